Context: an optimization exercise on an open-source flow, tuned for small area, a short achievable clock period and few clock cycles per item. The choices shown serve that exercise and are no tape-out recipe. Function was checked by simulation only, so behaviour that the tests miss may differ from the original. Runs are listed by start time; runs that overlapped did not see each other's results, and the first one shown may already differ from the original design. Some runs may be left out. An edit can pass the tests and still lose a function that they never use. Power and IR drop assume default switching activity.

[constraint.sdc]
create_clock -name core_clock -period 10.0 [get_ports {clk}]
set_input_delay 2.0000 -clock core_clock [delete_from_list [all_inputs] [get_ports {clk}]]
set_output_delay 2.0000 -clock core_clock [all_outputs]
set_load 0.01 [all_outputs]
[run.sh]
#!/bin/bash
# synth_recipe.tcl (not shown) runs the flow's synth.tcl, then flattens the netlist and writes it again
# the make line also repeats each setting of config.mk as NAME=value (left out here)
make -C /OpenROAD-flow-scripts/flow DESIGN_CONFIG=/design/flow/config.mk WORK_HOME=/design/flow/orfs CLKGATE_MAP_FILE= SYNTH_SCRIPT=/design/flow/synth_recipe.tcl finish
[config.mk]
export PLATFORM = sky130hd
export DESIGN_NAME = ex_unit
export DESIGN_NICKNAME = ex_unit
export VERILOG_FILES = /design/flow/design.v
export SDC_FILE = /design/flow/constraint.sdc
export NUM_CORES = 4
export LEC_CHECK = 0
export CAP_MARGIN = 40
export CORE_MARGIN = 2
export CORE_UTILIZATION = 40
export PLACE_DENSITY = 0.6
export SLEW_MARGIN = 20
[design.v]
package ex_pkg;
    typedef enum logic [2:0] {
        KIND_ALU,
        KIND_BRANCH,
        KIND_JAL,
        KIND_JALR,
        KIND_DIV
    } op_kind_e;
    typedef enum logic [3:0] {
        ALU_ADD, ALU_SUB, ALU_SLL, ALU_SRL,
        ALU_SRA, ALU_AND, ALU_OR,  ALU_XOR,
        ALU_SLT, ALU_SLTU, ALU_EQ, ALU_NE,
        ALU_LT,  ALU_GE,  ALU_LTU, ALU_GEU
    } alu_op_e;
    typedef enum logic [1:0] {
        DIV_DIV,
        DIV_DIVU,
        DIV_REM,
        DIV_REMU
    } div_op_e;
    typedef enum logic [1:0] {
        SRC1_ZERO,
        SRC1_PC,
        SRC1_RS1
    } src1_sel_e;
    typedef enum logic {
        SRC2_IMM,
        SRC2_RS2
    } src2_sel_e;
    typedef struct packed {
        logic [32-1:0]   pc;
        logic [32-1:0]   imm;
        logic [32-1:0]   rs1_data;
        logic [32-1:0]   rs2_data;
        logic [5-1:0] rd_addr;
        logic               rd_we;
        op_kind_e           kind;
        alu_op_e            alu_op;
        div_op_e            div_op;
        src1_sel_e          src1_sel;
        src2_sel_e          src2_sel;
        logic               pred_taken;      
        logic [32-1:0]   pred_pc;         
    } id_ex_t;
    typedef struct packed {
        logic [32-1:0]   pc;
        logic [5-1:0] rd_addr;
        logic               rd_we;
        logic [32-1:0]   rd_wdata;
    } ex_mem_t;
    typedef struct packed {
        logic               is_branch;
        logic               taken;
        logic [32-1:0]   target;
        logic               miss;
        logic [32-1:0]   redirect_pc;
    } branch_res_t;
endpackage
`timescale 1ns/1ps
module ex_decode (
    input  logic             clk,
    input  logic             rst_n,
    input  logic             in_valid,
    input  ex_pkg::id_ex_t           in_bits,
    input  logic             accept,
    input  logic             div_busy,
    output logic [32-1:0] operand_a,
    output logic [32-1:0] operand_b,
    output ex_pkg::alu_op_e          alu_op,
    output logic             div_start,
    output ex_pkg::div_op_e          div_op,
    output logic [32-1:0] dividend,
    output logic [32-1:0] divisor,
    output logic             issue_valid,
    output ex_pkg::id_ex_t           issue_bits
);
    logic is_div;
    logic is_jump;
    assign is_div  = (in_bits.kind == ex_pkg::KIND_DIV);
    assign is_jump = (in_bits.kind == ex_pkg::KIND_JAL) || (in_bits.kind == ex_pkg::KIND_JALR);
    always_comb begin
        case (in_bits.src1_sel)
            ex_pkg::SRC1_PC:  operand_a = in_bits.pc;        
            ex_pkg::SRC1_RS1: operand_a = in_bits.rs1_data;
            default:  operand_a = '0;                
        endcase
    end
    assign operand_b = (in_bits.src2_sel == ex_pkg::SRC2_RS2) ? in_bits.rs2_data : in_bits.imm;
    assign alu_op = is_jump ? ex_pkg::ALU_ADD : in_bits.alu_op;
    assign div_start   = accept && is_div;
    assign div_op      = in_bits.div_op;
    assign dividend    = in_bits.rs1_data;
    assign divisor     = in_bits.rs2_data;
    assign issue_valid = accept && !is_div;    
    assign issue_bits  = in_bits;
endmodule
`timescale 1ns/1ps
module ex_alu (
    input  logic [32-1:0] operand_a,
    input  logic [32-1:0] operand_b,
    input  ex_pkg::alu_op_e          alu_op,
    output logic [32-1:0] alu_out
);
    logic [5-1:0] shamt;
    logic                lt_s;
    logic                lt_u;
    logic                eq;
    assign shamt = operand_b[5-1:0];
    assign lt_s  = $signed(operand_a) < $signed(operand_b);
    assign lt_u  = operand_a < operand_b;
    assign eq    = operand_a == operand_b;
    always_comb begin
        alu_out = '0;
        case (alu_op)
            ex_pkg::ALU_ADD:  alu_out = operand_a + operand_b;
            ex_pkg::ALU_SUB:  alu_out = operand_a - operand_b;
            ex_pkg::ALU_SLL:  alu_out = operand_a << shamt;
            ex_pkg::ALU_SRL:  alu_out = operand_a >> shamt;
            ex_pkg::ALU_SRA:  alu_out = $signed(operand_a) >>> shamt;     
            ex_pkg::ALU_AND:  alu_out = operand_a & operand_b;
            ex_pkg::ALU_OR:   alu_out = operand_a | operand_b;
            ex_pkg::ALU_XOR:  alu_out = operand_a ^ operand_b;
            ex_pkg::ALU_SLT,
            ex_pkg::ALU_LT:   alu_out[0] = lt_s;
            ex_pkg::ALU_SLTU,
            ex_pkg::ALU_LTU:  alu_out[0] = lt_u;
            ex_pkg::ALU_EQ:   alu_out[0] = eq;
            ex_pkg::ALU_NE:   alu_out[0] = !eq;
            ex_pkg::ALU_GE:   alu_out[0] = !lt_s;
            ex_pkg::ALU_GEU:  alu_out[0] = !lt_u;
            default:  alu_out = '0;
        endcase
    end
endmodule
`timescale 1ns/1ps
module ex_divider (
    input  logic             clk,
    input  logic             rst_n,
    input  logic             start,
    input  ex_pkg::div_op_e          div_op,
    input  logic [32-1:0] dividend,
    input  logic [32-1:0] divisor,
    output logic             busy,
    output logic             done,
    output logic [32-1:0] result
);
    logic                  signed_op;
    logic                  a_neg;
    logic                  b_neg;
    logic [32-1:0]      a_mag;
    logic [32-1:0]      b_mag;
    logic [6-1:0] count;
    logic [32-1:0]      quot_q;       
    logic [32-1:0]      rem_q;
    logic [32-1:0]      div_mag_q;
    logic [32-1:0]      dividend_q;
    logic                  want_rem_q;
    logic                  q_neg_q;
    logic                  r_neg_q;
    logic                  zero_q;
    logic [32:0]        rem_shift;
    logic [32:0]        rem_diff;
    logic [32-1:0]      quot_fix;
    logic [32-1:0]      rem_fix;
    assign signed_op = (div_op == ex_pkg::DIV_DIV) || (div_op == ex_pkg::DIV_REM);
    assign a_neg     = signed_op && dividend[32-1];
    assign b_neg     = signed_op && divisor[32-1];
    assign a_mag     = a_neg ? -dividend : dividend;    
    assign b_mag     = b_neg ? -divisor : divisor;
    assign rem_shift = {rem_q, quot_q[32-1]};
    assign rem_diff  = rem_shift - {1'b0, div_mag_q};
    always_ff @(posedge clk) begin
        if (!rst_n) begin
            busy  <= 1'b0;
            done  <= 1'b0;
            count <= '0;
        end else begin
            done <= 1'b0;
            if (start) begin
                busy  <= 1'b1;
                count <= '0;
            end else if (busy) begin
                count <= count + 1'b1;
                if (count == 6'(32 - 1)) begin
                    busy <= 1'b0;    
                    done <= 1'b1;
                end
            end
        end
    end
    always_ff @(posedge clk) begin
        if (start) begin
            quot_q     <= a_mag;
            rem_q      <= '0;
            div_mag_q  <= b_mag;
            dividend_q <= dividend;
            want_rem_q <= (div_op == ex_pkg::DIV_REM) || (div_op == ex_pkg::DIV_REMU);
            q_neg_q    <= a_neg ^ b_neg;
            r_neg_q    <= a_neg;                  
            zero_q     <= (divisor == '0);
        end else if (busy) begin
            quot_q <= {quot_q[32-2:0], !rem_diff[32]};
            rem_q  <= rem_diff[32] ? rem_shift[32-1:0] : rem_diff[32-1:0];
        end
    end
    assign quot_fix = q_neg_q ? -quot_q : quot_q;
    assign rem_fix  = r_neg_q ? -rem_q : rem_q;
    always_comb begin
        if (zero_q) begin
            result = want_rem_q ? dividend_q : '1;
        end else begin
            result = want_rem_q ? rem_fix : quot_fix;
        end
    end
endmodule
`timescale 1ns/1ps
module ex_resolve (
    input  logic             clk,
    input  logic             rst_n,
    input  logic             issue_valid,
    input  ex_pkg::id_ex_t           issue_bits,
    input  logic             div_start,
    input  logic [32-1:0] alu_out,
    input  logic             div_done,
    input  logic [32-1:0] div_result,
    input  logic             out_ready,
    output logic             out_valid,
    output ex_pkg::ex_mem_t          out_bits,
    output ex_pkg::branch_res_t      out_branch,
    output logic             out_full
);
    logic               is_jump;
    logic               is_cond;
    logic [32-1:0]   pc_step;
    logic [32-1:0]   pc_imm;
    logic               load;
    ex_pkg::ex_mem_t            next_bits;
    ex_pkg::branch_res_t        next_branch;
    logic [32-1:0]   div_pc;
    logic [5-1:0] div_rd_addr;
    logic               div_rd_we;
    assign is_jump = (issue_bits.kind == ex_pkg::KIND_JAL) || (issue_bits.kind == ex_pkg::KIND_JALR);
    assign is_cond = (issue_bits.kind == ex_pkg::KIND_BRANCH);
    assign pc_step = issue_bits.pc + 32'(4);
    assign pc_imm  = issue_bits.pc + issue_bits.imm;
    always_ff @(posedge clk) begin
        if (div_start) begin
            div_pc      <= issue_bits.pc;
            div_rd_addr <= issue_bits.rd_addr;
            div_rd_we   <= issue_bits.rd_we;
        end
    end
    always_comb begin
        next_bits   = '0;
        next_branch = '0;
        if (div_done) begin
            next_bits.pc       = div_pc;
            next_bits.rd_addr  = div_rd_addr;
            next_bits.rd_we    = div_rd_we;
            next_bits.rd_wdata = div_result;
        end else begin
            next_bits.pc       = issue_bits.pc;
            next_bits.rd_addr  = issue_bits.rd_addr;
            next_bits.rd_we    = issue_bits.rd_we;
            next_bits.rd_wdata = is_jump ? pc_step : alu_out;    
            if (is_jump || is_cond) begin
                next_branch.is_branch = 1'b1;
                next_branch.taken     = is_jump || alu_out[0];
                next_branch.target    = is_jump ? alu_out : pc_imm;
                if (next_branch.taken) begin
                    next_branch.miss = !issue_bits.pred_taken ||
                                       (issue_bits.pred_pc != next_branch.target);
                    next_branch.redirect_pc = next_branch.target;
                end else begin
                    next_branch.miss        = issue_bits.pred_taken;
                    next_branch.redirect_pc = pc_step;
                end
            end
        end
    end
    assign load = issue_valid || div_done;
    always_ff @(posedge clk) begin
        if (!rst_n) begin
            out_valid <= 1'b0;
        end else if (load) begin
            out_valid <= 1'b1;
        end else if (out_ready) begin
            out_valid <= 1'b0;
        end
    end
    always_ff @(posedge clk) begin
        if (load) begin
            out_bits   <= next_bits;
            out_branch <= next_branch;
        end
    end
    assign out_full = out_valid;
endmodule
`timescale 1ns/1ps
module ex_stage (
    input  logic        clk,
    input  logic        rst_n,
    input  logic        in_valid,
    input  ex_pkg::id_ex_t      in_bits,
    output logic        in_ready,
    output logic        out_valid,
    output ex_pkg::ex_mem_t     out_bits,
    output ex_pkg::branch_res_t out_branch,
    input  logic        out_ready
);
    logic             accept;
    logic [32-1:0] operand_a;
    logic [32-1:0] operand_b;
    ex_pkg::alu_op_e          alu_op;
    logic [32-1:0] alu_out;
    logic             div_start;
    ex_pkg::div_op_e          div_op;
    logic [32-1:0] dividend;
    logic [32-1:0] divisor;
    logic             div_busy;
    logic             div_done;
    logic [32-1:0] div_result;
    logic             issue_valid;
    ex_pkg::id_ex_t           issue_bits;
    logic             out_full;
    assign in_ready = !div_busy && !div_done && !(out_full && !out_ready);
    assign accept   = in_valid && in_ready;
    ex_decode i_decode (
        .clk         (clk),
        .rst_n       (rst_n),
        .in_valid    (in_valid),
        .in_bits     (in_bits),
        .accept      (accept),
        .div_busy    (div_busy),
        .operand_a   (operand_a),
        .operand_b   (operand_b),
        .alu_op      (alu_op),
        .div_start   (div_start),
        .div_op      (div_op),
        .dividend    (dividend),
        .divisor     (divisor),
        .issue_valid (issue_valid),
        .issue_bits  (issue_bits)
    );
    ex_alu i_alu (
        .operand_a (operand_a),
        .operand_b (operand_b),
        .alu_op    (alu_op),
        .alu_out   (alu_out)
    );
    ex_divider i_divider (
        .clk      (clk),
        .rst_n    (rst_n),
        .start    (div_start),
        .div_op   (div_op),
        .dividend (dividend),
        .divisor  (divisor),
        .busy     (div_busy),
        .done     (div_done),
        .result   (div_result)
    );
    ex_resolve i_resolve (
        .clk         (clk),
        .rst_n       (rst_n),
        .issue_valid (issue_valid),
        .issue_bits  (issue_bits),
        .div_start   (div_start),
        .alu_out     (alu_out),
        .div_done    (div_done),
        .div_result  (div_result),
        .out_ready   (out_ready),
        .out_valid   (out_valid),
        .out_bits    (out_bits),
        .out_branch  (out_branch),
        .out_full    (out_full)
    );
endmodule
`timescale 1ns/1ps
module ex_unit (
    input  logic               clk,
    input  logic               rst_n,
    input  logic               in_valid,
    output logic               in_ready,
    input  logic [32-1:0]   in_pc,
    input  logic [32-1:0]   in_imm,
    input  logic [32-1:0]   in_rs1_data,
    input  logic [32-1:0]   in_rs2_data,
    input  logic [5-1:0] in_rd_addr,
    input  logic               in_rd_we,
    input  logic [2:0]         in_kind,
    input  logic [3:0]         in_alu_op,
    input  logic [1:0]         in_div_op,
    input  logic [1:0]         in_src1_sel,
    input  logic               in_src2_sel,
    input  logic               in_pred_taken,
    input  logic [32-1:0]   in_pred_pc,
    output logic               out_valid,
    input  logic               out_ready,
    output logic [32-1:0]   out_pc,
    output logic [5-1:0] out_rd_addr,
    output logic               out_rd_we,
    output logic [32-1:0]   out_rd_wdata,
    output logic               out_is_branch,
    output logic               out_taken,
    output logic [32-1:0]   out_target,
    output logic               out_miss,
    output logic [32-1:0]   out_redirect_pc
);
    ex_pkg::id_ex_t      in_bits;
    ex_pkg::ex_mem_t     out_bits;
    ex_pkg::branch_res_t out_branch;
    always_comb begin
        in_bits            = '0;
        in_bits.pc         = in_pc;
        in_bits.imm        = in_imm;
        in_bits.rs1_data   = in_rs1_data;
        in_bits.rs2_data   = in_rs2_data;
        in_bits.rd_addr    = in_rd_addr;
        in_bits.rd_we      = in_rd_we;
        in_bits.kind       = ex_pkg::op_kind_e'(in_kind);
        in_bits.alu_op     = ex_pkg::alu_op_e'(in_alu_op);
        in_bits.div_op     = ex_pkg::div_op_e'(in_div_op);
        in_bits.src1_sel   = ex_pkg::src1_sel_e'(in_src1_sel);
        in_bits.src2_sel   = ex_pkg::src2_sel_e'(in_src2_sel);
        in_bits.pred_taken = in_pred_taken;
        in_bits.pred_pc    = in_pred_pc;
    end
    ex_stage i_stage (
        .clk        (clk),
        .rst_n      (rst_n),
        .in_valid   (in_valid),
        .in_bits    (in_bits),
        .in_ready   (in_ready),
        .out_valid  (out_valid),
        .out_bits   (out_bits),
        .out_branch (out_branch),
        .out_ready  (out_ready)
    );
    assign out_pc          = out_bits.pc;
    assign out_rd_addr     = out_bits.rd_addr;
    assign out_rd_we       = out_bits.rd_we;
    assign out_rd_wdata    = out_bits.rd_wdata;
    assign out_is_branch   = out_branch.is_branch;
    assign out_taken       = out_branch.taken;
    assign out_target      = out_branch.target;
    assign out_miss        = out_branch.miss;
    assign out_redirect_pc = out_branch.redirect_pc;
endmodule
==> flow_summary.toml, run 1 <==
[timing]
setup_viol = 0
tightest_slew_ps = 1100
rsz0062_at_grt = "no"
fin_tns_setup_ps = 0
worst_clock_skew_ps = 21.0
fmax_mhz = 117
finalMaxSlewViolations = 0
finalCritPeriodShare_pct = 85.2
period_minus_slack_ps = 8520
hold_violations = 0
slew_headroom_pct = 26.8

[yosys]
synthMuxAreaShare_pct = 4.91
yosys_warnings = 5
synth_area_sq_um = 30000
synth_xor_area_share_pct = 7.63
synth_top_area_cell = "edfxtp_1"
synthArstFlopShare_pct = 0
synth-simple-area-share_pct = 19.3
synth_comb_area_leader = "compound AO/OA/AOI/OAI gates"
synthCells = 3653
synth_enable_flop_cells = 275
synth_nets = 4008
ys_ff_latch = 316
ys.flop_type = "edfxtp_1"
synthTopCellsByArea = "edfxtp_1, ha_1, o21ai_0"
synth-seq-area-share_pct = 30.2
syn_avg_cell_area_sq_um = 8.22
synth-compound-area-share_pct = 25.5
synthAdderAreaFrac_pct = 7.27
synth.distinct_cells = 88
yosysTopAreaCellShare_pct = 27.5

[power_and_ir_drop]
vdd_drop_max_mv = 0.0990
clkPwrFrac_pct = 22.7
p_switching_w = 0.00242
p_leak_nw = 13.5
switching_share_pct = 42.3
seq_power_share_pct = 30.8
power.density_nw_per_um2 = 159
power_w = 0.00571
combPwrFrac_pct = 46.6
p_int_w = 0.00330

[route]
maxUsedRoutingLayer = "met5"
drtAntennaViolNets = 0
firstDrtPassIters = 9
vias = 32871
finalWirelength_um = 170000
drcViolationCount = 0
wl_met2_um = 72300
wl_met3_um = 16700
vias_per_cell = 6.67
drtIter0Drc = 4334
wl_met1_um = 64900
wl_per_cell_um = 34.5

[grt]
overflow = 0
grt_pass1_vias = 30788
grt_max_degree = 66
antenna_found_initial = 12
grt_use_total_pct = 42.7
grt_first_pass_wirelength_um = 236000

[clock_network]
numCtsBuffers = 35
post_cts_buffers = 0
cts_tree = "done"
root_buffer = "clkbuf_16"
ctsResizeCount = 0
cts.path.max_buffers = 3
path_clk_slew_ps = 60
htree_levels = 2
cts_hold_buf = 0
clkSinkCount = 316
clk_latency_ps = 540

[floorplan]
core_sq_um = 74400
die_h_um = 278
io_pins = 322
start_util_pct = 40.3
rows = 100
fp.dieArea_sq_um = 77300
die-width_um = 278

[setup_path]
crit_required_ps = 10290
critical-path-top-delay-family = "compound AO/OA/AOI/OAI gates"
critical-path-max-stage-delay_ps = 540
crit_fanout = 17
crit_top_cell = "buf_4"
critPathKind = "input pin to flop"
cp_data_arrival_time_ps = 8800
startpoint_type = "input pin"
crit_path_end_kind = "flop"
crit_slowest_cell = "ha_1"
critical_path_buf_inv_count = 6
crit_chain = "clkdlybuf4s50_1 -> inv_1 -> ha_1 -> buf_4 -> a22oi_1 -> nor2_1 -> inv_1 -> fa_1 -> o21bai_1 -> a221oi_1 -> buf_4 -> nor3_1 -> o21ai_0 -> o31ai_1 -> buf_4 -> a21oi_1 -> or4_1 -> a22oi_1 -> o221ai_1 -> xor2_1 -> o41ai_1 -> nor4_1 -> nor2_1"

[finish]
syn_to_final_growth_pct = 19.8
stdcell_count = 4930
nFillCells = 7376
layout_commonest_cell = "nor2_1"
num-nets-final = 4286
final_cell_mix = "nor2_1, clkdlybuf4s50_1, nand2_1, o21ai_0, edfxtp_1"
drive_gt1_share_pct = 8.69

[placement]
dp.cells = 4854
place.gp.congestion = 1.14
io_buffers = 321
dp_hpwl_um = 135000

[run_status]
status = "no timing/DRC/antenna violations"

[min_path]
hp-class = "flop to flop"

[flow_run]
drv_cap = 0
==> final timing paths <==
check / start / end / slack (ps) / cells after the start
max: in_src1_sel[1] / i_stage.i_resolve.out_branch[32] / 1480 / 23
min: i_stage.i_divider.count[5] / i_stage.i_divider.done / 470 / 1
min reg2reg: i_stage.i_divider.count[5] / i_stage.i_divider.done / 470 / 1
max reg2reg: i_stage.i_divider.quot_q[31] / i_stage.i_divider.rem_q[29] / 5000 / 16
==> synth_stat cells, types with 64 or more instances <==
master    instances
ha_1            168
nand2_1         319
nor3_1           91
edfxtp_1        275
nor4_1          108
xor2_1          117
mux2_2           67
a21oi_1         267
a22oi_1          64
xnor2_1         129
nor2_1          354
inv_1           170
clkbuf_1        180
o21ai_0         282
nand3_1          79
==> state kept, by name, indices dropped and copies added, names as in the netlist <==
signal,count
i_stage.i_divider.r_neg_q,1
i_stage.i_divider.busy,1
i_stage.i_resolve.div_rd_we,1
i_stage.i_resolve.out_branch,67
i_stage.i_divider.count,6
i_stage.i_resolve.div_pc,32
i_stage.i_divider.want_rem_q,1
i_stage.i_divider.rem_q,32
i_stage.i_divider.q_neg_q,1
i_stage.i_divider.dividend_q,32
i_stage.i_divider.done,1
i_stage.i_divider.quot_q,32
i_stage.i_resolve.div_rd_addr,5
i_stage.i_resolve.out_bits,70
i_stage.i_divider.div_mag_q,32
i_stage.i_divider.zero_q,1
i_stage.i_resolve.out_valid,1
==> layer usage <==
metal  up-vias  GRT usage [%]
met2      2190           65.2
met1     15836           53.3
met3       544           8.23
met4         6           32.8
met5         -              0
li1      14295              -
==> power by group through the flow <==
stage	combinational (W)	clock, W	sequential (W)
final	0.00266	0.00130	0.00176
after global routing	0.00282	0.00136	0.00178
after global placement	0.00257	0	0.00178
after CTS	0.00258	0.00131	0.00176
after detailed placement	0.00256	0	0.00178
after floorplan	0.00156	0	0.00175
==> area by class of cell <==
class	instances	area [sq um]	area share [%]
Antenna cell	3	7.51	0.0209
Clock buffer	47	976	2.71
Clock inverter	17	148	0.410
Inverter	172	648	1.80
Multi-Input combinational cell	2932	19600	54.3
Sequential cell	316	9080	25.2
Tap cell	969	1210	3.37
Timing Repair Buffer	474	4360	12.1
==> through the flow <==
stage | utilization, % | area (sq um) | worst slack (ps) | hold slack (ps)
after floorplan | - | 30000 | 2220 | 436
after global placement | 46.5 | 34600 | 1320 | 455
after detailed placement | 46.7 | 34800 | 1200 | 452
after CTS | 48.2 | 35900 | 1700 | 469
after global routing | 48.3 | 36000 | 1040 | 492
final | 48.3 | 36000 | 1480 | 468
==> worst reg2reg max path, delay by kind of cell, from the launching register on <==
kind                     cells  cell delay [ps]
buffers and inverters        3              980
flip-flops                   1              400
AO/OA/AOI/OAI                9             2820
AND/OR/NAND/NOR              1               70
adder cells (fa/ha/maj)      2              480
XOR/XNOR                     1              160
==> logic make-up (layout without fill, tap and decap cells) <==
logic type,Yosys count,in the layout
adder cells (fa/ha/maj),172,172
AND/OR/NAND/NOR,1210,1210
buffers and inverters,405,710
other,0,3
flip-flops,316,316
AO/OA/AOI/OAI,1167,1167
multiplexers,131,131
XOR/XNOR,252,252
Testbench counts, summed over its fixed seeds: cycles 13,009, items 3,200.
==> run 2, diff against run 1 <==
==> design.v (replaced) <==
package ex_pkg;
    typedef enum logic [2:0] {
        KIND_ALU,
        KIND_BRANCH,
        KIND_JAL,
        KIND_JALR,
        KIND_DIV
    } op_kind_e;
    typedef enum logic [3:0] {
        ALU_ADD, ALU_SUB, ALU_SLL, ALU_SRL,
        ALU_SRA, ALU_AND, ALU_OR,  ALU_XOR,
        ALU_SLT, ALU_SLTU, ALU_EQ, ALU_NE,
        ALU_LT,  ALU_GE,  ALU_LTU, ALU_GEU
    } alu_op_e;
    typedef enum logic [1:0] {
        DIV_DIV,
        DIV_DIVU,
        DIV_REM,
        DIV_REMU
    } div_op_e;
    typedef enum logic [1:0] {
        SRC1_ZERO,
        SRC1_PC,
        SRC1_RS1
    } src1_sel_e;
    typedef enum logic {
        SRC2_IMM,
        SRC2_RS2
    } src2_sel_e;
    typedef struct packed {
        logic [32-1:0]   pc;
        logic [32-1:0]   imm;
        logic [32-1:0]   rs1_data;
        logic [32-1:0]   rs2_data;
        logic [5-1:0] rd_addr;
        logic               rd_we;
        op_kind_e           kind;
        alu_op_e            alu_op;
        div_op_e            div_op;
        src1_sel_e          src1_sel;
        src2_sel_e          src2_sel;
        logic               pred_taken;      
        logic [32-1:0]   pred_pc;         
    } id_ex_t;
    typedef struct packed {
        logic [32-1:0]   pc;
        logic [5-1:0] rd_addr;
        logic               rd_we;
        logic [32-1:0]   rd_wdata;
    } ex_mem_t;
    typedef struct packed {
        logic               is_branch;
        logic               taken;
        logic [32-1:0]   target;
        logic               miss;
        logic [32-1:0]   redirect_pc;
    } branch_res_t;
endpackage
`timescale 1ns/1ps
module ex_decode (
    input  logic [32-1:0] pc,
    input  logic [32-1:0] imm,
    input  logic [32-1:0] rs1_data,
    input  logic [32-1:0] rs2_data,
    input  logic [2:0]       kind,
    input  logic [3:0]       op,
    input  logic [1:0]       src1_sel,
    input  logic             src2_sel,
    output logic [32-1:0] operand_a,
    output logic [32-1:0] operand_b,
    output logic [3:0]       alu_op,
    output logic             is_div,
    output logic             is_jump,
    output logic             is_cond
);
    assign is_div  = (kind == 3'd4);
    assign is_jump = (kind == 3'd2) || (kind == 3'd3);
    assign is_cond = (kind == 3'd1);
    always_comb begin
        case (src1_sel)
            2'd1:    operand_a = pc;
            2'd2:    operand_a = rs1_data;
            default: operand_a = '0;
        endcase
    end
    assign operand_b = src2_sel ? rs2_data : imm;
    assign alu_op    = is_jump ? 4'd0 : op;
endmodule
`timescale 1ns/1ps
module ex_alu (
    input  logic [32-1:0] operand_a,
    input  logic [32-1:0] operand_b,
    input  logic [3:0]       alu_op,
    output logic [32-1:0] alu_out,
    output logic             cmp_out
);
    logic             sub;
    logic [32:0]   sum;
    logic             lt_s;
    logic             lt_u;
    logic             eq;
    logic             rev;
    logic             fill;
    logic [32-1:0] sh_in;
    logic [32-1:0] sh_res;
    logic [32-1:0] sh_out;
    function automatic logic [32-1:0] bitrev(input logic [32-1:0] x);
        for (int i = 0; i < 32; i++) bitrev[i] = x[32-1-i];
    endfunction
    assign sub  = (alu_op != 4'd0);
    assign sum  = {1'b0, operand_a} + {1'b0, operand_b ^ {32{sub}}} + {{32{1'b0}}, sub};
    assign lt_u = !sum[32];
    assign lt_s = (operand_a[32-1] ^ operand_b[32-1]) ? operand_a[32-1] : sum[32-1];
    assign eq   = (operand_a == operand_b);
    assign rev   = (alu_op == 4'd2);
    assign fill  = (alu_op == 4'd4) && operand_a[32-1];
    assign sh_in = rev ? bitrev(operand_a) : operand_a;
    always_comb begin
        sh_res = sh_in;
        for (int s = 0; s < 5; s++) begin
            if (operand_b[s]) sh_res = (sh_res >> (1 << s)) | ({32{fill}} << (32 - (1 << s)));
        end
    end
    assign sh_out = rev ? bitrev(sh_res) : sh_res;
    always_comb begin
        case (alu_op)
            4'd8, 4'd12: cmp_out = lt_s;
            4'd9, 4'd14: cmp_out = lt_u;
            4'd10:       cmp_out = eq;
            4'd11:       cmp_out = !eq;
            4'd13:       cmp_out = !lt_s;
            default:     cmp_out = !lt_u;
        endcase
    end
    always_comb begin
        case (alu_op)
            4'd0, 4'd1:       alu_out = sum[32-1:0];
            4'd2, 4'd3, 4'd4: alu_out = sh_out;
            4'd5:             alu_out = operand_a & operand_b;
            4'd6:             alu_out = operand_a | operand_b;
            4'd7:             alu_out = operand_a ^ operand_b;
            default:          alu_out = {{(32-1){1'b0}}, cmp_out};
        endcase
    end
endmodule
`timescale 1ns/1ps
module ex_divider (
    input  logic             clk,
    input  logic             rst_n,
    input  logic             req,         
    input  logic             take,        
    input  logic [1:0]       div_op,
    input  logic [32-1:0] dividend,
    input  logic [32-1:0] divisor,
    output logic             ready,       
    output logic [32-1:0] result
);
    localparam logic [1:0] S_IDLE = 2'd0, S_NORM = 2'd1, S_ITER = 2'd2;
    logic [1:0]            state;
    logic [32-1:0]      rem_q;        
    logic [32-1:0]      quot_q;
    logic [32-1:0]      dsr_q;        
    logic [4:0]            count;
    logic                  want_rem_q;
    logic                  neg_q;        
    logic                  signed_op;
    logic                  a_neg;
    logic                  b_neg;
    logic [32-1:0]      a_mag;
    logic [32-1:0]      b_mag;
    logic [5:0]            lz_r;
    logic [5:0]            lz_d;
    logic [4:0]            shift;
    logic                  dsr_zero;
    logic                  early;
    logic [32:0]        diff;
    logic                  ge;
    logic [32-1:0]      rem_nx;
    logic [32-1:0]      quot_nx;
    logic [32-1:0]      fin;
    logic [32-1:0]      fin_signed;
    function automatic logic [5:0] lzc(input logic [32-1:0] x);
        lzc = 6'd32;
        for (int i = 0; i < 32; i++) if (x[i]) lzc = 6'(32 - 1 - i);
    endfunction
    assign signed_op = !div_op[0];
    assign a_neg     = signed_op && dividend[32-1];
    assign b_neg     = signed_op && divisor[32-1];
    assign a_mag     = a_neg ? -dividend : dividend;
    assign b_mag     = b_neg ? -divisor : divisor;
    assign lz_r     = lzc(rem_q);
    assign lz_d     = lzc(dsr_q);
    assign shift    = 5'(lz_d - lz_r);
    assign dsr_zero = (dsr_q == '0);
    assign early    = dsr_zero || (rem_q < dsr_q);
    assign diff    = {1'b0, rem_q} - {1'b0, dsr_q};
    assign ge      = !diff[32];
    assign rem_nx  = ge ? diff[32-1:0] : rem_q;
    assign quot_nx = {quot_q[32-2:0], ge};
    assign fin        = want_rem_q ? rem_nx : quot_nx;
    assign fin_signed = neg_q ? -fin : fin;
    assign ready  = (state == S_NORM && early) || (state == S_ITER && count == 5'd0);
    assign result = (state == S_NORM) ? (want_rem_q ? dividend : {32{dsr_zero}}) : fin_signed;
    always_ff @(posedge clk) begin
        if (!rst_n) begin
            state <= S_IDLE;
        end else begin
            case (state)
                S_IDLE:  if (req) state <= S_NORM;
                S_NORM:  if (!early) state <= S_ITER;
                         else if (take) state <= S_IDLE;
                default: if (take) state <= S_IDLE;
            endcase
        end
    end
    always_ff @(posedge clk) begin
        case (state)
            S_IDLE: begin
                rem_q      <= a_mag;
                dsr_q      <= b_mag;
                want_rem_q <= div_op[1];
                neg_q      <= div_op[1] ? a_neg : (a_neg ^ b_neg);
            end
            S_NORM: begin
                if (!early) begin
                    dsr_q  <= dsr_q << shift;
                    count  <= shift;
                    quot_q <= '0;
                end
            end
            default: begin
                if (count != 5'd0) begin
                    rem_q  <= rem_nx;
                    quot_q <= quot_nx;
                    dsr_q  <= dsr_q >> 1;
                    count  <= count - 5'd1;
                end
            end
        endcase
    end
endmodule
`timescale 1ns/1ps
module ex_resolve (
    input  logic               clk,
    input  logic               rst_n,
    input  logic               load,
    input  logic               out_ready,
    input  logic [32-1:0]   pc,
    input  logic [32-1:0]   imm,
    input  logic [5-1:0] rd_addr,
    input  logic               rd_we,
    input  logic               pred_taken,
    input  logic [32-1:0]   pred_pc,
    input  logic               is_div,
    input  logic               is_jump,
    input  logic               is_cond,
    input  logic [32-1:0]   alu_out,
    input  logic               cmp_out,
    input  logic [32-1:0]   div_result,
    output logic               out_valid,
    output logic [32-1:0]   out_pc,
    output logic [5-1:0] out_rd_addr,
    output logic               out_rd_we,
    output logic [32-1:0]   out_rd_wdata,
    output logic               out_is_branch,
    output logic               out_taken,
    output logic [32-1:0]   out_target,
    output logic               out_miss,
    output logic [32-1:0]   out_redirect_pc
);
    logic [32-1:0]   pc_imm;
    logic [32-1:0]   target;
    logic               taken;
    logic               miss;
    logic [32-1:0]   res_nx;
    logic [32-1:0]   res_q;
    logic               jump_q;
    logic               cond_q;
    logic               taken_q;
    logic               miss_q;
    logic [32-1:0]   pc_step;
    assign pc_imm = pc + imm;
    assign target = is_jump ? alu_out : pc_imm;
    assign taken  = is_jump || (is_cond && cmp_out);
    assign miss   = taken ? (!pred_taken || (pred_pc != target)) : (is_cond && pred_taken);
    always_comb begin
        if (is_div)       res_nx = div_result;
        else if (is_cond) res_nx = pc_imm;
        else              res_nx = alu_out;
    end
    always_ff @(posedge clk) begin
        if (!rst_n) begin
            out_valid <= 1'b0;
        end else if (load) begin
            out_valid <= 1'b1;
        end else if (out_ready) begin
            out_valid <= 1'b0;
        end
    end
    always_ff @(posedge clk) begin
        if (load) begin
            out_pc      <= pc;
            out_rd_addr <= rd_addr;
            out_rd_we   <= rd_we;
            res_q       <= res_nx;
            jump_q      <= is_jump;
            cond_q      <= is_cond;
            taken_q     <= taken;
            miss_q      <= miss;
        end
    end
    assign pc_step         = {out_pc[32-1:2] + 30'd1, out_pc[1:0]};
    assign out_is_branch   = jump_q || cond_q;
    assign out_taken       = taken_q;
    assign out_miss        = miss_q;
    assign out_target      = out_is_branch ? res_q : '0;
    assign out_redirect_pc = taken_q ? res_q : (cond_q ? pc_step : '0);
    assign out_rd_wdata    = jump_q ? pc_step : (cond_q ? {{(32-1){1'b0}}, taken_q} : res_q);
endmodule
`timescale 1ns/1ps
module ex_stage (
    input  logic               clk,
    input  logic               rst_n,
    input  logic               in_valid,
    output logic               in_ready,
    input  logic [32-1:0]   in_pc,
    input  logic [32-1:0]   in_imm,
    input  logic [32-1:0]   in_rs1_data,
    input  logic [32-1:0]   in_rs2_data,
    input  logic [5-1:0] in_rd_addr,
    input  logic               in_rd_we,
    input  logic [2:0]         in_kind,
    input  logic [3:0]         in_alu_op,
    input  logic [1:0]         in_div_op,
    input  logic [1:0]         in_src1_sel,
    input  logic               in_src2_sel,
    input  logic               in_pred_taken,
    input  logic [32-1:0]   in_pred_pc,
    output logic               out_valid,
    input  logic               out_ready,
    output logic [32-1:0]   out_pc,
    output logic [5-1:0] out_rd_addr,
    output logic               out_rd_we,
    output logic [32-1:0]   out_rd_wdata,
    output logic               out_is_branch,
    output logic               out_taken,
    output logic [32-1:0]   out_target,
    output logic               out_miss,
    output logic [32-1:0]   out_redirect_pc
);
    logic [32-1:0] operand_a;
    logic [32-1:0] operand_b;
    logic [3:0]       alu_op;
    logic             is_div;
    logic             is_jump;
    logic             is_cond;
    logic [32-1:0] alu_out;
    logic             cmp_out;
    logic             div_ready;
    logic [32-1:0] div_result;
    logic             slot_free;
    logic             accept;
    assign slot_free = !out_valid || out_ready;
    assign in_ready  = slot_free && (!is_div || div_ready);
    assign accept    = in_valid && in_ready;
    ex_decode i_decode (
        .pc        (in_pc),
        .imm       (in_imm),
        .rs1_data  (in_rs1_data),
        .rs2_data  (in_rs2_data),
        .kind      (in_kind),
        .op        (in_alu_op),
        .src1_sel  (in_src1_sel),
        .src2_sel  (in_src2_sel),
        .operand_a (operand_a),
        .operand_b (operand_b),
        .alu_op    (alu_op),
        .is_div    (is_div),
        .is_jump   (is_jump),
        .is_cond   (is_cond)
    );
    ex_alu i_alu (
        .operand_a (operand_a),
        .operand_b (operand_b),
        .alu_op    (alu_op),
        .alu_out   (alu_out),
        .cmp_out   (cmp_out)
    );
    ex_divider i_divider (
        .clk      (clk),
        .rst_n    (rst_n),
        .req      (in_valid && is_div),
        .take     (accept),
        .div_op   (in_div_op),
        .dividend (in_rs1_data),
        .divisor  (in_rs2_data),
        .ready    (div_ready),
        .result   (div_result)
    );
    ex_resolve i_resolve (
        .clk             (clk),
        .rst_n           (rst_n),
        .load            (accept),
        .out_ready       (out_ready),
        .pc              (in_pc),
        .imm             (in_imm),
        .rd_addr         (in_rd_addr),
        .rd_we           (in_rd_we),
        .pred_taken      (in_pred_taken),
        .pred_pc         (in_pred_pc),
        .is_div          (is_div),
        .is_jump         (is_jump),
        .is_cond         (is_cond),
        .alu_out         (alu_out),
        .cmp_out         (cmp_out),
        .div_result      (div_result),
        .out_valid       (out_valid),
        .out_pc          (out_pc),
        .out_rd_addr     (out_rd_addr),
        .out_rd_we       (out_rd_we),
        .out_rd_wdata    (out_rd_wdata),
        .out_is_branch   (out_is_branch),
        .out_taken       (out_taken),
        .out_target      (out_target),
        .out_miss        (out_miss),
        .out_redirect_pc (out_redirect_pc)
    );
endmodule
`timescale 1ns/1ps
module ex_unit (
    input  logic               clk,
    input  logic               rst_n,
    input  logic               in_valid,
    output logic               in_ready,
    input  logic [32-1:0]   in_pc,
    input  logic [32-1:0]   in_imm,
    input  logic [32-1:0]   in_rs1_data,
    input  logic [32-1:0]   in_rs2_data,
    input  logic [5-1:0] in_rd_addr,
    input  logic               in_rd_we,
    input  logic [2:0]         in_kind,
    input  logic [3:0]         in_alu_op,
    input  logic [1:0]         in_div_op,
    input  logic [1:0]         in_src1_sel,
    input  logic               in_src2_sel,
    input  logic               in_pred_taken,
    input  logic [32-1:0]   in_pred_pc,
    output logic               out_valid,
    input  logic               out_ready,
    output logic [32-1:0]   out_pc,
    output logic [5-1:0] out_rd_addr,
    output logic               out_rd_we,
    output logic [32-1:0]   out_rd_wdata,
    output logic               out_is_branch,
    output logic               out_taken,
    output logic [32-1:0]   out_target,
    output logic               out_miss,
    output logic [32-1:0]   out_redirect_pc
);
    ex_stage i_stage (
        .clk             (clk),
        .rst_n           (rst_n),
        .in_valid        (in_valid),
        .in_ready        (in_ready),
        .in_pc           (in_pc),
        .in_imm          (in_imm),
        .in_rs1_data     (in_rs1_data),
        .in_rs2_data     (in_rs2_data),
        .in_rd_addr      (in_rd_addr),
        .in_rd_we        (in_rd_we),
        .in_kind         (in_kind),
        .in_alu_op       (in_alu_op),
        .in_div_op       (in_div_op),
        .in_src1_sel     (in_src1_sel),
        .in_src2_sel     (in_src2_sel),
        .in_pred_taken   (in_pred_taken),
        .in_pred_pc      (in_pred_pc),
        .out_valid       (out_valid),
        .out_ready       (out_ready),
        .out_pc          (out_pc),
        .out_rd_addr     (out_rd_addr),
        .out_rd_we       (out_rd_we),
        .out_rd_wdata    (out_rd_wdata),
        .out_is_branch   (out_is_branch),
        .out_taken       (out_taken),
        .out_target      (out_target),
        .out_miss        (out_miss),
        .out_redirect_pc (out_redirect_pc)
    );
endmodule
==> flow_summary.toml, run 2 <==
[run_status]
status = "no timing/DRC/antenna violations"

[finish]
final_cell_mix = "nand2_1, nor2_1, clkdlybuf4s50_1, a21oi_1, o21ai_0"
layout_commonest_cell = "nand2_1"
num-nets-final = 4230
syn_to_final_growth_pct = 18.0
drive_gt1_share_pct = 6.95

[route]
finalWirelength_um = 155000
drcViolationCount = 0
drtIter0Drc = 5049
vias = 32390
drtAntennaViolNets = 0
vias_per_cell = 6.71
firstDrtPassIters = 6
wl_per_cell_um = 32.1

[min_path]
hold_start = "i_stage.i_divider.quot_q[0]"
min_to = "i_stage.i_divider.quot_q[1]"
min_path_cells = 1
hp-class = "flop to flop"

[power_and_ir_drop]
power.density_nw_per_um2 = 156
p_leak_nw = 12.4
vdd_drop_max_mv = 0.126
power_w = 0.00513

[grt]
overflow = 0
grt_pass1_vias = 28706
grt_use_total_pct = 42.2
grt_first_pass_wirelength_um = 216000
antenna_found_initial = 18
grt_max_degree = 66

[setup_path]
critical-path-max-stage-delay_ps = 770
rrSetupSlack_ps = 3760
crit_required_ps = 10260
crit_top_cell = "mux2i_1"
crit_fanout = 31
r2r-start = "i_stage.i_divider.rem_q[1]"
critPathKind = "input pin to flop"
cp_data_arrival_time_ps = 8160
startpoint_type = "input pin"
rr_endpoint = "i_stage.i_divider.dsr_q[30]"
crit_slowest_cell = "mux2i_1"
critical-path-top-delay-family = "compound AO/OA/AOI/OAI gates"
reg2regPathDepth = 24
critical_path_buf_inv_count = 4
crit_chain = "clkdlybuf4s50_1 -> inv_1 -> ha_1 -> buf_4 -> a22oi_1 -> or2_2 -> clkinv_1 -> mux2i_1 -> mux2i_1 -> o221ai_1 -> o211ai_1 -> a211oi_1 -> o2111ai_1 -> xor2_1 -> o41ai_1 -> nor4b_1 -> nor2_1"
crit_path_end_kind = "flop"

[yosys]
synthArstFlopShare_pct = 0
synth_comb_area_leader = "compound AO/OA/AOI/OAI gates"
synth_nets = 4025
synthCells = 3669
synth_common_cells = "nand2_1, nor2_1, a21oi_1"
synthTopCellsByArea = "edfxtp_1, ha_1, a21oi_1"
synth_xor_area_share_pct = 8.56
synth-compound-area-share_pct = 32.3
ys_ff_latch = 179
ys.flop_type = "edfxtp_1"
synth_top_area_cell = "edfxtp_1"
synth_enable_flop_cells = 176
synth.most_common_cell = "nand2_1"
synth.distinct_cells = 111
synth-simple-area-share_pct = 20.2
synth-seq-area-share_pct = 19.2
yosys_warnings = 4
synthMuxAreaShare_pct = 5.91
synthAdderAreaFrac_pct = 7.89
yosysTopAreaCellShare_pct = 19.0
synth_area_sq_um = 27800
syn_avg_cell_area_sq_um = 7.58

[timing]
fin_tns_setup_ps = 0
hold_violations = 0
finalCritPeriodShare_pct = 79.0
slew_headroom_pct = 28.9
fmax_mhz = 127
finalMaxSlewViolations = 0
setup_viol = 0
worst_clock_skew_ps = 27.3
layout_setup_ws_ps = 2100
rsz0062_at_grt = "no"
hold_ws_ps = 553
tightest_slew_ps = 1070
period_minus_slack_ps = 7900

[placement]
place.gp.congestion = 1.10
dp_hpwl_um = 126000
io_buffers = 321
pre_cts_slack_ps = 1980

[floorplan]
rows = 96
io_pins = 322
start_util_pct = 40.5
die_h_um = 268
die-width_um = 268
fp.dieArea_sq_um = 71700
core_sq_um = 68700

[clock_network]
cts_hold_buf = 0
cts.path.max_buffers = 2
path_clk_slew_ps = 90
root_buffer = "clkbuf_16"
clk_latency_ps = 510
numCtsBuffers = 17
post_cts_buffers = 0
cts_tree = "done"
ctsResizeCount = 0
htree_levels = 4
clkSinkCount = 179

[flow_run]
drv_cap = 0
## run 2: report_power, final
group	internal, W	switching, W
combinational	0.00119	0.00212
clock	0.000404	0.000373
sequential	0.000925	0.000114
total	0.00252	0.00261
## run 2: worst reg2reg max path: cells and delay by family, from the launching register on
family / cells / cell delay [ps]
compound gates: 16 / 3490
fa+ha+maj: 2 / 770
buf+inv: 1 / 300
flops: 1 / 490
mux: 2 / 530
simple gates: 3 / 410
## run 2: through the flow
step,utilization (%),cell area [sq um],instances
3_5_place_dp,46.8,32100,4780
2_1_floorplan,-,27800,3669
4_1_cts,47.7,32800,4812
3_3_place_gp,46.5,31900,4758
5_1_grt,47.7,32800,4818
6_report,47.8,32800,4826
## run 2: cell families after synthesis
| group | count (synthesis) |
|---|---|
| AO/OA/AOI/OAI | 1316 |
| flip-flops | 179 |
| AND/OR/NAND/NOR | 1193 |
| multiplexers | 133 |
| adder cells (fa/ha/maj) | 173 |
| buffers and inverters | 413 |
| XOR/XNOR | 262 |
## run 2: area by class of cell
class / instances / area (sq um)
inverter: 164 / 616
multi-input combinational: 3077 / 21000
clock inverter: 13 / 190
tap: 931 / 1160
sequential: 179 / 5350
antenna: 8 / 20.0
clock buffer: 19 / 433
timing repair buffer: 435 / 4070
fill: 7039 / 35900
## run 2: metal layers
| layer | routed length (um) | GRT usage [%] |
|---|---|---|
| met5 | 78 | 0 |
| met4 | 9150 | 22.0 |
| met3 | 19000 | 13.0 |
| met2 | 62700 | 59.4 |
| met1 | 64200 | 57.6 |
## run 2: how the worst max path moves through the flow
stage,to,startpoint,depth (start not counted)
after floorplan,i_stage.i_resolve.miss_q,in_src2_sel,18
after detailed placement,i_stage.i_resolve.miss_q,in_src1_sel[0],17
after global placement,i_stage.i_resolve.res_q[31],in_alu_op[0],18
final,i_stage.i_resolve.miss_q,in_src1_sel[0],17
after CTS,i_stage.i_resolve.miss_q,in_src1_sel[0],17
after global routing,i_stage.i_resolve.miss_q,in_kind[2],19
Testbench counts for the RTL of run 2, summed over its fixed seeds: cycles 5,496, items 3,200.
==> run 3, diff against run 2 <==
--- a/design.v
+++ b/design.v
@@ -74,27 +74,69 @@
     output logic             is_cond
 );
-    assign is_div  = (kind == 3'd4);
-    assign is_jump = (kind == 3'd2) || (kind == 3'd3);
-    assign is_cond = (kind == 3'd1);
-    always_comb begin
-        case (src1_sel)
-            2'd1:    operand_a = pc;
-            2'd2:    operand_a = rs1_data;
-            default: operand_a = '0;
-        endcase
-    end
-    assign operand_b = src2_sel ? rs2_data : imm;
+    logic sel_pc;
+    logic sel_rs1;
+    logic sel_rs2;
+    assign is_div  = kind[2];                        
+    assign is_jump = !kind[2] && kind[1];
+    assign is_cond = !kind[2] && !kind[1] && kind[0];
+    assign sel_pc  = !is_div && (src1_sel == 2'd1);
+    assign sel_rs1 = !is_div && (src1_sel == 2'd2);
+    assign sel_rs2 = is_div || src2_sel;
+    assign operand_a = ({32{sel_pc}} & pc) | ({32{sel_rs1}} & rs1_data);
+    assign operand_b = sel_rs2 ? rs2_data : imm;
     assign alu_op    = is_jump ? 4'd0 : op;
 endmodule
 `timescale 1ns/1ps
+module ex_add #(
+    parameter int W = 32
+) (
+    input  logic [W-1:0] a,
+    input  logic [W-1:0] b,
+    input  logic         cin,
+    output logic [W-1:0] sum,
+    output logic         cout
+);
+    localparam int L = (W <= 16) ? 4 : (W <= 32) ? 5 : 6;
+    logic [W-1:0] g [L+1];
+    logic [W-1:0] p [L+1];
+    logic [W-1:0] pr;
+    assign pr   = a ^ b;
+    assign g[0] = (a & b) | {{(W-1){1'b0}}, pr[0] & cin};
+    assign p[0] = pr;
+    for (genvar l = 0; l < L; l++) begin : g_lvl
+        for (genvar i = 0; i < W; i++) begin : g_bit
+            if ((i >> l) & 1) begin : g_op
+                localparam int J = ((i >> l) << l) - 1;
+                assign g[l+1][i] = g[l][i] | (p[l][i] & g[l][J]);
+                assign p[l+1][i] = p[l][i] & p[l][J];
+            end else begin : g_pass
+                assign g[l+1][i] = g[l][i];
+                assign p[l+1][i] = p[l][i];
+            end
+        end
+    end
+    assign sum  = pr ^ {g[L][W-2:0], cin};
+    assign cout = g[L][W-1];
+endmodule
 module ex_alu (
     input  logic [32-1:0] operand_a,
     input  logic [32-1:0] operand_b,
     input  logic [3:0]       alu_op,
+    input  logic             force_en,     
+    input  logic             force_sub,
+    input  logic             norm,         
+    input  logic [32-1:0] norm_val,
+    input  logic [4:0]       norm_amt,
     output logic [32-1:0] alu_out,
-    output logic             cmp_out
+    output logic [32-1:0] sum_out,
+    output logic             cmp_out,
+    output logic [32-1:0] sh_out
 );
     logic             sub;
-    logic [32:0]   sum;
+    logic [32-1:0] b_in;
+    logic [32-1:0] sum;
+    logic             cout;
+    logic [32-1:0] gen;
+    logic [32-1:0] prop;
     logic             lt_s;
     logic             lt_u;
@@ -102,22 +144,34 @@
     logic             rev;
     logic             fill;
+    logic [4:0]       amt;
+    logic [32-1:0] sh_src;
     logic [32-1:0] sh_in;
     logic [32-1:0] sh_res;
-    logic [32-1:0] sh_out;
     function automatic logic [32-1:0] bitrev(input logic [32-1:0] x);
         for (int i = 0; i < 32; i++) bitrev[i] = x[32-1-i];
     endfunction
-    assign sub  = (alu_op != 4'd0);
-    assign sum  = {1'b0, operand_a} + {1'b0, operand_b ^ {32{sub}}} + {{32{1'b0}}, sub};
-    assign lt_u = !sum[32];
+    assign sub  = force_en ? force_sub : (alu_op[3] || (alu_op == 4'd1));
+    assign b_in = operand_b ^ {32{sub}};
+    ex_add #(.W(32)) i_add (
+        .a    (operand_a),
+        .b    (b_in),
+        .cin  (sub),
+        .sum  (sum),
+        .cout (cout)
+    );
+    assign gen  = operand_a & b_in;
+    assign prop = operand_a ^ b_in;
+    assign lt_u = !cout;
     assign lt_s = (operand_a[32-1] ^ operand_b[32-1]) ? operand_a[32-1] : sum[32-1];
-    assign eq   = (operand_a == operand_b);
-    assign rev   = (alu_op == 4'd2);
-    assign fill  = (alu_op == 4'd4) && operand_a[32-1];
-    assign sh_in = rev ? bitrev(operand_a) : operand_a;
+    assign eq   = &prop;                  
+    assign rev    = norm || (alu_op == 4'd2);
+    assign fill   = !norm && (alu_op == 4'd4) && operand_a[32-1];
+    assign amt    = norm ? norm_amt : operand_b[5-1:0];
+    assign sh_src = norm ? norm_val : operand_a;
+    assign sh_in  = rev ? bitrev(sh_src) : sh_src;
     always_comb begin
         sh_res = sh_in;
         for (int s = 0; s < 5; s++) begin
-            if (operand_b[s]) sh_res = (sh_res >> (1 << s)) | ({32{fill}} << (32 - (1 << s)));
+            if (amt[s]) sh_res = (sh_res >> (1 << s)) | ({32{fill}} << (32 - (1 << s)));
         end
     end
@@ -135,14 +189,43 @@
     always_comb begin
         case (alu_op)
-            4'd0, 4'd1:       alu_out = sum[32-1:0];
+            4'd0, 4'd1:       alu_out = sum;
             4'd2, 4'd3, 4'd4: alu_out = sh_out;
-            4'd5:             alu_out = operand_a & operand_b;
-            4'd6:             alu_out = operand_a | operand_b;
-            4'd7:             alu_out = operand_a ^ operand_b;
+            4'd5:             alu_out = gen;
+            4'd6:             alu_out = gen | prop;
+            4'd7:             alu_out = prop;
             default:          alu_out = {{(32-1){1'b0}}, cmp_out};
         endcase
     end
+    assign sum_out = sum;
 endmodule
 `timescale 1ns/1ps
+module ex_lzc (
+    input  logic [32-1:0] x,
+    output logic [4:0]       cnt,
+    output logic             zero
+);
+    logic [15:0] v1;  logic [15:0]     c1;
+    logic [7:0]  v2;  logic [7:0][1:0] c2;
+    logic [3:0]  v3;  logic [3:0][2:0] c3;
+    logic [1:0]  v4;  logic [1:0][3:0] c4;
+    for (genvar i = 0; i < 16; i++) begin : g_l1
+        assign v1[i] = x[2*i+1] | x[2*i];
+        assign c1[i] = !x[2*i+1];
+    end
+    for (genvar i = 0; i < 8; i++) begin : g_l2
+        assign v2[i] = v1[2*i+1] | v1[2*i];
+        assign c2[i] = v1[2*i+1] ? {1'b0, c1[2*i+1]} : {1'b1, c1[2*i]};
+    end
+    for (genvar i = 0; i < 4; i++) begin : g_l3
+        assign v3[i] = v2[2*i+1] | v2[2*i];
+        assign c3[i] = v2[2*i+1] ? {1'b0, c2[2*i+1]} : {1'b1, c2[2*i]};
+    end
+    for (genvar i = 0; i < 2; i++) begin : g_l4
+        assign v4[i] = v3[2*i+1] | v3[2*i];
+        assign c4[i] = v3[2*i+1] ? {1'b0, c3[2*i+1]} : {1'b1, c3[2*i]};
+    end
+    assign zero = !(v4[1] | v4[0]);
+    assign cnt  = v4[1] ? {1'b0, c4[1]} : {1'b1, c4[0]};
+endmodule
 module ex_divider (
     input  logic             clk,
@@ -153,13 +236,18 @@
     input  logic [32-1:0] dividend,
     input  logic [32-1:0] divisor,
-    output logic             ready,       
+    input  logic [32-1:0] divisor_mag,  
+    input  logic [32-1:0] sh_out,       
+    output logic             norm,         
+    output logic [32-1:0] norm_val,
+    output logic [4:0]       norm_amt,
+    output logic             ready,        
     output logic [32-1:0] result
 );
-    localparam logic [1:0] S_IDLE = 2'd0, S_NORM = 2'd1, S_ITER = 2'd2;
+    localparam logic [1:0] S_IDLE = 2'd0, S_NORM = 2'd1, S_ITER = 2'd2, S_FIN = 2'd3;
     logic [1:0]            state;
     logic [32-1:0]      rem_q;        
     logic [32-1:0]      quot_q;
-    logic [32-1:0]      dsr_q;        
-    logic [4:0]            count;
+    logic [32:0]        dsr_q;        
+    logic [3:0]            count;        
     logic                  want_rem_q;
     logic                  neg_q;        
@@ -167,39 +255,43 @@
     logic                  a_neg;
     logic                  b_neg;
-    logic [32-1:0]      a_mag;
-    logic [32-1:0]      b_mag;
-    logic [5:0]            lz_r;
-    logic [5:0]            lz_d;
-    logic [4:0]            shift;
+    logic [32-1:0]      neg_in;
+    logic                  neg_en;
+    logic [32-1:0]      neg_or;       
+    logic [32-1:0]      neg_out;
+    logic [4:0]            lz_r;
+    logic [4:0]            lz_d;
+    logic                  rem_zero;
     logic                  dsr_zero;
     logic                  early;
-    logic [32:0]        diff;
-    logic                  ge;
-    logic [32-1:0]      rem_nx;
-    logic [32-1:0]      quot_nx;
-    logic [32-1:0]      fin;
-    logic [32-1:0]      fin_signed;
-    function automatic logic [5:0] lzc(input logic [32-1:0] x);
-        lzc = 6'd32;
-        for (int i = 0; i < 32; i++) if (x[i]) lzc = 6'(32 - 1 - i);
-    endfunction
+    logic [32:0]        diff_a;
+    logic                  ge_a;
+    logic [32-1:0]      rem_a;
+    logic [32-1:0]      diff_b;
+    logic                  ge_b;
+    logic [32-1:0]      rem_b;
     assign signed_op = !div_op[0];
     assign a_neg     = signed_op && dividend[32-1];
     assign b_neg     = signed_op && divisor[32-1];
-    assign a_mag     = a_neg ? -dividend : dividend;
-    assign b_mag     = b_neg ? -divisor : divisor;
-    assign lz_r     = lzc(rem_q);
-    assign lz_d     = lzc(dsr_q);
-    assign shift    = 5'(lz_d - lz_r);
-    assign dsr_zero = (dsr_q == '0);
-    assign early    = dsr_zero || (rem_q < dsr_q);
-    assign diff    = {1'b0, rem_q} - {1'b0, dsr_q};
-    assign ge      = !diff[32];
-    assign rem_nx  = ge ? diff[32-1:0] : rem_q;
-    assign quot_nx = {quot_q[32-2:0], ge};
-    assign fin        = want_rem_q ? rem_nx : quot_nx;
-    assign fin_signed = neg_q ? -fin : fin;
-    assign ready  = (state == S_NORM && early) || (state == S_ITER && count == 5'd0);
-    assign result = (state == S_NORM) ? (want_rem_q ? dividend : {32{dsr_zero}}) : fin_signed;
+    assign neg_in = (state == S_FIN) ? (want_rem_q ? rem_q : quot_q) : dividend;
+    assign neg_en = (state == S_FIN) ? neg_q : ((state == S_IDLE) && a_neg);
+    always_comb begin
+        logic [32-1:0] o;
+        o = {neg_in[32-2:0], 1'b0};
+        for (int s = 1; s < 32; s = s * 2) o = o | (o << s);
+        neg_or = o;
+    end
+    assign neg_out = neg_in ^ (neg_or & {32{neg_en}});
+    ex_lzc i_lz_r (.x(rem_q), .cnt(lz_r), .zero(rem_zero));
+    ex_lzc i_lz_d (.x(dsr_q[32-1:0]), .cnt(lz_d), .zero(dsr_zero));
+    assign {ge_a, diff_a} = {1'b1, 1'b0, rem_q} - {1'b0, dsr_q};
+    assign rem_a = ge_a ? diff_a[32-1:0] : rem_q;
+    assign {ge_b, diff_b} = {1'b1, rem_a} - {1'b0, dsr_q[32:1]};
+    assign rem_b = ge_b ? diff_b : rem_a;
+    assign early    = dsr_zero || !ge_a;
+    assign norm     = (state == S_NORM);
+    assign norm_val = dsr_q[32-1:0];
+    assign norm_amt = lz_d - lz_r;
+    assign ready  = (state == S_NORM && early) || (state == S_FIN);
+    assign result = (state == S_NORM && !want_rem_q) ? {32{dsr_zero}} : neg_out;
     always_ff @(posedge clk) begin
         if (!rst_n) begin
@@ -210,4 +302,5 @@
                 S_NORM:  if (!early) state <= S_ITER;
                          else if (take) state <= S_IDLE;
+                S_ITER:  if (count == 4'd0) state <= S_FIN;
                 default: if (take) state <= S_IDLE;
             endcase
@@ -217,6 +310,6 @@
         case (state)
             S_IDLE: begin
-                rem_q      <= a_mag;
-                dsr_q      <= b_mag;
+                rem_q      <= neg_out;
+                dsr_q      <= {1'b0, divisor_mag};
                 want_rem_q <= div_op[1];
                 neg_q      <= div_op[1] ? a_neg : (a_neg ^ b_neg);
@@ -224,17 +317,16 @@
             S_NORM: begin
                 if (!early) begin
-                    dsr_q  <= dsr_q << shift;
-                    count  <= shift;
+                    dsr_q  <= norm_amt[0] ? {1'b0, sh_out} : {sh_out, 1'b0};
+                    count  <= norm_amt[4:1];
                     quot_q <= '0;
                 end
             end
-            default: begin
-                if (count != 5'd0) begin
-                    rem_q  <= rem_nx;
-                    quot_q <= quot_nx;
-                    dsr_q  <= dsr_q >> 1;
-                    count  <= count - 5'd1;
-                end
+            S_ITER: begin
+                rem_q  <= rem_b;
+                quot_q <= {quot_q[32-3:0], ge_a, ge_b};
+                dsr_q  <= dsr_q >> 2;
+                count  <= count - 4'd1;
             end
+            default: ;
         endcase
     end
@@ -255,4 +347,6 @@
     input  logic               is_jump,
     input  logic               is_cond,
+    input  logic [32-1:0]   operand_a,
+    input  logic [32-1:0]   operand_b,
     input  logic [32-1:0]   alu_out,
     input  logic               cmp_out,
@@ -270,18 +364,37 @@
 );
     logic [32-1:0]   pc_imm;
-    logic [32-1:0]   target;
+    logic               pc_imm_co;
+    logic [32-1:0]   pc_step;
+    logic               hit_cond;
+    logic               hit_jump;
     logic               taken;
     logic               miss;
     logic [32-1:0]   res_nx;
     logic [32-1:0]   res_q;
-    logic               jump_q;
-    logic               cond_q;
+    logic               branch_q;
     logic               taken_q;
     logic               miss_q;
-    logic [32-1:0]   pc_step;
-    assign pc_imm = pc + imm;
-    assign target = is_jump ? alu_out : pc_imm;
-    assign taken  = is_jump || (is_cond && cmp_out);
-    assign miss   = taken ? (!pred_taken || (pred_pc != target)) : (is_cond && pred_taken);
+    logic               jump_q;      
+    logic               plain_q;     
+    logic               cond_taken_q;
+    logic               not_taken_q;
+    function automatic logic sum_is(input logic [32-1:0] a, input logic [32-1:0] b,
+                                    input logic [32-1:0] k);
+        logic [32-1:0] c;
+        c = {(a[32-2:0] & b[32-2:0]) | ((a[32-2:0] ^ b[32-2:0]) & ~k[32-2:0]), 1'b0};
+        sum_is = ((a ^ b ^ k) == c);
+    endfunction
+    ex_add #(.W(32)) i_pc_imm (
+        .a    (pc),
+        .b    (imm),
+        .cin  (1'b0),
+        .sum  (pc_imm),
+        .cout (pc_imm_co)
+    );
+    assign hit_cond = (pc_imm == pred_pc);
+    assign hit_jump = sum_is(operand_a, operand_b, pred_pc);
+    assign taken = is_jump || (is_cond && cmp_out);
+    assign miss  = is_jump ? (!pred_taken || !hit_jump)
+                           : (is_cond && (cmp_out ? (!pred_taken || !hit_cond) : pred_taken));
     always_comb begin
         if (is_div)       res_nx = div_result;
@@ -300,21 +413,27 @@
     always_ff @(posedge clk) begin
         if (load) begin
-            out_pc      <= pc;
-            out_rd_addr <= rd_addr;
-            out_rd_we   <= rd_we;
-            res_q       <= res_nx;
-            jump_q      <= is_jump;
-            cond_q      <= is_cond;
-            taken_q     <= taken;
-            miss_q      <= miss;
+            out_pc       <= pc;
+            out_rd_addr  <= rd_addr;
+            out_rd_we    <= rd_we;
+            res_q        <= res_nx;
+            branch_q     <= is_jump || is_cond;
+            taken_q      <= taken;
+            miss_q       <= miss;
+            jump_q       <= is_jump;
+            plain_q      <= !is_jump && !is_cond;
+            cond_taken_q <= is_cond && cmp_out;
+            not_taken_q  <= is_cond && !cmp_out;
         end
     end
     assign pc_step         = {out_pc[32-1:2] + 30'd1, out_pc[1:0]};
-    assign out_is_branch   = jump_q || cond_q;
+    assign out_is_branch   = branch_q;
     assign out_taken       = taken_q;
     assign out_miss        = miss_q;
-    assign out_target      = out_is_branch ? res_q : '0;
-    assign out_redirect_pc = taken_q ? res_q : (cond_q ? pc_step : '0);
-    assign out_rd_wdata    = jump_q ? pc_step : (cond_q ? {{(32-1){1'b0}}, taken_q} : res_q);
+    assign out_target      = {32{branch_q}} & res_q;
+    assign out_redirect_pc = ({32{taken_q}} & res_q) |
+                             ({32{not_taken_q}} & pc_step);
+    assign out_rd_wdata    = ({32{plain_q}} & res_q) |
+                             ({32{jump_q}} & pc_step) |
+                             {{(32-1){1'b0}}, cond_taken_q};
 endmodule
 `timescale 1ns/1ps
@@ -357,4 +476,9 @@
     logic [32-1:0] alu_out;
     logic             cmp_out;
+    logic [32-1:0] sum_out;
+    logic [32-1:0] sh_out;
+    logic             norm;
+    logic [32-1:0] norm_val;
+    logic [4:0]       norm_amt;
     logic             div_ready;
     logic [32-1:0] div_result;
@@ -384,6 +508,13 @@
         .operand_b (operand_b),
         .alu_op    (alu_op),
+        .force_en  (is_div),
+        .force_sub (!in_div_op[0] && in_rs2_data[32-1]),
+        .norm      (norm),
+        .norm_val  (norm_val),
+        .norm_amt  (norm_amt),
         .alu_out   (alu_out),
-        .cmp_out   (cmp_out)
+        .sum_out   (sum_out),
+        .cmp_out   (cmp_out),
+        .sh_out    (sh_out)
     );
     ex_divider i_divider (
@@ -394,7 +525,12 @@
         .div_op   (in_div_op),
         .dividend (in_rs1_data),
-        .divisor  (in_rs2_data),
-        .ready    (div_ready),
-        .result   (div_result)
+        .divisor     (in_rs2_data),
+        .divisor_mag (sum_out),
+        .sh_out      (sh_out),
+        .norm        (norm),
+        .norm_val    (norm_val),
+        .norm_amt    (norm_amt),
+        .ready       (div_ready),
+        .result      (div_result)
     );
     ex_resolve i_resolve (
@@ -412,4 +548,6 @@
         .is_jump         (is_jump),
         .is_cond         (is_cond),
+        .operand_a       (operand_a),
+        .operand_b       (operand_b),
         .alu_out         (alu_out),
         .cmp_out         (cmp_out),
==> flow/run.sh (new file) <==
#!/bin/bash
# The standard ORFS layout (standard.sh), with every port buffered by a
# buf_2 instead of the default buffer the ORFS picks for buffer_ports.
# The whole ORFS run's output goes to orfs_flow.log here; ORFS's own per-step
# logs stay under orfs/logs/.
set -euo pipefail
cd "$(dirname "$0")/.."
export BUFFER_PORTS_ARGS="-buffer_cell sky130_fd_sc_hd__buf_2"
bash standard.sh > orfs_flow.log 2>&1
==> standard.sh (new file) <==
#!/bin/bash
# synth_recipe.tcl (not shown) runs the flow's synth.tcl, then flattens the netlist and writes it again
# the make line also repeats each setting of config.mk as NAME=value (left out here)
make -C /OpenROAD-flow-scripts/flow DESIGN_CONFIG=/design/flow/config.mk WORK_HOME=/design/flow/orfs CLKGATE_MAP_FILE= SYNTH_SCRIPT=/design/flow/synth_recipe.tcl "${@:-finish}"
--- a/config.mk
+++ b/config.mk
@@ -10,3 +10,4 @@
 export CORE_UTILIZATION = 40
 export PLACE_DENSITY = 0.6
+export SETUP_SLACK_MARGIN = 4
 export SLEW_MARGIN = 20
removed: run.sh
==> flow_summary.toml, run 3 <==
[route]
vias = 29928
drtAntennaViolNets = 0
wl_met3_um = 16900
drcViolationCount = 0
wl_met1_um = 53700
wl_per_cell_um = 30.8
maxUsedRoutingLayer = "met5"
firstDrtPassIters = 7
wl_met2_um = 58600
drtIter0Drc = 4706
finalWirelength_um = 139000
vias_per_cell = 6.64

[grt]
overflow = 0
grt_first_pass_wirelength_um = 193000
antenna_found_initial = 7
grt_use_total_pct = 38.2
grt_pass1_vias = 27202
grt_max_degree = 65

[yosys]
synthTopCellsByArea = "edfxtp_1, ha_1, a21oi_1"
ys.flop_type = "edfxtp_1"
syn_avg_cell_area_sq_um = 8.13
synth_common_cells = "nor2_1, a21oi_1, inv_1"
ys_ff_latch = 183
synth.distinct_cells = 105
synth_nets = 3687
synth.most_common_cell = "nor2_1"
synth_area_sq_um = 26800
synth-seq-area-share_pct = 20.4
yosys_warnings = 6
synthArstFlopShare_pct = 0
synth_top_area_cell = "edfxtp_1"
yosysTopAreaCellShare_pct = 20.2
synth_enable_flop_cells = 180
synthCells = 3292

[finish]
largest_reg_flops = 33
final_cell_mix = "buf_2, nor2_1, a21oi_1, inv_1, nand2_1"
regMostFlops = "i_stage.i_divider.dsr_q"
syn_to_final_growth_pct = 19.9
drive_gt1_share_pct = 22.2
layout_commonest_cell = "buf_2"
num-nets-final = 4022

[placement]
dp_hpwl_um = 109000
place.gp.congestion = 1.08
pre_cts_slack_ps = 2200
io_buffers = 321

[setup_path]
cp_data_arrival_time_ps = 6400
reg2regPathDepth = 26
critPathKind = "input pin to flop"
crit_fanout = 27
rr_endpoint = "i_stage.i_divider.rem_q[15]"
rrSetupSlack_ps = 3970
crit_path_end_kind = "flop"
cp-startpoint = "in_kind[2]"
startpoint_type = "input pin"
endpoint = "i_stage.i_resolve.res_q[0]"
r2r-start = "i_stage.i_divider.dsr_q[1]"
crit_required_ps = 10250

[floorplan]
die-width_um = 263
start_util_pct = 40.6
io_pins = 322
fp.dieArea_sq_um = 69000
rows = 94
die_h_um = 263
core_sq_um = 66000

[timing]
worst_clock_skew_ps = 29.6
period_minus_slack_ps = 6150
rsz0062_at_grt = "yes"
finalCritPeriodShare_pct = 61.5
hold_violations = 0
fin_tns_setup_ps = 0
slew_headroom_pct = 32.3
layout_setup_ws_ps = 3850
setup_viol = 0
fmax_mhz = 163
tightest_slew_ps = 1010
finalMaxSlewViolations = 0

[flow_run]
drv_cap = 0

[clock_network]
root_buffer = "clkbuf_16"
cts_tree = "done"
htree_levels = 4
clk_latency_ps = 520
cts.path.max_buffers = 2
clkSinkCount = 183
numCtsBuffers = 17
path_clk_slew_ps = 90

[run_status]
status = "no timing/DRC/antenna violations"

[min_path]
hp-class = "flop to flop"
-- run 3: changes by cell type after synthesis, moves of 36 or more --
cell	previous run	this run
nand2_1	361	188
o21ai_0	268	139
a211oi_1	123	51
nor2_1	350	294
nand3b_1	4	55
clkbuf_1	180	133
o21ai_1	5	50
fa_1	4	44
inv_1	162	200
mux2i_1	100	136
-- run 3: cells by family (layout without fill, tap and decap cells) --
kind of cell	Yosys count	count (layout)	share of synthesized area, %
AO/OA/AOI/OAI	1060	1060	26.8
adder cells (fa/ha/maj)	212	212	11.1
flip-flops	183	183	20.4
buffers and inverters	401	749	5.98
XOR/XNOR	244	244	8.40
multiplexers	205	205	8.52
AND/OR/NAND/NOR	987	987	18.7
other	0	3	0
-- run 3: routing by layer --
metal  global-route usage [%]  vias to the layer above
met5                        0                        -
met4                     21.1                        2
met3                     10.5                      428
met2                     57.0                     2112
met1                     49.9                    14443
li1                         -                    12943
-- run 3: how the worst min path moves through the flow --
stage                                            start                            to  slack, ps  depth (start not counted)
after floorplan            i_stage.i_divider.quot_q[1]   i_stage.i_divider.quot_q[3]        520                          1
after global placement     i_stage.i_divider.quot_q[2]   i_stage.i_divider.quot_q[4]        540                          1
after detailed placement  i_stage.i_divider.quot_q[17]  i_stage.i_divider.quot_q[19]        540                          1
after CTS                 i_stage.i_divider.quot_q[17]  i_stage.i_divider.quot_q[19]        560                          1
after global routing      i_stage.i_divider.quot_q[29]  i_stage.i_divider.quot_q[31]        590                          1
final                     i_stage.i_divider.quot_q[17]  i_stage.i_divider.quot_q[19]        560                          1
-- run 3: cell type report --
| class | instances | area (sq um) |
|---|---|---|
| Timing Repair Buffer | 514 | 3380 |
| Clock buffer | 18 | 429 |
| Antenna cell | 3 | 7.51 |
| Tap cell | 864 | 1080 |
| Inverter | 203 | 769 |
| Fill cell | 6514 | 33900 |
| Sequential cell | 183 | 5470 |
| Multi-Input combinational cell | 2708 | 20800 |
| Clock inverter | 14 | 159 |
-- run 3: what timing repair did --
action / in CTS / in global routing
gates resized for setup: 104 / 141
setup buffers: 44 / 48
hold buffers: 0 / 0
pin swaps: 23 / 54
cloned: 1 / 6
setup endpoints to repair: 93 / 87
endpoints found under the hold margin: 0 / 0
-- run 3: through the flow --
step                utilization [%]  hold slack [ps]  cell area (sq um)  std cells
floorplan                         -              521              26800       3292
global placement               44.4              541              29300       4353
detailed placement             44.6              541              29400       4369
CTS                            46.9              562              30900       4446
global route                   48.6              588              32100       4504
finish                         48.7              561              32100       4507
-- run 3: critical path, cell delays in order --
cell and delay, ps:
buf_2 280, buf_6 320, nand2_1 110, o32a_4 250, buf_6 200, xnor2_1 180, ha_2 510, nand4b_1 390
nor4_4 380, nand3_1 210, xnor2_1 170, a211oi_1 270, o21ai_0 170, a211oi_1 330, nor2_1 210, o211ai_1 270
a31oi_1 100
Testbench counts for the RTL of run 3, summed over its fixed seeds: cycles 4,685, items 3,200.
Power of run 3 is not shown: the default activity estimate is doubtful for this run.
==> run 4, diff against run 3 <==
--- a/design.v
+++ b/design.v
@@ -67,4 +67,6 @@
     input  logic [1:0]       src1_sel,
     input  logic             src2_sel,
+    input  logic             norm,         
+    input  logic [32-1:0] norm_val,
     output logic [32-1:0] operand_a,
     output logic [32-1:0] operand_b,
@@ -72,5 +74,6 @@
     output logic             is_div,
     output logic             is_jump,
-    output logic             is_cond
+    output logic             is_cond,
+    output logic [8:0]       res_sel       
 );
     logic sel_pc;
@@ -83,7 +86,19 @@
     assign sel_rs1 = !is_div && (src1_sel == 2'd2);
     assign sel_rs2 = is_div || src2_sel;
-    assign operand_a = ({32{sel_pc}} & pc) | ({32{sel_rs1}} & rs1_data);
+    assign operand_a = ({32{sel_pc}} & pc) | ({32{sel_rs1}} & rs1_data) |
+                       ({32{norm}} & norm_val);
     assign operand_b = sel_rs2 ? rs2_data : imm;
     assign alu_op    = is_jump ? 4'd0 : op;
+    logic is_alu;
+    assign is_alu     = !kind[2] && !kind[1] && !kind[0];
+    assign res_sel[0] = is_jump || (is_alu && (op == 4'd0 || op == 4'd1));
+    assign res_sel[1] = is_alu && (op == 4'd3 || op == 4'd4);
+    assign res_sel[2] = is_alu && (op == 4'd2);
+    assign res_sel[3] = is_alu && (op == 4'd5);
+    assign res_sel[4] = is_alu && (op == 4'd6);
+    assign res_sel[5] = is_alu && (op == 4'd7);
+    assign res_sel[6] = is_alu && op[3];
+    assign res_sel[7] = is_cond;
+    assign res_sel[8] = is_div;
 endmodule
 `timescale 1ns/1ps
@@ -126,17 +141,14 @@
     input  logic             force_sub,
     input  logic             norm,         
-    input  logic [32-1:0] norm_val,
     input  logic [4:0]       norm_amt,
-    output logic [32-1:0] alu_out,
-    output logic [32-1:0] sum_out,
-    output logic             cmp_out,
-    output logic [32-1:0] sh_out
+    output logic [32-1:0] sum,
+    output logic [32-1:0] gen,          
+    output logic [32-1:0] prop,         
+    output logic [32-1:0] sh_res,       
+    output logic             cmp_out
 );
     logic             sub;
     logic [32-1:0] b_in;
-    logic [32-1:0] sum;
     logic             cout;
-    logic [32-1:0] gen;
-    logic [32-1:0] prop;
     logic             lt_s;
     logic             lt_u;
@@ -145,7 +157,5 @@
     logic             fill;
     logic [4:0]       amt;
-    logic [32-1:0] sh_src;
     logic [32-1:0] sh_in;
-    logic [32-1:0] sh_res;
     function automatic logic [32-1:0] bitrev(input logic [32-1:0] x);
         for (int i = 0; i < 32; i++) bitrev[i] = x[32-1-i];
@@ -165,9 +175,8 @@
     assign lt_s = (operand_a[32-1] ^ operand_b[32-1]) ? operand_a[32-1] : sum[32-1];
     assign eq   = &prop;                  
-    assign rev    = norm || (alu_op == 4'd2);
-    assign fill   = !norm && (alu_op == 4'd4) && operand_a[32-1];
-    assign amt    = norm ? norm_amt : operand_b[5-1:0];
-    assign sh_src = norm ? norm_val : operand_a;
-    assign sh_in  = rev ? bitrev(sh_src) : sh_src;
+    assign rev   = norm || (alu_op == 4'd2);
+    assign fill  = !norm && (alu_op == 4'd4) && operand_a[32-1];
+    assign amt   = norm ? norm_amt : operand_b[5-1:0];
+    assign sh_in = rev ? bitrev(operand_a) : operand_a;
     always_comb begin
         sh_res = sh_in;
@@ -176,5 +185,4 @@
         end
     end
-    assign sh_out = rev ? bitrev(sh_res) : sh_res;
     always_comb begin
         case (alu_op)
@@ -187,15 +195,4 @@
         endcase
     end
-    always_comb begin
-        case (alu_op)
-            4'd0, 4'd1:       alu_out = sum;
-            4'd2, 4'd3, 4'd4: alu_out = sh_out;
-            4'd5:             alu_out = gen;
-            4'd6:             alu_out = gen | prop;
-            4'd7:             alu_out = prop;
-            default:          alu_out = {{(32-1){1'b0}}, cmp_out};
-        endcase
-    end
-    assign sum_out = sum;
 endmodule
 `timescale 1ns/1ps
@@ -237,5 +234,5 @@
     input  logic [32-1:0] divisor,
     input  logic [32-1:0] divisor_mag,  
-    input  logic [32-1:0] sh_out,       
+    input  logic [32-1:0] sh_left,      
     output logic             norm,         
     output logic [32-1:0] norm_val,
@@ -317,5 +314,5 @@
             S_NORM: begin
                 if (!early) begin
-                    dsr_q  <= norm_amt[0] ? {1'b0, sh_out} : {sh_out, 1'b0};
+                    dsr_q  <= norm_amt[0] ? {1'b0, sh_left} : {sh_left, 1'b0};
                     count  <= norm_amt[4:1];
                     quot_q <= '0;
@@ -349,5 +346,9 @@
     input  logic [32-1:0]   operand_a,
     input  logic [32-1:0]   operand_b,
-    input  logic [32-1:0]   alu_out,
+    input  logic [8:0]         res_sel,
+    input  logic [32-1:0]   sum,
+    input  logic [32-1:0]   gen,
+    input  logic [32-1:0]   prop,
+    input  logic [32-1:0]   sh_res,
     input  logic               cmp_out,
     input  logic [32-1:0]   div_result,
@@ -397,9 +398,16 @@
     assign miss  = is_jump ? (!pred_taken || !hit_jump)
                            : (is_cond && (cmp_out ? (!pred_taken || !hit_cond) : pred_taken));
-    always_comb begin
-        if (is_div)       res_nx = div_result;
-        else if (is_cond) res_nx = pc_imm;
-        else              res_nx = alu_out;
-    end
+    function automatic logic [32-1:0] bitrev(input logic [32-1:0] x);
+        for (int i = 0; i < 32; i++) bitrev[i] = x[32-1-i];
+    endfunction
+    assign res_nx = ({32{res_sel[0]}} & sum) |
+                    ({32{res_sel[1]}} & sh_res) |
+                    ({32{res_sel[2]}} & bitrev(sh_res)) |
+                    ({32{res_sel[3]}} & gen) |
+                    ({32{res_sel[4]}} & (gen | prop)) |
+                    ({32{res_sel[5]}} & prop) |
+                    {{(32-1){1'b0}}, res_sel[6] & cmp_out} |
+                    ({32{res_sel[7]}} & pc_imm) |
+                    ({32{res_sel[8]}} & div_result);
     always_ff @(posedge clk) begin
         if (!rst_n) begin
@@ -474,8 +482,10 @@
     logic             is_jump;
     logic             is_cond;
-    logic [32-1:0] alu_out;
+    logic [32-1:0] sum;
+    logic [32-1:0] gen;
+    logic [32-1:0] prop;
+    logic [32-1:0] sh_res;
+    logic [8:0]       res_sel;
     logic             cmp_out;
-    logic [32-1:0] sum_out;
-    logic [32-1:0] sh_out;
     logic             norm;
     logic [32-1:0] norm_val;
@@ -485,4 +495,7 @@
     logic             slot_free;
     logic             accept;
+    function automatic logic [32-1:0] bitrev(input logic [32-1:0] x);
+        for (int i = 0; i < 32; i++) bitrev[i] = x[32-1-i];
+    endfunction
     assign slot_free = !out_valid || out_ready;
     assign in_ready  = slot_free && (!is_div || div_ready);
@@ -497,4 +510,6 @@
         .src1_sel  (in_src1_sel),
         .src2_sel  (in_src2_sel),
+        .norm      (norm),
+        .norm_val  (norm_val),
         .operand_a (operand_a),
         .operand_b (operand_b),
@@ -502,5 +517,6 @@
         .is_div    (is_div),
         .is_jump   (is_jump),
-        .is_cond   (is_cond)
+        .is_cond   (is_cond),
+        .res_sel   (res_sel)
     );
     ex_alu i_alu (
@@ -511,10 +527,10 @@
         .force_sub (!in_div_op[0] && in_rs2_data[32-1]),
         .norm      (norm),
-        .norm_val  (norm_val),
         .norm_amt  (norm_amt),
-        .alu_out   (alu_out),
-        .sum_out   (sum_out),
-        .cmp_out   (cmp_out),
-        .sh_out    (sh_out)
+        .sum       (sum),
+        .gen       (gen),
+        .prop      (prop),
+        .sh_res    (sh_res),
+        .cmp_out   (cmp_out)
     );
     ex_divider i_divider (
@@ -526,6 +542,6 @@
         .dividend (in_rs1_data),
         .divisor     (in_rs2_data),
-        .divisor_mag (sum_out),
-        .sh_out      (sh_out),
+        .divisor_mag (sum),
+        .sh_left     (bitrev(sh_res)),
         .norm        (norm),
         .norm_val    (norm_val),
@@ -550,5 +566,9 @@
         .operand_a       (operand_a),
         .operand_b       (operand_b),
-        .alu_out         (alu_out),
+        .res_sel         (res_sel),
+        .sum             (sum),
+        .gen             (gen),
+        .prop            (prop),
+        .sh_res          (sh_res),
         .cmp_out         (cmp_out),
         .div_result      (div_result),
==> flow/run.sh (replaced) <==
#!/bin/bash
# The standard ORFS layout (standard.sh), with every port buffered by a
# buf_1 instead of the default buffer the ORFS picks for buffer_ports.
# The whole ORFS run's output goes to orfs_flow.log here; ORFS's own per-step
# logs stay under orfs/logs/.
set -euo pipefail
cd "$(dirname "$0")/.."
export BUFFER_PORTS_ARGS="-buffer_cell sky130_fd_sc_hd__buf_1"
bash standard.sh > orfs_flow.log 2>&1
==> flow_summary.toml, run 4 <==
[run_status]
status = "no timing/DRC/antenna violations"

[clock_network]
path_clk_slew_ps = 100
cts.path.max_buffers = 2
cts_tree = "done"
clkSinkCount = 183
clk_latency_ps = 540
htree_levels = 4
root_buffer = "clkbuf_16"
numCtsBuffers = 17
cts_hold_buf = 0

[timing]
tightest_slew_ps = 1070
hold_violations = 0
finalCritPeriodShare_pct = 63.3
finalMaxSlewViolations = 0
slew_headroom_pct = 28.4
worst_clock_skew_ps = 34.1
setup_viol = 0
fin_tns_setup_ps = 0
period_minus_slack_ps = 6330
rsz0062_at_grt = "yes"
fmax_mhz = 158

[grt]
antenna_found_initial = 6
grt_first_pass_wirelength_um = 179000
overflow = 0
grt_max_degree = 77
grt_pass1_vias = 24933
grt_use_total_pct = 39.0

[setup_path]
crit_required_ps = 10300
startpoint_type = "input pin"
crit_chain = "buf_12 -> ha_4 -> fa_2 -> a211oi_4 -> o211a_1 -> nor2_2 -> a311o_2 -> inv_2 -> fa_2 -> xnor2_2 -> a2111oi_2 -> nand4_1 -> nor4_2 -> nand4_1 -> a2111oi_2 -> nand4_1 -> nor4_4 -> nand4_1 -> nor4_2 -> nand4_1 -> o31a_1"
critPathKind = "input pin to flop"
critical-path-max-stage-delay_ps = 490
cp_data_arrival_time_ps = 6630
cp-startpoint = "in_imm[0]"
crit_fanout = 3
crit_path_end_kind = "flop"
crit_slowest_cell = "fa_2"
crit_top_cell = "nand4_1"
r2r-start = "i_stage.i_divider.dsr_q[3]"

[floorplan]
core_sq_um = 61800
die-width_um = 254
die_h_um = 254
rows = 91
io_pins = 322
start_util_pct = 40.5
fp.dieArea_sq_um = 64600

[route]
finalWirelength_um = 132000
wl_per_cell_um = 30.6
vias = 27977
drtIter0Drc = 4354
drtAntennaViolNets = 0
vias_per_cell = 6.52
firstDrtPassIters = 7
drcViolationCount = 0

[yosys]
synthCells = 2990
synth_common_cells = "nor2_1, a21oi_1, nand2_1"
ys.flop_type = "edfxtp_1"
synth_top_area_cell = "edfxtp_1"
ys_ff_latch = 183
synth.most_common_cell = "nor2_1"
synth_area_sq_um = 25000
synth.distinct_cells = 102
synth_nets = 3385
synth-seq-area-share_pct = 21.8
synthArstFlopShare_pct = 0
synth_enable_flop_cells = 180
yosys_warnings = 7
synthTopCellsByArea = "edfxtp_1, ha_1, mux2i_1"
syn_avg_cell_area_sq_um = 8.37
yosysTopAreaCellShare_pct = 21.6

[finish]
multi_input_area_sq_um = 20000
regMostFlops = "i_stage.i_divider.dsr_q"
largest_reg_flops = 33
layout_commonest_cell = "buf_1"
layout.area.seq_sq_um = 5470
drive_gt1_share_pct = 19.7
num-nets-final = 3833
final_cell_mix = "buf_1, nor2_1, a21oi_1, nand2_1, buf_4"
nFillCells = 5876
fin_area_sq_um = 31800
syn_to_final_growth_pct = 27.0

[placement]
placed_area_sq_um = 27400
dp_hpwl_um = 101000
place.gp.congestion = 1.13
io_buffers = 321

[flow_run]
drv_cap = 0

[min_path]
hp-class = "flop to flop"
hold_start = "i_stage.i_divider.state[0]"
==> run 4: what timing repair did <==
action / in CTS / in global routing
endpoints found under the setup margin: 98 / 97
pin swaps: 81 / 74
setup buffers: 78 / 99
gates resized for setup: 208 / 196
cloned: 9 / 3
endpoints found under the hold margin: 0 / 0
==> run 4: kinds of logic (layout without fill, tap and decap cells) <==
kind of cell,Yosys count,after routing,share of synthesized area [%]
compound gates,884,884,23.9
xor+xnor,262,262,9.23
fa+ha+maj,212,212,11.9
buf+inv,329,790,5.38
flops,183,183,21.8
mux,243,243,10.5
other cells,0,4,0
simple gates,877,877,17.3
==> run 4: stage by stage <==
stage / worst slack [ps] / cells / util [%] / hold slack [ps]
2_1_floorplan: 3760 / 2990 / - / 491
3_3_place_gp: 2340 / 4038 / 43.7 / 520
3_5_place_dp: 2250 / 4066 / 44.3 / 528
4_1_cts: 3500 / 4185 / 48.1 / 540
5_1_grt: 3460 / 4289 / 51.4 / 583
6_report: 3670 / 4292 / 51.4 / 544
==> run 4: layer usage <==
| layer | GRT usage [%] | wire length [um] |
|---|---|---|
| met1 | 49.2 | 49300 |
| met2 | 58.6 | 55200 |
| met3 | 10.8 | 16600 |
| met4 | 24.6 | 10400 |
| met5 | 0 | 27 |
==> run 4: critical path: cells and delay by family <==
kind | cells | cell delay (ps)
buf+inv | 2 | 200
simple gates | 9 | 1520
compound gates | 6 | 1670
xor+xnor | 1 | 170
fa+ha+maj | 3 | 1070
==> run 4: path summary, 6_finish.rpt <==
kind / endpoint / slack [ps] / cells after the start
max: i_stage.i_resolve.miss_q / 3670 / 21
min: i_stage.i_divider.state[0] / 540 / 2
max reg2reg: i_stage.i_divider.rem_q[17] / 3730 / 29
min reg2reg: i_stage.i_divider.state[0] / 540 / 2
==> run 4: area by class of cell <==
type                    instances  share of cell area (%)
clock inverters                14                   0.481
multi-input cells            2478                    63.1
flip-flops and latches        183                    17.2
clock buffers                  18                    1.35
repair buffers                589                    12.5
well taps                     837                    3.30
inverters                     169                    2.00
diodes                          4                  0.0315
Testbench counts for the RTL of run 4, summed over its fixed seeds: cycles 4,685, items 3,200.
Power of run 4 is not shown: the default activity estimate is doubtful for this run.
==> run 5, diff against run 4 <==
--- a/config.mk
+++ b/config.mk
@@ -6,8 +6,10 @@
 export NUM_CORES = 4
 export LEC_CHECK = 0
+export ABC_AREA = 1
 export CAP_MARGIN = 40
 export CORE_MARGIN = 2
 export CORE_UTILIZATION = 40
 export PLACE_DENSITY = 0.6
-export SETUP_SLACK_MARGIN = 4
+export SETUP_SLACK_MARGIN = 5
 export SLEW_MARGIN = 20
+export TNS_END_PERCENT = 5
==> flow_summary.toml, run 5 <==
[finish]
num-nets-final = 4943
layout_commonest_cell = "nand2_1"
regMostFlops = "i_stage.i_divider.dsr_q"
syn_to_final_growth_pct = 23.6
utilization_pct = 49.8
final_cell_mix = "nand2_1, nand3_1, inv_1, buf_1, nor2_1"
largest_reg_flops = 33
layout.area.seq_sq_um = 5470
nFillCells = 6882
multi_input_area_sq_um = 20200
drive_gt1_share_pct = 14.5

[clock_network]
cts.path.max_buffers = 2
root_buffer = "clkbuf_16"
numCtsBuffers = 17
htree_levels = 4
clk_latency_ps = 530
clkSinkCount = 183
path_clk_slew_ps = 90
cts_tree = "done"

[setup_path]
rrSetupSlack_ps = 4780
crit_required_ps = 10170
cp_data_arrival_time_ps = 5550
reg2regPathDepth = 23
critical_path_buf_inv_count = 6
crit_slowest_cell = "o21ai_1"
endpoint = "i_stage.i_resolve.res_q[31]"
cp_num_cells = 19
crit_fanout = 8
critical-path-top-delay-family = "simple AND/OR/NAND/NOR gates"
crit_chain = "buf_1 -> inv_1 -> o21ai_1 -> o21ai_4 -> buf_12 -> buf_8 -> buf_16 -> xnor2_2 -> ha_1 -> inv_2 -> nor2_1 -> nor2_1 -> nand2_1 -> a21oi_4 -> nand3b_1 -> nand3_1 -> nand4_1 -> a21oi_1 -> nand4_1"
startpoint_type = "input pin"
rr_endpoint = "i_stage.i_resolve.res_q[27]"
critPathKind = "input pin to flop"
cp-startpoint = "in_rs2_data[31]"
r2r-start = "i_stage.i_divider.dsr_q[6]"
critical-path-max-stage-delay_ps = 470
crit_path_end_kind = "flop"

[run_status]
status = "no timing/DRC/antenna violations"

[yosys]
ys.flop_type = "edfxtp_1"
synth.most_common_cell = "nand2_1"
synth_nets = 4552
yosysTopAreaCellShare_pct = 20.4
syn_avg_cell_area_sq_um = 6.38
synthCells = 4157
synth_top_area_cell = "edfxtp_1"
synth_area_sq_um = 26500
synthTopCellsByArea = "edfxtp_1, nand2_1, nand3_1"
synth_common_cells = "nand2_1, nand3_1, inv_1"
ys_ff_latch = 183
synth-seq-area-share_pct = 20.6
synth_enable_flop_cells = 180
yosys_warnings = 7
synth.distinct_cells = 70
synthArstFlopShare_pct = 0

[route]
drcViolationCount = 0
drtIter0Drc = 4252
drtAntennaViolNets = 0
vias = 32539
vias_per_cell = 5.99
firstDrtPassIters = 6
finalWirelength_um = 145000
wl_per_cell_um = 26.8

[timing]
tightest_slew_ps = 1120
finalMaxSlewViolations = 0
period_minus_slack_ps = 5380
slew_headroom_pct = 25.0
setup_viol = 0
finalCritPeriodShare_pct = 53.8
rsz0062_at_grt = "yes"
fin_tns_setup_ps = 0
layout_setup_ws_ps = 4620
fmax_mhz = 186
worst_clock_skew_ps = 31.0
hold_violations = 0

[floorplan]
rows = 94
start_util_pct = 40.3
die_h_um = 261
die-width_um = 261
fp.dieArea_sq_um = 68400
io_pins = 322
core_sq_um = 65700

[grt]
grt_first_pass_wirelength_um = 202000
grt_use_total_pct = 41.2
grt_pass1_vias = 29383
grt_max_degree = 67
overflow = 0
antenna_found_initial = 7

[flow_run]
drv_cap = 0

[placement]
io_buffers = 321
place.gp.congestion = 1.07
dp_hpwl_um = 116000
pre_cts_slack_ps = 3110

[min_path]
hold_start = "i_stage.i_divider.quot_q[8]"
hp-class = "flop to flop"
-- run 5: cells by family (layout without fill, tap and decap cells) --
| logic type | after synthesis | count (layout) | share of synthesized area [%] |
|---|---|---|---|
| mux | 26 | 26 | 1.02 |
| simple gates | 2213 | 2215 | 36.4 |
| compound gates | 640 | 640 | 14.2 |
| flops | 183 | 183 | 20.6 |
| buf+inv | 716 | 1118 | 11.0 |
| fa+ha+maj | 212 | 212 | 11.2 |
| other cells | 0 | 6 | 0 |
| xor+xnor | 167 | 167 | 5.52 |
-- run 5: per-layer routing --
metal | GRT usage (%) | up-vias | part of all wire, %
met5 | 0 | - | 0.018
met4 | 19.9 | 4 | 5.4
met3 | 12.3 | 354 | 12
met2 | 60.3 | 2032 | 42
met1 | 55.2 | 15476 | 41
li1 | - | 14673 | -
-- run 5: worst min-delay path, delay by kind of cell, from the launching register on --
kind	cells	cell delay, ps
DFF	1	360
buffers and inverters	1	40
and+or+nand+nor	1	50
-- run 5: worst min path at each step --
stage | endpoint | slack [ps] | cells past startpoint
2_1_floorplan | i_stage.i_divider.quot_q[10] | 510 | 2
4_1_cts | i_stage.i_divider.quot_q[10] | 540 | 2
3_5_place_dp | i_stage.i_divider.quot_q[15] | 520 | 2
3_3_place_gp | i_stage.i_divider.quot_q[21] | 510 | 2
5_1_grt | i_stage.i_divider.quot_q[6] | 570 | 2
6_report | i_stage.i_divider.quot_q[10] | 540 | 2
-- run 5: repair_timing --
action | 4_1_cts | 5_1_grt
endpoints found under the setup margin | 157 | 118
setup buffers | 82 | 53
hold buffers | 0 | 0
endpoints found under the hold margin | 0 | 0
pin swaps | 70 | 40
cloned | 6 | 2
gates resized for setup | 299 | 142
-- run 5: metrics by stage --
stage	hold WS, ps	cell area [sq um]	instances
floorplan	507	26700	4157
global placement	515	28600	5238
detailed placement	524	28800	5250
CTS	544	31600	5370
global route	566	32800	5425
finish	539	32800	5431
-- run 5: final cells by class --
class / instances / share of cell area [%]
Multi-Input combinational cell: 3260 / 61.6
Timing Repair Buffer: 518 / 9.78
Sequential cell: 183 / 16.7
Clock inverter: 15 / 0.554
Tap cell: 864 / 3.30
Clock buffer: 17 / 1.30
Inverter: 568 / 6.73
Antenna cell: 6 / 0.0458
Power of run 5 is not shown: the default activity estimate is doubtful for this run.
==> run 6, diff against run 5 <==
--- a/config.mk
+++ b/config.mk
@@ -9,6 +9,6 @@
 export CAP_MARGIN = 40
 export CORE_MARGIN = 2
-export CORE_UTILIZATION = 40
-export PLACE_DENSITY = 0.6
+export CORE_UTILIZATION = 50
+export PLACE_DENSITY = 0.7
 export SETUP_SLACK_MARGIN = 5
 export SLEW_MARGIN = 20
==> flow_summary.toml, run 6 <==
[clock_network]
htree_levels = 4
root_buffer = "clkbuf_16"
clkSinkCount = 183
numCtsBuffers = 17
cts_tree = "done"
clk_latency_ps = 530
cts.path.max_buffers = 2
path_clk_slew_ps = 80

[timing]
tightest_slew_ps = 887
period_minus_slack_ps = 5260
fin_tns_setup_ps = 0
fmax_mhz = 190
setup_viol = 0
finalMaxSlewViolations = 0
worst_clock_skew_ps = 15.8
hold_violations = 0
slew_headroom_pct = 40.9
hold_ws_ps = 542
finalCritPeriodShare_pct = 52.6
rsz0062_at_grt = "yes"

[min_path]
min_path_cells = 2
hp-class = "flop to flop"

[finish]
drive_gt1_share_pct = 15.4
nFillCells = 4973
num-nets-final = 4950
final_cell_mix = "nand2_1, nand3_1, inv_1, buf_1, nor2_1"
multi_input_area_sq_um = 20300
utilization_pct = 62.4
syn_to_final_growth_pct = 23.5
layout_commonest_cell = "nand2_1"
layout.area.seq_sq_um = 5470
largest_reg_flops = 33
fin_area_sq_um = 32800
regMostFlops = "i_stage.i_divider.dsr_q"

[placement]
placed_area_sq_um = 28600
dp_hpwl_um = 108000
io_buffers = 321
place.gp.congestion = 1.07

[floorplan]
io_pins = 322
rows = 84
start_util_pct = 50.6
die-width_um = 234
die_h_um = 234
fp.dieArea_sq_um = 54900
core_sq_um = 52400

[route]
drtIter0Drc = 5285
vias_per_cell = 6.33
firstDrtPassIters = 18
drcViolationCount = 0
wl_per_cell_um = 26.3
vias = 33325
finalWirelength_um = 139000
drtAntennaViolNets = 0

[yosys]
synth_area_sq_um = 26500
ys.flop_type = "edfxtp_1"
synth.distinct_cells = 70
synth_comb_area_leader = "simple AND/OR/NAND/NOR gates"
synth_top_area_cell = "edfxtp_1"
synth.most_common_cell = "nand2_1"
synthCells = 4157
syn_avg_cell_area_sq_um = 6.38
synth-seq-area-share_pct = 20.6
synthTopCellsByArea = "edfxtp_1, nand2_1, nand3_1"
synth-compound-area-share_pct = 14.2
synth_common_cells = "nand2_1, nand3_1, inv_1"
synthAdderAreaFrac_pct = 11.2
synth_nets = 4552
yosysTopAreaCellShare_pct = 20.4
synth_xor_area_share_pct = 5.52
yosys_warnings = 7
synth-simple-area-share_pct = 36.4
synthMuxAreaShare_pct = 1.02
synthArstFlopShare_pct = 0
ys_ff_latch = 183
synth_enable_flop_cells = 180

[grt]
grt_first_pass_wirelength_um = 189000
overflow = 0
antenna_found_initial = 11
grt_use_total_pct = 48.0
grt_pass1_vias = 28860
grt_max_degree = 67

[setup_path]
startpoint_type = "input pin"
critical_path_buf_inv_count = 8
critical-path-top-delay-family = "compound AO/OA/AOI/OAI gates"
crit_slowest_cell = "a211oi_1"
cp_data_arrival_time_ps = 5390
crit_fanout = 7
cp_num_cells = 18
reg2regPathDepth = 19
crit_path_end_kind = "flop"
crit_chain = "clkbuf_2 -> nand2_8 -> inv_8 -> nor2_4 -> inv_2 -> o31ai_4 -> o21ai_4 -> buf_12 -> buf_16 -> xor2_4 -> inv_2 -> fa_2 -> inv_1 -> fa_1 -> inv_1 -> o22ai_1 -> a211oi_1 -> nand4_1"
critical-path-max-stage-delay_ps = 590
critPathKind = "input pin to flop"
crit_required_ps = 10130

[flow_run]
drv_cap = 0

[run_status]
status = "no timing/DRC/antenna violations"
run 6: tightest hold or removal path, delay by kind of cell, from the launching register on:
| kind | cells | cell delay, ps |
|---|---|---|
| AND/OR/NAND/NOR | 1 | 60 |
| flip-flops | 1 | 350 |
| buffers and inverters | 1 | 50 |
run 6: cell type report:
class	count	share of cell area, %
clock buffer	17	1.30
timing repair buffer	525	9.83
sequential	183	16.7
timing repair inverter	1	0.0267
tap	688	2.63
antenna	11	0.0840
clock inverter	15	0.623
inverter	568	6.79
multi-input combinational	3259	62.0
run 6: final timing paths:
kind                                                   from                          end  slack (ps)
worst min register to register  i_stage.i_divider.quot_q[0]  i_stage.i_divider.quot_q[2]         540
worst max register to register  i_stage.i_divider.dsr_q[15]   i_stage.i_resolve.res_q[2]        4800
worst max-delay path                             in_kind[1]   i_stage.i_resolve.res_q[2]        4740
worst min-delay path            i_stage.i_divider.quot_q[0]  i_stage.i_divider.quot_q[2]         540
run 6: per-layer routing:
metal	share of wire, %	track usage [%]	vias up
li1	-	-	14667
met1	38	62.8	15479
met2	40	67.1	2696
met3	16	20.3	477
met4	5.9	24.0	6
met5	0.066	0	-
run 6: cells by family after synthesis:
logic type,Yosys count
and+or+nand+nor,2213
AOI/OAI and AO/OA,640
adders and majority gates,212
muxes,26
DFF,183
buffers and inverters,716
xor gates and xnor gates,167
run 6: what timing repair did:
action,in CTS,in global routing
setup buffers,44,103
gates resized for setup,226,273
setup endpoints to repair,110,120
pin swaps,47,85
cloned,3,5
hold buffers,0,0
run 6: metrics by stage:
| step | cells | setup slack, ps |
|---|---|---|
| 2_1_floorplan | 4157 | 4790 |
| 3_3_place_gp | 5055 | 2960 |
| 3_5_place_dp | 5066 | 3190 |
| 4_1_cts | 5145 | 4870 |
| 5_1_grt | 5256 | 4760 |
| 6_report | 5267 | 4740 |
Power of run 6 is not shown: the default activity estimate is doubtful for this run.
==> run 7, diff against run 6 <==
--- a/design.v
+++ b/design.v
@@ -393,5 +393,5 @@
         .cout (pc_imm_co)
     );
-    assign hit_cond = (pc_imm == pred_pc);
+    assign hit_cond = sum_is(pc, imm, pred_pc);
     assign hit_jump = sum_is(operand_a, operand_b, pred_pc);
     assign taken = is_jump || (is_cond && cmp_out);
--- a/config.mk
+++ b/config.mk
@@ -9,6 +9,6 @@
 export CAP_MARGIN = 40
 export CORE_MARGIN = 2
-export CORE_UTILIZATION = 50
-export PLACE_DENSITY = 0.7
+export CORE_UTILIZATION = 40
+export PLACE_DENSITY = 0.6
 export SETUP_SLACK_MARGIN = 5
 export SLEW_MARGIN = 20
==> flow_summary.toml, run 7 <==
[flow_run]
drv_cap = 0

[clock_network]
cts_tree = "done"
cts_hold_buf = 0
numCtsBuffers = 17
root_buffer = "clkbuf_16"
clkSinkCount = 183
clk_latency_ps = 540
htree_levels = 4
cts.path.max_buffers = 2
path_clk_slew_ps = 110

[route]
vias = 32333
firstDrtPassIters = 6
drcViolationCount = 0
wl_per_cell_um = 25.7
drtIter0Drc = 4575
drtAntennaViolNets = 0
vias_per_cell = 6.02
finalWirelength_um = 138000

[timing]
finalCritPeriodShare_pct = 51.1
slew_headroom_pct = 36.1
period_minus_slack_ps = 5110
finalMaxSlewViolations = 0
fmax_mhz = 196
hold_violations = 0
worst_clock_skew_ps = 28.4
rsz0062_at_grt = "yes"
setup_viol = 0
fin_tns_setup_ps = 0
tightest_slew_ps = 951

[floorplan]
die_h_um = 263
die-width_um = 263
core_sq_um = 66900
start_util_pct = 40.2
io_pins = 322
rows = 95
fp.dieArea_sq_um = 69400

[grt]
grt_first_pass_wirelength_um = 196000
grt_max_degree = 65
grt_pass1_vias = 29279
overflow = 0
grt_use_total_pct = 38.3
antenna_found_initial = 6

[setup_path]
crit_slowest_cell = "fa_1"
startpoint_type = "input pin"
critical_path_buf_inv_count = 7
crit_chain = "buf_8 -> nor2_4 -> a32o_2 -> buf_12 -> buf_12 -> xnor2_4 -> inv_2 -> fa_2 -> inv_2 -> nand3_2 -> nand2_2 -> buf_4 -> inv_1 -> fa_1 -> xnor2_1 -> a221oi_1 -> o21ai_1 -> a21oi_2 -> o211ai_1"
cp_data_arrival_time_ps = 5340
critPathKind = "input pin to flop"
crit_required_ps = 10230
critical-path-top-delay-family = "compound AO/OA/AOI/OAI gates"
critical-path-max-stage-delay_ps = 380
crit_fanout = 10
crit_path_end_kind = "flop"

[finish]
regMostFlops = "i_stage.i_divider.dsr_q"
syn_to_final_growth_pct = 20.9
final_cell_mix = "nand2_1, nand3_1, inv_1, buf_1, nor2_1"
num-nets-final = 4909
layout_commonest_cell = "nand2_1"
largest_reg_flops = 33
fin_area_sq_um = 32500
drive_gt1_share_pct = 12.8

[run_status]
status = "no timing/DRC/antenna violations"

[placement]
io_buffers = 321
placed_area_sq_um = 29000
dp_hpwl_um = 109000
place.gp.congestion = 1.08

[yosys]
synthCells = 4124
yosys_warnings = 7
synth.distinct_cells = 67
synthArstFlopShare_pct = 0
synth.most_common_cell = "nand2_1"
synth_top_area_cell = "edfxtp_1"
ys_ff_latch = 183
synth_enable_flop_cells = 180
ys.flop_type = "edfxtp_1"
synth_area_sq_um = 26900
yosysTopAreaCellShare_pct = 20.1
synth_common_cells = "nand2_1, nand3_1, inv_1"
synth-seq-area-share_pct = 20.3
synthTopCellsByArea = "edfxtp_1, nand2_1, nand3_1"
syn_avg_cell_area_sq_um = 6.53
synth_nets = 4550

[min_path]
hp-class = "flop to flop"
-- run 7: changes by cell type after synthesis, sizes merged, moves of 13 or more --
| cell | change |
|---|---|
| nand2 | -103 |
| nand4 | +32 |
| fa | +31 |
| xnor2 | +28 |
| a21oi | -26 |
| xor2 | -20 |
| or2 | +16 |
| buf | +13 |
| o22ai | -13 |
-- run 7: tightest hold or removal path: cells and delay by family (launching register included) --
family	cells	cell delay, ps
buffers and inverters	1	40
DFF	1	350
and+or+nand+nor	1	60
-- run 7: metrics by stage --
stage	util, %	hold slack (ps)	setup slack [ps]	std cells
6_report	48.6	529	4890	5370
5_1_grt	48.6	551	4760	5369
4_1_cts	46.3	532	4920	5296
3_5_place_dp	43.3	521	3060	5198
3_3_place_gp	43.1	512	2770	5192
2_1_floorplan	-	507	4940	4124
-- run 7: cells by family after synthesis --
| logic type | Yosys count | synth area share (%) |
|---|---|---|
| simple gates | 2154 | 35.1 |
| fa+ha+maj | 243 | 13.4 |
| buf+inv | 719 | 10.7 |
| xor+xnor | 175 | 5.69 |
| mux | 26 | 1.01 |
| compound gates | 624 | 13.7 |
| flops | 183 | 20.3 |
-- run 7: layout make-up --
type,count,area (sq um)
Tap cell,873,1090
Fill cell,6957,34400
Clock inverter,15,178
Multi-Input combinational cell,3225,20200
Clock buffer,17,425
Timing Repair Buffer,494,2950
Antenna cell,1,2.50
Inverter,562,2180
Sequential cell,183,5470
-- run 7: final timing paths --
path,to,cells past startpoint,from,slack [ps]
setup / recovery,i_stage.i_resolve.res_q[5],19,in_kind[2],4890
setup reg to reg,i_stage.i_divider.dsr_q[23],21,i_stage.i_divider.rem_q[30],4920
hold / removal,i_stage.i_divider.quot_q[3],2,i_stage.i_divider.quot_q[1],530
hold reg to reg,i_stage.i_divider.quot_q[3],2,i_stage.i_divider.quot_q[1],530
-- run 7: per-layer routing --
layer / global-route usage (%) / wire length [um] / vias to the layer above
met5: 0 / 62 / -
met4: 21.4 / 9390 / 10
met3: 8.94 / 16000 / 451
met2: 55.6 / 56200 / 2035
met1: 52.2 / 56400 / 15277
li1: - / - / 14560
-- run 7: what timing repair did --
item	4_1_cts	5_1_grt
resized for setup	166	219
pin swaps	29	69
cloned	5	3
setup buffers	61	70
setup endpoints to repair	115	119
Testbench counts for the RTL of run 7, summed over its fixed seeds: cycles 4,685, items 3,200.
Power of run 7 is not shown: the default activity estimate is doubtful for this run.
==> run 8, diff against run 7 <==
--- a/config.mk
+++ b/config.mk
@@ -9,6 +9,6 @@
 export CAP_MARGIN = 40
 export CORE_MARGIN = 2
-export CORE_UTILIZATION = 40
-export PLACE_DENSITY = 0.6
+export CORE_UTILIZATION = 50
+export PLACE_DENSITY = 0.7
 export SETUP_SLACK_MARGIN = 5
 export SLEW_MARGIN = 20
==> flow_summary.toml, run 8 <==
[run_status]
status = "no timing/DRC/antenna violations"

[route]
vias_per_cell = 6.32
firstDrtPassIters = 8
wl_per_cell_um = 26.4
drcViolationCount = 0
vias = 32609
finalWirelength_um = 136000
drtAntennaViolNets = 0
drtIter0Drc = 4972

[yosys]
synthCells = 4124
ys.flop_type = "edfxtp_1"
yosysTopAreaCellShare_pct = 20.1
synth-seq-area-share_pct = 20.3
synth_common_cells = "nand2_1, nand3_1, inv_1"
syn_avg_cell_area_sq_um = 6.53
yosys_warnings = 7
synth_area_sq_um = 26900
synthArstFlopShare_pct = 0
synth.most_common_cell = "nand2_1"
synthTopCellsByArea = "edfxtp_1, nand2_1, nand3_1"
ys_ff_latch = 183
synth_nets = 4550
synth_top_area_cell = "edfxtp_1"
synth_enable_flop_cells = 180
synth.distinct_cells = 67

[finish]
regMostFlops = "i_stage.i_divider.dsr_q"
drive_gt1_share_pct = 10.8
stdcell_count = 5157
final_cell_mix = "nand2_1, nand3_1, inv_1, buf_1, nor2_1"
largest_reg_flops = 33
num-nets-final = 4868
nFillCells = 5208
layout_commonest_cell = "nand2_1"
syn_to_final_growth_pct = 17.8

[grt]
antenna_found_initial = 9
grt_pass1_vias = 29206
grt_use_total_pct = 47.3
grt_max_degree = 65
grt_first_pass_wirelength_um = 193000
overflow = 0

[placement]
io_buffers = 321
dp_hpwl_um = 107000
dp.cells = 5021
place.gp.congestion = 1.08

[timing]
finalCritPeriodShare_pct = 51.9
finalMaxSlewViolations = 0
worst_clock_skew_ps = 22.2
fin_tns_setup_ps = 0
rsz0062_at_grt = "yes"
period_minus_slack_ps = 5190
slew_headroom_pct = 39.6
hold_violations = 0
tightest_slew_ps = 906
setup_viol = 0
hold_ws_ps = 534
fmax_mhz = 193

[clock_network]
clkSinkCount = 183
cts_tree = "done"
clk_latency_ps = 530
root_buffer = "clkbuf_16"
cts_hold_buf = 0
numCtsBuffers = 17
path_clk_slew_ps = 80
cts.path.max_buffers = 2
htree_levels = 4

[setup_path]
crit_chain = "buf_6 -> buf_12 -> nor2_4 -> buf_12 -> buf_16 -> mux2i_4 -> xnor2_4 -> inv_2 -> ha_4 -> nand2_4 -> nor2_4 -> buf_12 -> nand4_1 -> nor2_4 -> nand4_1 -> a21oi_1 -> o21ai_1 -> nand2_1 -> nor2_2 -> nand3_2 -> nand2_2 -> nand3_2 -> nand3_2"
cp_data_arrival_time_ps = 5470
critPathKind = "input pin to flop"
cp-startpoint = "in_kind[2]"
critical-path-max-stage-delay_ps = 340
rrSetupSlack_ps = 4820
startpoint_type = "input pin"
crit_fanout = 8
crit_slowest_cell = "mux2i_4"
crit_path_end_kind = "flop"
r2r-start = "i_stage.i_divider.dsr_q[13]"
crit_required_ps = 10280

[floorplan]
die_h_um = 236
die-width_um = 236
rows = 85
fp.dieArea_sq_um = 55700
start_util_pct = 50.3
io_pins = 322
core_sq_um = 53500

[min_path]
hold_start = "i_stage.i_divider.quot_q[4]"
hp-class = "flop to flop"

[flow_run]
drv_cap = 0
## run 8: cell families (layout without fill, tap and decap cells)
logic type | count (synthesis) | after routing | synth area share, %
compound gates | 624 | 624 | 13.7
xor+xnor | 175 | 175 | 5.69
fa+ha+maj | 243 | 243 | 13.4
buf+inv | 719 | 1048 | 10.7
flops | 183 | 183 | 20.3
mux | 26 | 26 | 1.01
other cells | 0 | 6 | 0
simple gates | 2154 | 2156 | 35.1
## run 8: stage by stage
step / cell area [sq um] / setup slack (ps) / utilization, %
final: 31700 / 4810 / 59.3
after detailed placement: 28800 / 3100 / 53.8
after floorplan: 27100 / 4940 / -
after global routing: 31700 / 4760 / 59.3
after global placement: 28700 / 3160 / 53.6
after CTS: 30600 / 4890 / 57.3
## run 8: repair_timing
| item | in CTS | in global routing |
|---|---|---|
| resized for setup | 156 | 155 |
| pin swaps | 30 | 36 |
| setup buffers | 50 | 40 |
| cloned | 6 | 2 |
| endpoints found under the setup margin | 175 | 118 |
## run 8: final timing paths
| path | endpoint | cells past startpoint |
|---|---|---|
| max | i_stage.i_resolve.miss_q | 23 |
| min | i_stage.i_divider.quot_q[6] | 2 |
| max reg2reg | i_stage.i_divider.dsr_q[31] | 21 |
| min reg2reg | i_stage.i_divider.quot_q[6] | 2 |
## run 8: cell type report
type / count / area (sq um) / share of cell area [%]
Antenna cell: 6 / 15.0 / 0.0473
Clock buffer: 20 / 457 / 1.44
Clock inverter: 12 / 120 / 0.379
Inverter: 562 / 2190 / 6.91
Multi-Input combinational cell: 3224 / 20000 / 63.1
Sequential cell: 183 / 5470 / 17.2
Tap cell: 696 / 871 / 2.75
Timing Repair Buffer: 454 / 2600 / 8.20
## run 8: layer usage
metal	wire (um)	part of all wire (%)	track usage, %	vias to the layer above
met3	19700	14	15.0	453
met1	52600	39	62.9	15240
met5	64	0.047	0	-
met2	54300	40	67.4	2433
met4	9500	7.0	26.9	10
li1	-	-	-	14473
## run 8: worst max-delay path, delay by kind of cell
family                     cells  cell delay (ps)
muxes                          1              340
adders and majority gates      1              310
xor gates and xnor gates       1              160
and+or+nand+nor               12             1450
AOI/OAI and AO/OA              2              310
buffers and inverters          6              820
Power of run 8 is not shown: the default activity estimate is doubtful for this run.
==> run 9, diff against run 8 <==
--- a/config.mk
+++ b/config.mk
@@ -7,9 +7,9 @@
 export LEC_CHECK = 0
 export ABC_AREA = 1
-export CAP_MARGIN = 40
+export CAP_MARGIN = 10
 export CORE_MARGIN = 2
 export CORE_UTILIZATION = 50
 export PLACE_DENSITY = 0.7
 export SETUP_SLACK_MARGIN = 5
-export SLEW_MARGIN = 20
+export SLEW_MARGIN = 10
 export TNS_END_PERCENT = 5
==> flow_summary.toml, run 9 <==
[clock_network]
path_clk_slew_ps = 90
root_buffer = "clkbuf_16"
htree_levels = 4
cts_tree = "done"
cts.path.max_buffers = 2
clk_latency_ps = 530
clkSinkCount = 183
cts_hold_buf = 0
numCtsBuffers = 17

[setup_path]
crit_fanout = 30
crit_required_ps = 10290
cp_data_arrival_time_ps = 5460
rrSetupSlack_ps = 4850
startpoint_type = "input pin"
reg2regPathDepth = 18
r2r-start = "i_stage.i_divider.rem_q[14]"
rr_endpoint = "i_stage.i_resolve.res_q[3]"
crit_path_end_kind = "flop"
critPathKind = "input pin to flop"

[finish]
num-nets-final = 4860
nFillCells = 5265
regMostFlops = "i_stage.i_divider.dsr_q"
final_cell_mix = "nand2_1, nand3_1, inv_1, buf_1, nor2_1"
layout_commonest_cell = "nand2_1"
largest_reg_flops = 33
multi_input_area_sq_um = 20100
layout.area.seq_sq_um = 5470
drive_gt1_share_pct = 11.2
syn_to_final_growth_pct = 17.8
utilization_pct = 59.3

[yosys]
synth-simple-area-share_pct = 35.1
synth-compound-area-share_pct = 13.7
ys.flop_type = "edfxtp_1"
synth_xor_area_share_pct = 5.69
synthCells = 4124
yosysTopAreaCellShare_pct = 20.1
synthArstFlopShare_pct = 0
synth.most_common_cell = "nand2_1"
synth.distinct_cells = 67
synth_nets = 4550
synth-seq-area-share_pct = 20.3
synthMuxAreaShare_pct = 1.01
synth_area_sq_um = 26900
synthTopCellsByArea = "edfxtp_1, nand2_1, nand3_1"
yosys_warnings = 7
synth_common_cells = "nand2_1, nand3_1, inv_1"
syn_avg_cell_area_sq_um = 6.53
synth_top_area_cell = "edfxtp_1"
synth_comb_area_leader = "simple AND/OR/NAND/NOR gates"
synthAdderAreaFrac_pct = 13.4
ys_ff_latch = 183
synth_enable_flop_cells = 180

[floorplan]
core_sq_um = 53500
rows = 85
io_pins = 322
fp.dieArea_sq_um = 55700
die-width_um = 236
start_util_pct = 50.3
die_h_um = 236

[placement]
io_buffers = 321
dp_hpwl_um = 107000
place.gp.congestion = 1.08

[grt]
grt_use_total_pct = 47.5
grt_first_pass_wirelength_um = 194000
grt_pass1_vias = 28987
antenna_found_initial = 3
grtUsageMet2_pct = 67.5
use_met1_pct = 63.4
globalRouteMet3Util_pct = 15.6
busiest_layer = "met2"
grt_max_degree = 65
overflow = 0

[timing]
slew_headroom_pct = 11.3
rsz0062_at_grt = "yes"
period_minus_slack_ps = 5170
worst_clock_skew_ps = 24.6
tightest_slew_ps = 1330
finalCritPeriodShare_pct = 51.7
fin_tns_setup_ps = 0
setup_viol = 0
finalMaxSlewViolations = 0
hold_violations = 0
fmax_mhz = 193

[min_path]
hp-class = "flop to flop"
min_path_cells = 2
hold_start = "i_stage.i_divider.quot_q[4]"
min_to = "i_stage.i_divider.quot_q[6]"

[route]
vias = 32366
wl_per_cell_um = 26.5
firstDrtPassIters = 7
drtIter0Drc = 5127
drtAntennaViolNets = 0
finalWirelength_um = 137000
vias_per_cell = 6.29
drcViolationCount = 0

[flow_run]
drv_cap = 0

[run_status]
status = "no timing/DRC/antenna violations"
run 9: changes by cell type in the layout (fill, tap and decap cells not counted), sizes merged:
| cell | previous run | this run |
|---|---|---|
| buf | 450 | 439 |
| inv | 559 | 565 |
| diode | 6 | 1 |
| clkbuf | 24 | 21 |
| clkinv | 12 | 9 |
| o21ai | 215 | 217 |
| bufbuf | 0 | 1 |
| bufinv | 1 | 2 |
| clkinvlp | 2 | 1 |
run 9: through the flow:
stage                     hold WS (ps)  setup slack, ps  area, sq um  std cells
after floorplan                    507             4940        27100       4124
after global placement             515             3160        28700       5015
after detailed placement           522             3160        28700       5015
after CTS                          533             4980        30600       5104
after global routing               553             4830        31700       5143
final                              528             4830        31700       5144
run 9: worst max-delay path by stage:
stage                           startpoint                          end  slack (ps)  depth (start not counted)
6_report                    in_src1_sel[1]     i_stage.i_resolve.miss_q        4830                         21
5_1_grt                         in_kind[2]     i_stage.i_resolve.miss_q        4830                         23
4_1_cts        i_stage.i_divider.dsr_q[17]                     in_ready        4980                         13
3_5_place_dp                  in_alu_op[0]    i_stage.i_resolve.taken_q        3160                         21
3_3_place_gp                  in_alu_op[0]    i_stage.i_resolve.taken_q        3160                         21
2_1_floorplan                 in_alu_op[0]  i_stage.i_resolve.res_q[16]        4940                         22
run 9: layout make-up:
type,instances,area share [%]
Antenna cell,1,0.00789
Clock buffer,17,1.34
Clock inverter,15,0.639
Inverter,562,6.93
Multi-Input combinational cell,3226,63.3
Sequential cell,183,17.2
Tap cell,696,2.75
Timing Repair Buffer,444,7.77
run 9: cells by family (layout without fill, tap and decap cells):
| family | after synthesis | after routing |
|---|---|---|
| multiplexers | 26 | 26 |
| flip-flops | 183 | 183 |
| AO/OA/AOI/OAI | 624 | 626 |
| buffers and inverters | 719 | 1038 |
| other | 0 | 1 |
| AND/OR/NAND/NOR | 2154 | 2156 |
| XOR/XNOR | 175 | 175 |
| adder cells (fa/ha/maj) | 243 | 243 |
run 9: repair_timing:
| item | CTS | global route |
|---|---|---|
| setup buffers | 49 | 37 |
| setup endpoints to repair | 174 | 116 |
| endpoints found under the hold margin | 0 | 0 |
| pin swaps | 31 | 46 |
| gates resized for setup | 166 | 176 |
| cloned | 8 | 2 |
run 9: routing by layer:
layer  up-vias  part of all wire [%]
li1      14454                     -
met1     15098                    38
met2      2368                    40
met3       442                    15
met4         4                   6.9
met5         -                 0.018
run 9: critical path, cell delays in order:
cell	delay (ps)
buf_1	80
buf_6	290
clkinv_8	210
nand4_1	130
nand3_1	350
inv_1	360
ha_4	210
nand2_4	50
nor2_4	130
buf_12	130
nand4_1	160
nor2_4	200
nand4_1	290
a21oi_1	240
o21ai_1	80
nand2_1	80
nor2_2	40
nand3_2	120
nand2_2	100
nand3_2	80
nand3_2	60
Power of run 9 is not shown: the default activity estimate is doubtful for this run.
==> run 10, diff against run 9 <==
--- a/design.v
+++ b/design.v
@@ -261,4 +261,5 @@
     logic                  dsr_zero;
     logic                  early;
+    logic                  dsr_one;
     logic [32:0]        diff_a;
     logic                  ge_a;
@@ -271,5 +272,11 @@
     assign b_neg     = signed_op && divisor[32-1];
     assign neg_in = (state == S_FIN) ? (want_rem_q ? rem_q : quot_q) : dividend;
-    assign neg_en = (state == S_FIN) ? neg_q : ((state == S_IDLE) && a_neg);
+    always_comb begin
+        case (state)
+            S_IDLE:  neg_en = a_neg;
+            S_NORM:  neg_en = neg_q ^ a_neg;
+            default: neg_en = neg_q;
+        endcase
+    end
     always_comb begin
         logic [32-1:0] o;
@@ -286,9 +293,14 @@
     assign rem_b = ge_b ? diff_b : rem_a;
     assign early    = dsr_zero || !ge_a;
+    assign dsr_one  = (dsr_q == {{32{1'b0}}, 1'b1});
     assign norm     = (state == S_NORM);
     assign norm_val = dsr_q[32-1:0];
     assign norm_amt = lz_d - lz_r;
-    assign ready  = (state == S_NORM && early) || (state == S_FIN);
-    assign result = (state == S_NORM && !want_rem_q) ? {32{dsr_zero}} : neg_out;
+    assign ready  = (state == S_NORM && (early || dsr_one)) || (state == S_FIN);
+    always_comb begin
+        if (state != S_NORM)  result = neg_out;
+        else if (early)       result = want_rem_q ? dividend : {32{dsr_zero}};
+        else                  result = want_rem_q ? '0 : neg_out;
+    end
     always_ff @(posedge clk) begin
         if (!rst_n) begin
@@ -297,5 +309,5 @@
             case (state)
                 S_IDLE:  if (req) state <= S_NORM;
-                S_NORM:  if (!early) state <= S_ITER;
+                S_NORM:  if (!early && !dsr_one) state <= S_ITER;
                          else if (take) state <= S_IDLE;
                 S_ITER:  if (count == 4'd0) state <= S_FIN;
@@ -313,5 +325,5 @@
             end
             S_NORM: begin
-                if (!early) begin
+                if (!early && !dsr_one) begin
                     dsr_q  <= norm_amt[0] ? {1'b0, sh_left} : {sh_left, 1'b0};
                     count  <= norm_amt[4:1];
--- a/config.mk
+++ b/config.mk
@@ -7,9 +7,9 @@
 export LEC_CHECK = 0
 export ABC_AREA = 1
-export CAP_MARGIN = 10
+export CAP_MARGIN = 40
 export CORE_MARGIN = 2
-export CORE_UTILIZATION = 50
-export PLACE_DENSITY = 0.7
+export CORE_UTILIZATION = 40
+export PLACE_DENSITY = 0.6
 export SETUP_SLACK_MARGIN = 5
-export SLEW_MARGIN = 10
+export SLEW_MARGIN = 20
 export TNS_END_PERCENT = 5
==> flow_summary.toml, run 10 <==
[run_status]
status = "no timing/DRC/antenna violations"

[flow_run]
drv_cap = 0

[min_path]
hp-class = "flop to flop"

[yosys]
synth-seq-area-share_pct = 20.1
synth.distinct_cells = 63
synthTopCellsByArea = "edfxtp_1, nand2_1, nand3_1"
ys_ff_latch = 183
synth_enable_flop_cells = 180
syn_avg_cell_area_sq_um = 6.53
synth_nets = 4581
ys.flop_type = "edfxtp_1"
synth_top_area_cell = "edfxtp_1"
yosysTopAreaCellShare_pct = 19.9
synth_common_cells = "nand2_1, nand3_1, inv_1"
synth.most_common_cell = "nand2_1"
synth_area_sq_um = 27100
synthArstFlopShare_pct = 0
yosys_warnings = 7
synthCells = 4155

[finish]
largest_reg_flops = 33
nFillCells = 7054
layout_commonest_cell = "nand2_1"
num-nets-final = 4945
utilization_pct = 49.0
regMostFlops = "i_stage.i_divider.dsr_q"
drive_gt1_share_pct = 13.7
syn_to_final_growth_pct = 21.2
final_cell_mix = "nand2_1, nand3_1, inv_1, buf_1, nor2_1"

[timing]
worst_clock_skew_ps = 27.6
setup_viol = 0
rsz0062_at_grt = "yes"
period_minus_slack_ps = 5160
finalCritPeriodShare_pct = 51.6
finalMaxSlewViolations = 0
hold_violations = 0
fin_tns_setup_ps = 0
fmax_mhz = 194
tightest_slew_ps = 867
layout_setup_ws_ps = 4840
slew_headroom_pct = 41.6

[setup_path]
cp_data_arrival_time_ps = 3160
critical-path-max-stage-delay_ps = 400
critPathKind = "flop to output port"
crit_slowest_cell = "edfxtp_1"
crit_chain = "clkinvlp_4 -> ha_4 -> inv_2 -> o21bai_2 -> a21oi_2 -> o22ai_4 -> a21oi_4 -> nand2_8 -> nand3_4 -> nand2_4 -> inv_4 -> nor2_4 -> a21oi_4 -> buf_6"
crit_fanout = 7
crit_path_end_kind = "output port"
crit_required_ps = 8000
crit_top_cell = "a21oi_4"
startpoint_type = "flop"

[route]
vias_per_cell = 6.13
firstDrtPassIters = 9
wl_per_cell_um = 27.2
drtAntennaViolNets = 0
drcViolationCount = 0
vias = 33121
drtIter0Drc = 5016
finalWirelength_um = 147000

[clock_network]
path_clk_slew_ps = 90
htree_levels = 4
cts.path.max_buffers = 2
clk_latency_ps = 520
clkSinkCount = 183
cts_tree = "done"
cts_hold_buf = 0
root_buffer = "clkbuf_16"
numCtsBuffers = 17

[floorplan]
io_pins = 322
core_sq_um = 67200
die-width_um = 264
rows = 95
fp.dieArea_sq_um = 69900
die_h_um = 264
start_util_pct = 40.4

[placement]
place.gp.congestion = 1.09
pre_cts_slack_ps = 3150
dp_hpwl_um = 117000
io_buffers = 321

[grt]
grt_max_degree = 49
grt_pass1_vias = 29856
grt_first_pass_wirelength_um = 204000
antenna_found_initial = 8
grt_use_total_pct = 40.3
overflow = 0
run 10: cell count changes in the layout (fill, tap and decap cells not counted), moves of 9 or more:
| cell | delta |
|---|---|
| a211oi_1 | -10 |
| a221oi_1 | +9 |
| buf_4 | +51 |
| inv_1 | -36 |
| nand2_1 | -32 |
| nand3_1 | -16 |
| nand3_2 | +19 |
| nand4_1 | +19 |
| nor2_1 | +29 |
| nor2_2 | +9 |
| o21ai_0 | +16 |
| o21ai_2 | +11 |
run 10: what timing repair did:
item | in CTS | in global routing
gates resized for setup | 210 | 195
gates cloned | 3 | 4
hold endpoints to repair | 0 | 0
endpoints found under the setup margin | 102 | 114
pin swaps | 30 | 45
setup buffers | 67 | 57
run 10: routing by layer:
layer / vias up / part of all wire (%) / GRT usage (%) / wire length, um
met2: 2217 / 42 / 60.8 / 62400
li1: 14732 / - / - / -
met4: 10 / 6.4 / 21.6 / 9360
met5: - / 0.043 / 0 / 63
met1: 15718 / 39 / 53.1 / 57400
met3: 444 / 12 / 9.74 / 17600
run 10: final cells by class:
type | instances | area, sq um | share of cell area [%]
diodes | 1 | 2.50 | 0.00761
clock buffers | 17 | 425 | 1.29
clock inverters | 15 | 179 | 0.544
inverters | 538 | 2110 | 6.40
multi-input cells | 3267 | 20400 | 62.1
flip-flops and latches | 183 | 5470 | 16.6
well taps | 873 | 1090 | 3.32
repair buffers | 512 | 3180 | 9.68
run 10: final timing paths:
kind                                                   start                            to  slack, ps  depth (start not counted)
worst max-delay path             i_stage.i_divider.dsr_q[28]                      in_ready       4840                         14
worst min-delay path            i_stage.i_divider.quot_q[25]  i_stage.i_divider.quot_q[27]        550                          2
worst max register to register   i_stage.i_divider.rem_q[23]   i_stage.i_resolve.res_q[19]       4980                         24
worst min register to register  i_stage.i_divider.quot_q[25]  i_stage.i_divider.quot_q[27]        550                          2
run 10: worst max-delay path, delay by kind of cell (launching register included):
kind	cells	cell delay, ps
flops	1	400
fa+ha+maj	1	340
simple gates	4	370
compound gates	5	910
buf+inv	4	590
run 10: cells by family after synthesis:
| family | share of synthesized area, % |
|---|---|
| and+or+nand+nor | 35.3 |
| DFF | 20.1 |
| AOI/OAI and AO/OA | 14.0 |
| xor gates and xnor gates | 5.84 |
| muxes | 1.00 |
| buffers and inverters | 10.5 |
| adders and majority gates | 13.3 |
run 10: per-stage QoR:
step                      std cells  hold slack [ps]  cell area (sq um)
after floorplan                4155              507              27300
after global placement         5223              513              29100
after detailed placement       5237              532              29300
after CTS                      5339              550              31400
after global routing           5405              578              32900
final                          5406              553              32900
Testbench counts for the RTL of run 10, summed over its fixed seeds: cycles 4,601, items 3,200.
Power of run 10 is not shown: the default activity estimate is doubtful for this run.
==> run 11, diff against run 10 <==
--- a/config.mk
+++ b/config.mk
@@ -7,9 +7,9 @@
 export LEC_CHECK = 0
 export ABC_AREA = 1
-export CAP_MARGIN = 40
+export CAP_MARGIN = 10
 export CORE_MARGIN = 2
-export CORE_UTILIZATION = 40
-export PLACE_DENSITY = 0.6
+export CORE_UTILIZATION = 50
+export PLACE_DENSITY = 0.7
 export SETUP_SLACK_MARGIN = 5
-export SLEW_MARGIN = 20
+export SLEW_MARGIN = 10
 export TNS_END_PERCENT = 5
==> flow_summary.toml, run 11 <==
[run_status]
status = "no timing/DRC/antenna violations"

[timing]
hold_violations = 0
worst_clock_skew_ps = 28.3
period_minus_slack_ps = 5250
rsz0062_at_grt = "yes"
slew_headroom_pct = 20.3
setup_viol = 0
tightest_slew_ps = 1180
fmax_mhz = 190
finalMaxSlewViolations = 0
finalCritPeriodShare_pct = 52.5
fin_tns_setup_ps = 0

[placement]
dp_hpwl_um = 113000
dp.cells = 5045
io_buffers = 321
place.gp.congestion = 1.13
placed_area_sq_um = 28800

[clock_network]
cts_hold_buf = 0
path_clk_slew_ps = 100
htree_levels = 4
cts_tree = "done"
clkSinkCount = 183
clk_latency_ps = 530
numCtsBuffers = 17
cts.path.max_buffers = 2
root_buffer = "clkbuf_16"

[setup_path]
critical_path_buf_inv_count = 5
crit_required_ps = 10240
critical-path-max-stage-delay_ps = 490
crit_chain = "clkbuf_4 -> buf_12 -> clkinvlp_4 -> buf_12 -> nand3_1 -> inv_2 -> nand2_1 -> nand3_2 -> ha_1 -> nand2_1 -> nor4_2 -> nand4_1 -> o211ai_1 -> nand2_1 -> nor2_1 -> nand3_4 -> nand4_1 -> nand3_1"
crit_slowest_cell = "ha_1"
critical-path-top-delay-family = "simple AND/OR/NAND/NOR gates"
crit_path_end_kind = "flop"
crit_top_cell = "nand2_1"
crit_fanout = 7
cp_data_arrival_time_ps = 5500
critPathKind = "input pin to flop"
startpoint_type = "input pin"

[yosys]
syn_avg_cell_area_sq_um = 6.53
synth.distinct_cells = 63
synth_common_cells = "nand2_1, nand3_1, inv_1"
synth_enable_flop_cells = 180
synth_comb_area_leader = "simple AND/OR/NAND/NOR gates"
synthAdderAreaFrac_pct = 13.3
synth-compound-area-share_pct = 14.0
synthArstFlopShare_pct = 0
synthCells = 4155
synthMuxAreaShare_pct = 1.00
yosysTopAreaCellShare_pct = 19.9
yosys_warnings = 7
synth_xor_area_share_pct = 5.84
synth-simple-area-share_pct = 35.3
synth_area_sq_um = 27100
ys.flop_type = "edfxtp_1"
synthTopCellsByArea = "edfxtp_1, nand2_1, nand3_1"
synth-seq-area-share_pct = 20.1
ys_ff_latch = 183
synth_top_area_cell = "edfxtp_1"
synth.most_common_cell = "nand2_1"
synth_nets = 4581

[route]
firstDrtPassIters = 9
finalWirelength_um = 148000
vias_per_cell = 6.51
drcViolationCount = 0
wl_per_cell_um = 28.4
drtIter0Drc = 5567
drtAntennaViolNets = 0
vias = 34018

[floorplan]
core_sq_um = 53700
rows = 85
start_util_pct = 50.5
io_pins = 322
fp.dieArea_sq_um = 56200
die-width_um = 237
die_h_um = 237

[finish]
layout.area.seq_sq_um = 5470
utilization_pct = 60.6
nFillCells = 5195
regMostFlops = "i_stage.i_divider.dsr_q"
final_cell_mix = "nand2_1, nand3_1, inv_1, buf_1, nor2_1"
stdcell_count = 5225
layout_commonest_cell = "nand2_1"
syn_to_final_growth_pct = 19.9
num-nets-final = 4940
multi_input_area_sq_um = 20400
largest_reg_flops = 33
drive_gt1_share_pct = 13.1
fin_area_sq_um = 32500

[min_path]
hp-class = "flop to flop"

[grt]
overflow = 0
grt_first_pass_wirelength_um = 203000
grt_pass1_vias = 30062
grt_use_total_pct = 50.0
antenna_found_initial = 8
grt_max_degree = 71

[flow_run]
drv_cap = 0
==> run 11: cell counts after synthesis <==
No cell type changed its count.
==> run 11: worst paths after layout <==
| check | startpoint | end | slack, ps | cells past startpoint |
|---|---|---|---|---|
| worst min-delay path | i_stage.i_divider.quot_q[13] | i_stage.i_divider.quot_q[15] | 540 | 2 |
| worst max-delay path | in_src1_sel[1] | i_stage.i_resolve.res_q[0] | 4750 | 18 |
| worst min register to register | i_stage.i_divider.quot_q[13] | i_stage.i_divider.quot_q[15] | 540 | 2 |
| worst max register to register | i_stage.i_divider.rem_q[20] | i_stage.i_resolve.res_q[20] | 4860 | 21 |
==> run 11: metrics by stage <==
stage | worst slack (ps) | hold WS, ps
after floorplan | 5010 | 507
after global placement | 3370 | 517
after detailed placement | 3360 | 518
after CTS | 4920 | 537
after global routing | 4760 | 574
final | 4750 | 544
==> run 11: what timing repair did <==
action	4_1_cts	5_1_grt
setup endpoints to repair	107	111
pin swaps	12	57
gates resized for setup	170	224
setup buffers	38	87
gates cloned	7	14
endpoints found under the hold margin	0	0
==> run 11: metal layers <==
layer | GRT usage, % | share of wire [%]
met5 | 0 | 0.082
met4 | 36.5 | 9.3
met3 | 16.9 | 15
met2 | 71.6 | 40
met1 | 62.5 | 35
==> run 11: cell families (layout without fill, tap and decap cells) <==
logic type | after synthesis | after routing
buffers and inverters | 706 | 1071
flip-flops | 183 | 183
other | 0 | 2
multiplexers | 26 | 26
AND/OR/NAND/NOR | 2178 | 2182
XOR/XNOR | 180 | 180
AO/OA/AOI/OAI | 639 | 642
adder cells (fa/ha/maj) | 243 | 243
==> run 11: final cells by class <==
type,instances,share of cell area [%]
Sequential cell,183,16.8
Inverter,538,6.53
Timing Repair inverter,2,0.0500
Tap cell,696,2.68
Antenna cell,2,0.0154
Clock inverter,15,0.565
Multi-Input combinational cell,3273,62.8
Clock buffer,17,1.31
Timing Repair Buffer,499,9.30
==> run 11: tightest hold or removal path: cells and delay by family, from the launching register on <==
family,cells,cell delay [ps]
buf+inv,1,40
flops,1,350
simple gates,1,50
Power of run 11 is not shown: the default activity estimate is doubtful for this run.

==> what the ideal ports hide <==
No port has a modelled driver above. Below, the same layouts with a new extraction and two added sets of constraints.
Step 1 assumes that a clkbuf_16 drives the clock port and a buf_2 every other input.
Step 2, shift: input delay + t, output delay - t, t = (earliest + latest rising clock arrival at the registers) / 2. This alone moves slack from input paths to output paths.
a / b / c = ideal ports / drivers / drivers and shift; a / b = the first two.
run | t (ns) | slack for setup (ns) | worst setup path after step 2 | clock arrival spread, ns | pins driven straight from the clock port
run 1 | 0.583 | 1.485 / 1.512 / 0.928 | input to register | 0.021 / 0.021 | 1
run 2 | 0.556 | 2.097 / 2.138 / 1.581 | input to register | 0.028 / 0.027 | 1
run 3 | 0.575 | 3.847 / 3.888 / 3.314 | input to register | 0.029 / 0.029 | 1
run 4 | 0.590 | 3.671 / 3.691 / 3.101 | input to register | 0.036 / 0.036 | 1
run 5 | 0.579 | 4.619 / 4.654 / 4.075 | input to register | 0.031 / 0.031 | 1
run 6 | 0.581 | 4.743 / 4.746 / 4.165 | input to register | 0.016 / 0.017 | 1
run 7 | 0.576 | 4.895 / 4.854 / 4.279 | input to register | 0.029 / 0.029 | 1
run 8 | 0.570 | 4.812 / 4.823 / 4.261 | input to register | 0.022 / 0.022 | 1
run 9 | 0.566 | 4.827 / 4.854 / 4.289 | input to register | 0.025 / 0.025 | 1
run 10 | 0.573 | 4.840 / 4.775 / 4.329 | input to register | 0.027 / 0.027 | 1
run 11 | 0.581 | 4.746 / 4.739 / 4.211 | input to register | 0.032 / 0.031 | 1
After both steps setup and hold are still met in every run listed. For run 7, which loses most, drivers alone change the setup slack by -0.041 ns; drivers and shift together by -0.616 ns.
